From an optimization exercise on the open Yosys and OpenROAD flow, aimed at small area; shortcuts taken in it are not production practice.
The RTL was checked by simulation tests, not by an equivalence proof against the original design.
Order is by start time. A run may have started before the one above it ended, and the first run may already hold edits.
The series may have gaps, and a smaller design here may also do less where the tests do not look.
Power is estimated from default activity; no workload was simulated.

<file path="flow/design.v">
package mips_rtype_pkg;
  localparam logic [5:0] OP_RTYPE = 6'b000000;
  localparam logic [5:0] F_SLL  = 6'h00;
  localparam logic [5:0] F_SRL  = 6'h02;
  localparam logic [5:0] F_ADD  = 6'h20;
  localparam logic [5:0] F_ADDU = 6'h21;
  localparam logic [5:0] F_SUB  = 6'h22;
  localparam logic [5:0] F_SUBU = 6'h23;
  localparam logic [5:0] F_AND  = 6'h24;
  localparam logic [5:0] F_OR   = 6'h25;
  localparam logic [5:0] F_NOR  = 6'h27;
  localparam logic [5:0] F_SLTU = 6'h2B;
  typedef enum logic [2:0] {
    ALU_ADD = 3'b000,
    ALU_SUB = 3'b001,
    ALU_AND = 3'b010,
    ALU_OR  = 3'b011,
    ALU_NOR = 3'b100,
    ALU_SRL = 3'b101,
    ALU_SLL = 3'b110,
    ALU_XOR = 3'b111
  } alu_op_t;
  typedef struct packed {
    logic sum_cout;
    logic sub_borrow;
    logic zero;
    logic sum_ovf;
    logic sub_ovf;
  } alu_flags_t;
endpackage
import mips_rtype_pkg::*;
module alu32
(
  input  logic [31:0] a,
  input  logic [31:0] b,
  input  mips_rtype_pkg::alu_op_t     ctrl,
  input  logic        arith,
  output logic [31:0] y,
  output mips_rtype_pkg::alu_flags_t flags
);
  logic [32:0] sum, diff;
  logic [31:0] srl_y;
  assign sum   = {1'b0, a} + {1'b0, b};
  assign diff  = {1'b0, a} - {1'b0, b};
  assign srl_y = arith ? $unsigned($signed(a) >>> b[4:0]) : a >> b[4:0];
  always_comb
    case (ctrl)
      ALU_ADD: y = sum[31:0];
      ALU_SUB: y = diff[31:0];
      ALU_AND: y = a & b;
      ALU_OR:  y = a | b;
      ALU_NOR: y = ~(a | b);
      ALU_SRL: y = srl_y;
      ALU_SLL: y = a << b[4:0];
      default: y = a ^ b;
    endcase
  assign flags.sum_cout   = sum[32];
  assign flags.sub_borrow = diff[32];
  assign flags.zero       = (y == '0);
  assign flags.sum_ovf    = (a[31] == b[31]) && (sum[31] != a[31]);
  assign flags.sub_ovf    = (a[31] != b[31]) && (diff[31] != a[31]);
endmodule
import mips_rtype_pkg::*;
module control_unit
(
  input  logic [5:0] opcode,
  input  logic [5:0] funct,
  output mips_rtype_pkg::alu_op_t    alu_ctrl,
  output logic       shift,
  output logic       sltu,
  output logic       reg_write
);
  logic known;
  always_comb begin
    alu_ctrl = ALU_ADD;
    shift    = 1'b0;
    sltu     = 1'b0;
    known    = 1'b1;
    case (funct)
      F_ADD, F_ADDU: alu_ctrl = ALU_ADD;
      F_SUB, F_SUBU: alu_ctrl = ALU_SUB;
      F_AND:         alu_ctrl = ALU_AND;
      F_OR:          alu_ctrl = ALU_OR;
      F_NOR:         alu_ctrl = ALU_NOR;
      F_SLTU: begin
        alu_ctrl = ALU_SUB;
        sltu     = 1'b1;
      end
      F_SLL: begin
        alu_ctrl = ALU_SLL;
        shift    = 1'b1;
      end
      F_SRL: begin
        alu_ctrl = ALU_SRL;
        shift    = 1'b1;
      end
      default: known = 1'b0;
    endcase
    reg_write = known && (opcode == OP_RTYPE);
  end
endmodule
module mips_registers (
  input  logic        clk,
  input  logic        rst_n,
  input  logic [4:0]  ra,
  input  logic [4:0]  rb,
  input  logic        we,
  input  logic [4:0]  wa,
  input  logic [31:0] wd,
  output logic [31:0] da,
  output logic [31:0] db
);
  logic [31:0] regs [0:31];
  always_ff @(posedge clk or negedge rst_n)
    if (!rst_n)
      for (int i = 0; i < 32; i++) regs[i] <= '0;
    else if (we && wa != 5'd0)
      regs[wa] <= wd;
  assign da = (ra == 5'd0) ? '0 : regs[ra];
  assign db = (rb == 5'd0) ? '0 : regs[rb];
endmodule
import mips_rtype_pkg::*;
module mips_rtype_datapath
(
  input  logic        clk,
  input  logic        rst_n,
  input  logic [31:0] instruction,
  output logic [31:0] result
);
  mips_rtype_pkg::alu_op_t alu_ctrl;
  mips_rtype_pkg::alu_flags_t flags;
  logic        shift, sltu, reg_write;
  logic [31:0] rs_data, rt_data, a, b, y;
  control_unit u_ctrl (
    .opcode    (instruction[31:26]),
    .funct     (instruction[5:0]),
    .alu_ctrl  (alu_ctrl),
    .shift     (shift),
    .sltu      (sltu),
    .reg_write (reg_write)
  );
  mips_registers u_regs (
    .clk   (clk),
    .rst_n (rst_n),
    .ra    (instruction[25:21]),
    .rb    (instruction[20:16]),
    .we    (reg_write),
    .wa    (instruction[15:11]),
    .wd    (result),
    .da    (rs_data),
    .db    (rt_data)
  );
  assign a = shift ? rt_data : rs_data;
  assign b = shift ? {27'b0, instruction[10:6]} : rt_data;
  alu32 u_alu (
    .a     (a),
    .b     (b),
    .ctrl  (alu_ctrl),
    .arith (1'b0),
    .y     (y),
    .flags (flags)
  );
  assign result = !reg_write ? '0 : sltu ? {31'b0, flags.sub_borrow} : y;
endmodule
</file>
<file path="flow/config.mk">
export PLATFORM = sky130hd
export DESIGN_NAME = mips_rtype_datapath
export DESIGN_NICKNAME = mips_rtype_datapath
export VERILOG_FILES = /design/flow/design.v
export SDC_FILE = /design/flow/constraint.sdc
export NUM_CORES = 4
export LEC_CHECK = 0
export CAP_MARGIN = 20
export CORE_MARGIN = 2
export CORE_UTILIZATION = 30
export SETUP_SLACK_MARGIN = 0.3
export SLEW_MARGIN = 20
</file>
<file path="flow/constraint.sdc">
create_clock -name core_clock -period 12.0 [get_ports {clk}]
set_input_delay 2.4000 -clock core_clock [delete_from_list [all_inputs] [get_ports {clk}]]
set_output_delay 2.4000 -clock core_clock [all_outputs]
set_load 0.01 [all_outputs]
</file>
<file path="flow/run.sh">
#!/bin/bash
# synth_recipe.tcl (not shown) runs the flow's synth.tcl, then flattens the netlist and writes it again
# the make line also repeats each setting of config.mk as NAME=value (left out here)
make -C /OpenROAD-flow-scripts/flow DESIGN_CONFIG=/design/flow/config.mk WORK_HOME=/design/flow/orfs CLKGATE_MAP_FILE= SYNTH_SCRIPT=/design/flow/synth_recipe.tcl finish
</file>
==> results of run 1 <==
worst max-delay path, stage by stage:
cell and delay, ps:
buf_2 260, buf_4 260, nand2b_1 160, buf_6 210, nor2_4 160, buf_4 240
a222oi_1 520, nand4_1 410, o221a_4 400, a22o_1 300, ha_1 320, inv_1 60
o311ai_0 400, buf_4 210, a221oi_2 70, buf_4 160, o211ai_1 370, a211oi_2 160
o311a_1 390, o21bai_1 250, buf_4 160, nand3_1 70, o31ai_1 130, a21oi_4 210
a21oi_4 290, buf_4 150, clkdlybuf4s50_1 530
metal layers:
metal | part of all wire | routed length (um)
met1 | 0.39 | 187000
met2 | 0.40 | 191000
met3 | 0.13 | 62000
met4 | 0.084 | 40300
met5 | 0.00066 | 317
power by group:
group	internal (W)	switching, W	total (W)
sequential	0.00335	0.00000207	0.00335
clock	0.00235	0.00170	0.00405
combinational	0.000280	0.000811	0.00109
cell families after synthesis:
kind of cell,after synthesis,synth area share
multiplexers,408,0.0766
AND/OR/NAND/NOR,2290,0.188
adder cells (fa/ha/maj),100,0.0207
AO/OA/AOI/OAI,2208,0.249
buffers and inverters,781,0.0539
XOR/XNOR,46,0.00657
flip-flops,992,0.405
per-stage QoR:
step	setup TNS, ps	power, W	cells
final	0	0.00849	9987
after global routing	0	0.00862	9926
after CTS	0	0.00842	9877
after detailed placement	-1250	0.00441	9653
after global placement	-2310	0.00442	9649
after floorplan	0	0.00378	6825
synthesized netlist by cell type (27+ instances only):
library cell,count,share of area
dfrtp_1,992,0.40
nand2_1,803,0.049
o21ai_0,618,0.050
and3_1,542,0.055
a22oi_1,469,0.057
clkbuf_1,465,0.028
nor2_1,320,0.020
mux2_2,271,0.050
a2111oi_0,170,0.024
a21oi_1,150,0.012
nand3_1,137,0.011
nand4_1,135,0.014
a22o_1,119,0.017
buf_2,116,0.0095
inv_1,111,0.0068
ha_1,98,0.020
mux2i_1,98,0.016
a31oi_1,95,0.0097
a221oi_1,83,0.012
o21ai_1,63,0.0051
o31ai_1,53,0.0065
nor3_1,48,0.0039
o22ai_1,44,0.0045
a211oi_1,43,0.0053
xnor2_1,42,0.0060
or3_1,40,0.0041
nor4_1,39,0.0040
buf_1,35,0.0021
nand3b_1,32,0.0039
o221ai_1,30,0.0043
nand2b_1,27,0.0028
cell type report:
| cell class | count | area [sq um] |
|---|---|---|
| clock inverter | 68 | 1040 |
| inverter | 120 | 455 |
| multi-input combinational | 5053 | 34500 |
| timing repair buffer | 866 | 7640 |
| clock buffer | 149 | 3210 |
| tap | 2672 | 3340 |
| fill | 20800 | 128000 |
| sequential | 992 | 24800 |
| antenna | 67 | 168 |
path summary, 6_finish.rpt:
kind	from	to	slack, ps	cells after the start
max	instruction[16]	result[30]	300	27
min	u_regs.regs[13][15]	u_regs.regs[13][15]	500	2
max reg2reg	u_regs.regs[15][2]	u_regs.regs[14][25]	4990	25
min reg2reg	u_regs.regs[13][15]	u_regs.regs[13][15]	500	2
max in group asynchronous	rst_n	u_regs.regs[3][3]	7910	3
min in group asynchronous	rst_n	u_regs.regs[22][28]	1690	1
what timing repair did:
item / 4_1_cts / 5_1_grt
setup buffers: 7 / 41
setup endpoints to repair: 15 / 16
gates cloned: 0 / 1
pin swaps: 4 / 24
hold buffers: 0 / 0
resized for setup: 41 / 100
==> metrics.csv, run 1 <==
metric,value,unit
wire_per_inst,48.1,um
ant_nets,0,
use_met2,0.616,
final_util,0.371,
fin_skew,103,ps
die_h,456,um
cts.sinks,992,
placed_area,69700,sq um
gr-total-overflow,0,
numCtsBuffers,117,
place_ws,-606,ps
rows,165,
ys_types,113,
drive_above_1_share,0.224,
syn_avg_cell_area,8.98,sq um
core_area,203000,sq um
mostFrequentLayoutCells,"992 x dfrtp_1, 777 x nand2_1, 717 x buf_4",
clk_path_buf_depth,3,
ys_async_sr_fraction,1.00,
dpl.hpwl,333000,um
ir_worst_vdd,0.000115,V
grt_first_pass_wirelength,629000,um
drc_errors,0,
fin_crit_sh,0.975,
cap_violations,0,
nNetsFinal,7284,
start_util,0.302,
dieArea,208000,sq um
netlist_instances,6825,
crit_type,input pin to output pin,
cp.required,9600,ps
slew_viol_final,0,
syn_to_final_growth,22.6,%
cp_data_arrival_time,9300,ps
relSlewSlack,0.103,
hold_violations,0,
worstPathMaxFanout,11,
layout_commonest_cell,dfrtp_1,
die_w,456,um
postLayoutCellArea,75100,sq um
powerDensity,113,nW/um^2
grtUsageMet3,0.173,
htreeDepth,3,
clkTransAtPathRegs,70,ps
synth_edf_count,0,
numPortBuffers,65,
first_iter_violations,12500,
period_needed,11700,ps
largest_reg_flops,992,
use_met1,0.570,
seq_area_frac_synth,0.405,
holdWs,500,ps
reg.largest.list,u_regs.regs x992,
synth_area,61300,sq um
largest_register,u_regs.regs,
critPathCaptureType,output pin,
finalSetupViolCount,0,
cts_tree,done,
grt_setup_unrepaired,no,
viasPerCell,7.05,
first_global_vias,64500,
root_buffer,clkbuf_16,
syn_nets,6959,
grt_use_total,0.446,
yosys_warnings,4,
min_path_type,flip-flop to flip-flop,
clock_latency,850,ps
setup_slack,301,ps
routed_wl,481000,um
timing.fmax,85.5,MHz
status,no timing/DRC/antenna violations,
grt_start_max_net_pins,160,
ys_ff_latch,992,
dr_total_vias,70400,
io_pins,66,
antenna_found_initial,76,
firstDrtPassIters,8,
power_leakage,34.0,nW
gr-max-usage-layer,met2,
cp-start-kind,input pin,
tightest_slew,1340,ps
ys.flop_type,dfrtp_1,
place_congestion,1.06,
==> inputs of run 2 (changes only) <==
==> flow/design.v (replaced) <==
package mips_rtype_pkg;
  localparam logic [5:0] OP_RTYPE = 6'b000000;
  localparam logic [5:0] F_SLL  = 6'h00;
  localparam logic [5:0] F_SRL  = 6'h02;
  localparam logic [5:0] F_ADD  = 6'h20;
  localparam logic [5:0] F_ADDU = 6'h21;
  localparam logic [5:0] F_SUB  = 6'h22;
  localparam logic [5:0] F_SUBU = 6'h23;
  localparam logic [5:0] F_AND  = 6'h24;
  localparam logic [5:0] F_OR   = 6'h25;
  localparam logic [5:0] F_NOR  = 6'h27;
  localparam logic [5:0] F_SLTU = 6'h2B;
  typedef enum logic [2:0] {
    ALU_ADD = 3'b000,
    ALU_SUB = 3'b001,
    ALU_AND = 3'b010,
    ALU_OR  = 3'b011,
    ALU_NOR = 3'b100,
    ALU_SRL = 3'b101,
    ALU_SLL = 3'b110,
    ALU_XOR = 3'b111
  } alu_op_t;
  typedef struct packed {
    logic sum_cout;
    logic sub_borrow;
    logic zero;
    logic sum_ovf;
    logic sub_ovf;
  } alu_flags_t;
endpackage
module alu_pg (
  input  logic       a_n,
  input  logic       b_n,
  input  logic [3:0] lut,
  input  logic       arith_n,
  output logic       p,
  output logic       g
);
  assign p = lut[{b_n, a_n}];
  assign g = ~(a_n | p | arith_n);
endmodule
module alu_xor (
  input  logic a, b,
  output logic y
);
  assign y = a ^ b;
endmodule
module alu_mux2i (
  input  logic s, a0, a1,
  output logic y
);
  assign y = ~(s ? a1 : a0);
endmodule
module alu_nand2 (
  input  logic a, b,
  output logic y
);
  assign y = ~(a & b);
endmodule
module alu_nor2 (
  input  logic a, b,
  output logic y
);
  assign y = ~(a | b);
endmodule
module alu_out (
  input  logic s,
  input  logic sltu_n,
  input  logic srl_n,
  input  logic r_n,
  input  logic sll_n,
  input  logic rr_n,
  output logic y_n
);
  logic x;
  assign x   = ~((srl_n | r_n) & (sll_n | rr_n));
  assign y_n = ~((s & sltu_n) | x);
endmodule
module alu_out0 (
  input  logic s,
  input  logic sltu,
  input  logic cout,
  input  logic srl_n,
  input  logic r_n,
  input  logic sll_n,
  input  logic rr_n,
  output logic y_n
);
  assign y_n = ~((s & ~sltu) | (sltu & ~cout) | ~((srl_n | r_n) & (sll_n | rr_n)));
endmodule
module alu_carry (
  input  logic [31:0] p,
  input  logic [31:0] g,
  input  logic        cin,
  output logic [32:0] c
);
  logic [31:0] gg [0:5];
  logic [31:0] pp [0:5];
  logic [31:0] co;
  always_comb begin
    gg[0] = g;
    pp[0] = p;
    gg[0][0] = g[0] | (p[0] & cin);
    for (int l = 1; l <= 5; l++) begin
      gg[l] = gg[l-1];
      pp[l] = pp[l-1];
      for (int i = 0; i < 32; i++)
        if (i % (1 << l) == (1 << l) - 1) begin
          gg[l][i] = gg[l-1][i] | (pp[l-1][i] & gg[l-1][i - (1 << (l-1))]);
          pp[l][i] = pp[l-1][i] & pp[l-1][i - (1 << (l-1))];
        end
    end
    co = gg[5];
    for (int l = 4; l >= 1; l--)
      for (int i = 0; i < 32; i++)
        if (i >= (1 << l) && i % (1 << l) == (1 << (l-1)) - 1)
          co[i] = co[i] | (pp[l-1][i] & co[i - (1 << (l-1))]);
    co[0] = gg[0][0];
  end
  assign c = {co, cin};
endmodule
module alu32
(
  input  logic [31:0] a_n,
  input  logic [31:0] b_n,
  input  logic [4:0]  shamt,
  input  logic [3:0]  lut,
  input  logic        arith_n,
  input  logic        cin,
  input  logic        sltu,
  input  logic        sltu_n,
  input  logic        sll,
  input  logic        srl_n,
  input  logic        sll_n,
  output logic [31:0] y_n
);
  logic [31:0] p, g, s;
  logic [32:0] c;
  for (genvar i = 0; i < 32; i++) begin : g_pg
    alu_pg u_pg (.a_n(a_n[i]), .b_n(b_n[i]), .lut(lut), .arith_n(arith_n), .p(p[i]), .g(g[i]));
    alu_xor u_s (.a(p[i]), .b(c[i]), .y(s[i]));
  end
  alu_carry u_carry (.p(p), .g(g), .cin(cin), .c(c));
  logic [31:0] lv [0:5];
  logic [4:0]  sh_n;
  assign sh_n = ~shamt;
  for (genvar i = 0; i < 32; i++) begin : g_rev
    alu_mux2i u_rev (.s(sll), .a0(b_n[i]), .a1(b_n[31-i]), .y(lv[0][i]));
  end
  for (genvar l = 0; l < 5; l++) begin : g_lvl
    for (genvar i = 0; i < 32; i++) begin : g_b
      if (i + (1 << l) < 32) begin : g_m
        alu_mux2i u_m (.s(shamt[l]), .a0(lv[l][i]), .a1(lv[l][i + (1 << l)]), .y(lv[l+1][i]));
      end else if (l % 2 == 0) begin : g_fn
        alu_nand2 u_f (.a(sh_n[l]), .b(lv[l][i]), .y(lv[l+1][i]));
      end else begin : g_fp
        alu_nor2 u_f (.a(shamt[l]), .b(lv[l][i]), .y(lv[l+1][i]));
      end
    end
  end
  alu_out0 u_out0 (.s(s[0]), .sltu(sltu), .cout(c[32]), .srl_n(srl_n), .r_n(lv[5][0]),
                   .sll_n(sll_n), .rr_n(lv[5][31]), .y_n(y_n[0]));
  for (genvar i = 1; i < 32; i++) begin : g_out
    alu_out u_out (.s(s[i]), .sltu_n(sltu_n), .srl_n(srl_n), .r_n(lv[5][i]),
                   .sll_n(sll_n), .rr_n(lv[5][31-i]), .y_n(y_n[i]));
  end
endmodule
import mips_rtype_pkg::*;
module control_unit
(
  input  logic [5:0] opcode,
  input  logic [5:0] funct,
  output logic [3:0] lut,
  output logic       arith_n,
  output logic       cin,
  output logic       sltu,
  output logic       sltu_n,
  output logic       sll,
  output logic       sll_n,
  output logic       srl_n,
  output logic       reg_write
);
  logic rtype, add, sub, op_and, op_or, op_nor, op_sltu, op_sll, op_srl;
  assign rtype   = (opcode == OP_RTYPE);
  assign add     = rtype && (funct == F_ADD || funct == F_ADDU);
  assign sub     = rtype && (funct == F_SUB || funct == F_SUBU);
  assign op_and  = rtype && (funct == F_AND);
  assign op_or   = rtype && (funct == F_OR);
  assign op_nor  = rtype && (funct == F_NOR);
  assign op_sltu = rtype && (funct == F_SLTU);
  assign op_sll  = rtype && (funct == F_SLL);
  assign op_srl  = rtype && (funct == F_SRL);
  always_comb
    for (int k = 0; k < 4; k++) begin
      logic a, b;
      a = !k[0];
      b = !k[1];
      lut[k] = (add && (a ^ b)) || ((sub || op_sltu) && (a ^ !b)) || (op_and && (a && b))
            || (op_or && (a || b)) || (op_nor && !(a || b));
    end
  assign arith_n   = !(add || sub || op_sltu);
  assign cin       = sub || op_sltu;
  assign sltu      = op_sltu;
  assign sltu_n    = !op_sltu;
  assign sll       = op_sll;
  assign sll_n     = !op_sll;
  assign srl_n     = !op_srl;
  assign reg_write = add || sub || op_and || op_or || op_nor || op_sltu || op_sll || op_srl;
endmodule
module rf_next (
  input  logic q,
  input  logic nwd,
  input  logic wen_n,
  output logic d
);
  assign d = ~((nwd | wen_n) & ~(q & wen_n));
endmodule
module rf_o22ai (
  input  logic a1, a2, b1, b2,
  output logic y
);
  assign y = ~((a1 | a2) & (b1 | b2));
endmodule
module rf_o21ai (
  input  logic a1, a2, b1,
  output logic y
);
  assign y = ~((a1 | a2) & b1);
endmodule
module rf_nor4 (
  input  logic a, b, c, d,
  output logic y
);
  assign y = ~(a | b | c | d);
endmodule
module rf_nand4 (
  input  logic a, b, c, d,
  output logic y
);
  assign y = ~(a & b & c & d);
endmodule
module rf_read_bit (
  input  logic [31:1] d,
  input  logic [31:1] sn,
  input  logic        vs,
  output logic        q_n
);
  logic [15:0] t;
  logic [3:0]  u;
  for (genvar k = 0; k < 15; k++) begin : g_pair
    rf_o22ai u_t (.a1(d[2*k+1]), .a2(sn[2*k+1]), .b1(d[2*k+2]), .b2(sn[2*k+2]), .y(t[k]));
  end
  rf_o21ai u_t15 (.a1(d[31]), .a2(sn[31]), .b1(vs), .y(t[15]));
  for (genvar j = 0; j < 4; j++) begin : g_or
    rf_nor4 u_u (.a(t[4*j]), .b(t[4*j+1]), .c(t[4*j+2]), .d(t[4*j+3]), .y(u[j]));
  end
  rf_nand4 u_q (.a(u[0]), .b(u[1]), .c(u[2]), .d(u[3]), .y(q_n));
endmodule
module mips_registers (
  input  logic        clk,
  input  logic        rst_n,
  input  logic [4:0]  ra,
  input  logic [4:0]  rb,
  input  logic [31:1] wen_n,
  input  logic [31:0] nwd,
  output logic [31:0] da_n,
  output logic [31:0] db_n
);
  logic [31:0] regs  [1:31];
  logic [31:0] nexts [1:31];
  logic [31:1] valid;
  logic [31:1] sa_n, sb_n;
  logic        va, vb;
  for (genvar r = 1; r < 32; r++) begin : g_reg
    for (genvar b = 0; b < 32; b++) begin : g_bit
      rf_next u_next (.q(regs[r][b]), .nwd(nwd[b]), .wen_n(wen_n[r]), .d(nexts[r][b]));
    end
    always_ff @(posedge clk)
      regs[r] <= nexts[r];
    always_ff @(posedge clk or negedge rst_n)
      if (!rst_n)
        valid[r] <= 1'b0;
      else if (!wen_n[r])
        valid[r] <= 1'b1;
    assign sa_n[r] = (ra != 5'(r));
    assign sb_n[r] = (rb != 5'(r));
  end
  assign va = |(~sa_n & valid);
  assign vb = |(~sb_n & valid);
  for (genvar b = 0; b < 32; b++) begin : g_rd
    logic [31:1] col;
    for (genvar r = 1; r < 32; r++) begin : g_col
      assign col[r] = regs[r][b];
    end
    rf_read_bit u_ra (.d(col), .sn(sa_n), .vs(va), .q_n(da_n[b]));
    rf_read_bit u_rb (.d(col), .sn(sb_n), .vs(vb), .q_n(db_n[b]));
  end
endmodule
module mips_rtype_datapath
(
  input  logic        clk,
  input  logic        rst_n,
  input  logic [31:0] instruction,
  output logic [31:0] result
);
  logic [3:0]  lut;
  logic        arith_n, cin, sltu, sltu_n, sll, sll_n, srl_n, reg_write;
  logic [31:0] rs_n, rt_n, result_n;
  logic [31:1] wen_n;
  control_unit u_ctrl (
    .opcode    (instruction[31:26]),
    .funct     (instruction[5:0]),
    .lut       (lut),
    .arith_n   (arith_n),
    .cin       (cin),
    .sltu      (sltu),
    .sltu_n    (sltu_n),
    .sll       (sll),
    .sll_n     (sll_n),
    .srl_n     (srl_n),
    .reg_write (reg_write)
  );
  for (genvar r = 1; r < 32; r++) begin : g_we
    assign wen_n[r] = !(reg_write && instruction[15:11] == 5'(r));
  end
  mips_registers u_regs (
    .clk   (clk),
    .rst_n (rst_n),
    .ra    (instruction[25:21]),
    .rb    (instruction[20:16]),
    .wen_n (wen_n),
    .nwd   (result_n),
    .da_n  (rs_n),
    .db_n  (rt_n)
  );
  alu32 u_alu (
    .a_n     (rs_n),
    .b_n     (rt_n),
    .shamt   (instruction[10:6]),
    .lut     (lut),
    .arith_n (arith_n),
    .cin     (cin),
    .sltu    (sltu),
    .sltu_n  (sltu_n),
    .sll     (sll),
    .srl_n   (srl_n),
    .sll_n   (sll_n),
    .y_n     (result_n)
  );
  assign result = ~result_n;
endmodule
--- a/flow/config.mk
+++ b/flow/config.mk
@@ -9,4 +9,5 @@
 export CORE_MARGIN = 2
-export CORE_UTILIZATION = 30
+export CORE_UTILIZATION = 55
 export SETUP_SLACK_MARGIN = 0.3
 export SLEW_MARGIN = 20
+export SYNTH_HIERARCHICAL = 1
==> metrics.csv, run 2 <==
metric,value,unit,change
dieArea,85100,sq um,-59%
routed_wl,209000,um,-57%
wire_per_inst,31.1,um,-35%
synth_edf_count,0,,unchanged
fill_cells,7125,,-66%
min_path_type,flip-flop to flip-flop,,
rows,105,,-36%
critPathCaptureType,output pin,,
start_util,0.556,,+0.253
largest_reg_flops,992,,unchanged
nNetsFinal,5578,,-23%
power_leakage,19.4,nW,-43%
ys_ff_latch,1023,,+3.1%
drive_above_1_share,0.150,,-0.0736
ys_async_sr_fraction,0.0303,,-0.970
multiInputGateArea,25100,sq um,-27%
fin_setup_tns,0,ps,unchanged
period_needed,11490,ps,-210 ps
core_area,82000,sq um,-60%
netlist_instances,5174,,-24%
clk_path_buf_depth,3,,unchanged
dr_total_vias,47400,,-33%
hold_violations,0,,unchanged
gr-total-overflow,0,,unchanged
die_h,292,um,-36%
numCtsBuffers,107,,-8.5%
syn_to_final_growth,17.2,%,
cts_resized,0,,-100%
synth.largest_area_cell,dfxtp_1,,
finalSetupViolCount,0,,unchanged
io_pins,66,,unchanged
powerDensity,137,nW/um^2,+21%
seq_area_frac_synth,0.453,,+0.0482
antenna_found_initial,12,,-84%
clkTransAtPathRegs,60,ps,about the same
die_w,292,um,-36%
holdWs,463,ps,-37.9 ps
syn_avg_cell_area,8.80,sq um,-2.0%
firstDrtPassIters,8,,unchanged
timing.fmax,87.0,MHz,+1.8%
ys_types,71,,-37%
ant_nets,0,,unchanged
grt_use_total,0.474,,+0.0278
hold_buffers,0,,unchanged
synth_area_leaders,"dfxtp_1 44%, o22ai_1 14%, o21ai_1 12%",,
layout_commonest_cell,nand2_1,,
numPortBuffers,65,,unchanged
root_buffer,clkbuf_16,,
yosys.area.top_type_share,0.436,,+0.0312
status,no timing/DRC/antenna violations,,
first_global_vias,43600,,-32%
dpl.hpwl,134000,um,-60%
cp-start-kind,input pin,,
grt_start_max_net_pins,66,,-59%
viasPerCell,7.08,,+0.37%
htreeDepth,3,,unchanged
synth.most_common_cell,nand2_1,,
crit_type,input pin to output pin,,
largest_register,u_regs.regs,,
synth_area,45500,sq um,-26%
mostFrequentLayoutCells,"1,071 x nand2_1, 1,059 x o21ai_1, 993 x o22ai_1",,
worstPathMaxFanout,21,,+10
cts.sinks,1023,,+3.1%
fin_skew,29.3,ps,-73.9 ps
cap_violations,0,,unchanged
reg.largest.list,"u_regs.regs x992, u_regs.valid x31",,
cp.required,9600,ps,about the same
ff_latch_area,20600,sq um,-17%
cp_data_arrival_time,9090,ps,-210 ps
clock_latency,720,ps,-130 ps
grt_first_pass_wirelength,297000,um,-53%
ir_worst_vdd,0.000122,V,+6.0%
fin_crit_sh,0.957,,-0.0175
drc_errors,0,,unchanged
ys.flop_type,dfxtp_1,,
tightest_slew,1210,ps,-129 ps
cts_setup_buffers,0,,-7
cts_tree,done,,
yosys_warnings,16,,+12
relSlewSlack,0.189,,+0.0863
first_iter_violations,6849,,-45%
place_congestion,1.04,,-2.2%
synth_common_cells,"1,125 x nand2_1, 1,059 x o21ai_1, 993 x o22ai_1",,
slew_viol_final,0,,unchanged
syn_nets,5208,,-25%
grt_setup_unrepaired,no,,
-- run 2: through the flow --
step                power, W  worst slack [ps]  cells  instance area (sq um)  utilization
finish               0.00729               510   6703                  53400        0.651
global route         0.00744               371   6702                  53400        0.651
CTS                  0.00726               695   6699                  53300        0.650
detailed placement   0.00401               717   6503                  49800        0.608
global placement     0.00401               650   6503                  49800        0.608
floorplan            0.00379              1330   5174                  45600            -
-- run 2: cell type report --
type	count	area share
multi-input combinational	4075	0.471
sequential	1023	0.387
clock buffer	154	0.0572
timing repair buffer	290	0.0488
tap	1070	0.0251
clock inverter	42	0.00809
inverter	47	0.00331
antenna	2	0.0000938
-- run 2: worst paths after layout --
| check | depth (start not counted) | slack, ps | start | endpoint |
|---|---|---|---|---|
| max in group asynchronous | 2 | 9600 | rst_n | u_regs.valid[7] |
| hold reg to reg | 2 | 460 | u_regs.regs[1][31] | u_regs.regs[1][31] |
| setup / recovery | 20 | 510 | instruction[24] | result[30] |
| hold / removal | 2 | 460 | u_regs.regs[1][31] | u_regs.regs[1][31] |
| min in group asynchronous | 2 | 2090 | rst_n | u_regs.valid[5] |
| setup reg to reg | 22 | 5640 | u_regs.valid[28] | u_regs.regs[31][30] |
-- run 2: cells by family after synthesis --
kind of cell / share of synthesized area
fa+ha+maj: 0.000220
buf+inv: 0.00742
simple gates: 0.198
flops: 0.453
mux: 0.0535
xor+xnor: 0.00615
compound gates: 0.282
-- run 2: modules after synthesis, one instance, submodules excluded, excerpt --
module	cell area (sq um)	flops+latches
alu_carry	539	0
alu_out0	21.3	0
alu_pg	43.8	0
mips_rtype_datapath	423	0
rf_next	8.76	0
rf_nor4	12.5	0
rf_o22ai	6.26	0
-- run 2: routing by layer --
| layer | global-route usage | share of wire | vias up |
|---|---|---|---|
| met1 | 0.593 | 0.37 | 22000 |
| li1 | - | - | 21100 |
| met2 | 0.670 | 0.40 | 3435 |
| met3 | 0.180 | 0.14 | 924 |
| met5 | 0 | 0.00033 | - |
| met4 | 0.329 | 0.080 | 12 |
-- run 2: where the power goes --
part           switching, W  internal [W]  leakage (nW)
logic              0.000369      0.000199          9.30
clock network       0.00146       0.00187          1.70
registers       0.000000988       0.00340          8.41
-- run 2: critical path: stages --
cell,delay (ps)
clkdlybuf4s50_1,920
buf_4,270
nor2b_1,110
nand2_2,630
buf_4,370
o22ai_1,140
nor4_2,270
nand4_1,530
mux4_2,710
nand4_1,160
o21ai_0,140
a211oi_1,290
a21oi_2,140
a221o_1,510
a31oi_4,300
inv_1,80
xor2_1,180
a21oi_2,370
inv_1,70
clkdlybuf4s50_1,480
==> inputs of run 3 (changes only) <==
==> flow/flow/run.sh (new file) <==
#!/bin/bash
# Standard ORFS flow with area steps: after the standard synthesis every combinational cell
# is swapped to the smallest cell of its family (timing repair upsizes where needed), ports
# get buf_1 buffers, and the clock tree uses clkbuf_8 clusters of at most 16 sinks and no
# dummy loads.
set -euo pipefail
W=$(pwd)
bash standard.sh synth > synth.log 2>&1
RESULTS_DIR=$W/orfs/results/sky130hd/mips_rtype_datapath/base openroad -no_init -exit flow/downsize.tcl > downsize.log 2>&1
CTS="-sink_clustering_enable -repair_clock_nets -dont_use_dummy_load -buf_list sky130_fd_sc_hd__clkbuf_8"
CTS="$CTS -sink_clustering_size 16 -sink_clustering_max_diameter 60"
bash standard.sh "BUFFER_PORTS_ARGS=-buffer_cell sky130_fd_sc_hd__buf_1" "CTS_ARGS=$CTS" finish > finish.log 2>&1
==> flow/flow/downsize.tcl (new file) <==
# Swap every combinational cell of the synthesized netlist to the smallest-area cell of the
# same function family (same name up to the drive suffix, same pins). Flip-flops, latches,
# clock cells and tie cells keep their master. Timing repair later upsizes where needed.
set res $::env(RESULTS_DIR)
read_db $res/1_synth.odb
set db [ord::get_db]
set dont_use {}
if { [info exists ::env(DONT_USE_CELLS)] } { set dont_use $::env(DONT_USE_CELLS) }
# family -> list of masters
array set fam {}
foreach lib [$db getLibs] {
  foreach m [$lib getMasters] {
    set n [$m getName]
    if { [lsearch -exact $dont_use $n] >= 0 } { continue }
    if { [regexp {^(sky130_fd_sc_hd__[a-z0-9]+)_([0-9]+)$} $n -> base drv] } {
      lappend fam($base) $m
    }
  }
}
proc pin_sig { m } {
  set l {}
  foreach t [$m getMTerms] { lappend l [$t getName] }
  return [lsort $l]
}
set skip {^sky130_fd_sc_hd__(df|sdf|edf|sedf|dl|sdl|conb|tap|fill|decap|diode|probe|lpflow)}
set n_swap 0
set area_before 0.0
set area_after 0.0
foreach inst [[$db getChip] getBlock] {}
foreach inst [[[$db getChip] getBlock] getInsts] {
  set m [$inst getMaster]
  set n [$m getName]
  set a [expr {[$m getWidth] * [$m getHeight]}]
  set area_before [expr {$area_before + $a}]
  set best $m
  if { ![regexp $skip $n] && [regexp {^(sky130_fd_sc_hd__[a-z0-9]+)_([0-9]+)$} $n -> base drv] && [info exists fam($base)] } {
    set sig [pin_sig $m]
    set best_a $a
    foreach c $fam($base) {
      set ca [expr {[$c getWidth] * [$c getHeight]}]
      if { $ca < $best_a && [pin_sig $c] eq $sig } {
        set best $c
        set best_a $ca
      }
    }
    if { $best ne $m } {
      $inst swapMaster $best
      incr n_swap
    }
  }
  set area_after [expr {$area_after + [$best getWidth] * [$best getHeight]}]
}
puts "downsize: swapped $n_swap instances; area [expr {$area_before / 1e6}] -> [expr {$area_after / 1e6}] um2"
write_db $res/1_synth.odb
==> flow/standard.sh (new file) <==
#!/bin/bash
# synth_recipe.tcl (not shown) runs the flow's synth.tcl, then flattens the netlist and writes it again
# the make line also repeats each setting of config.mk as NAME=value (left out here)
make -C /OpenROAD-flow-scripts/flow DESIGN_CONFIG=/design/flow/config.mk WORK_HOME=/design/flow/orfs CLKGATE_MAP_FILE= SYNTH_SCRIPT=/design/flow/synth_recipe.tcl "${@:-finish}"
--- a/flow/config.mk
+++ b/flow/config.mk
@@ -7,7 +7,7 @@
 export LEC_CHECK = 0
-export CAP_MARGIN = 20
+export CAP_MARGIN = 10
 export CORE_MARGIN = 2
 export CORE_UTILIZATION = 55
-export SETUP_SLACK_MARGIN = 0.3
-export SLEW_MARGIN = 20
+export SETUP_SLACK_MARGIN = 0.1
+export SLEW_MARGIN = 10
 export SYNTH_HIERARCHICAL = 1
removed: flow/run.sh
==> metrics.csv, run 3 <==
metric,value,unit,change
rows,103,,-1.9%
cp_data_arrival_time,9210,ps,+120 ps
ff2ff_path_depth,22,,unchanged
dpl.hpwl,129000,um,-3.9%
setup_slack,393,ps,-118 ps
whs_path_depth,2,,unchanged
viasPerCell,7.06,,-0.24%
dr_total_vias,46600,,-1.9%
min_path_type,flip-flop to flip-flop,,
grt_use_total,0.463,,-0.0105
syn_to_final_growth,12.0,%,
drc_errors,0,,unchanged
antenna_found_initial,20,,+8
drive_above_1_share,0.0853,,-0.0646
cp-start-kind,input pin,,
powerDensity,116,nW/um^2,-15%
final_util,0.620,,-0.0310
wire_per_inst,29.8,um,-4.1%
ant_nets,0,,unchanged
nNetsFinal,5572,,-0.11%
synth_area,43600,sq um,-4.3%
place_ws,823,ps,+106 ps
core_area,78700,sq um,-3.9%
yosys_warnings,16,,unchanged
grt_first_pass_wirelength,280000,um,-5.6%
root_buffer,clkbuf_8,,
postLayoutCellArea,48800,sq um,-8.5%
largest_reg_flops,992,,unchanged
die_w,286,um,-2.1%
gr-total-overflow,0,,unchanged
relSlewSlack,0.102,,-0.0876
timing.fmax,86.2,MHz,-1.0%
crit_type,input pin to output pin,,
layout_commonest_cell,nand2_1,,
fin_crit_sh,0.967,,+0.00982
cts_setup_buffers,0,,unchanged
reg.largest.list,"u_regs.regs x992, u_regs.valid x31",,
clock_latency,760,ps,+40 ps
cts_tree,done,,
routed_wl,197000,um,-5.7%
tightest_slew,1340,ps,+123 ps
slew_viol_final,0,,unchanged
largest_register,u_regs.regs,,
fin_skew,94.6,ps,+65.3 ps
ir_worst_vdd,0.000109,V,-10%
placed_area,47700,sq um,-4.4%
firstDrtPassIters,13,,+5
grt_start_max_net_pins,66,,unchanged
clk_path_buf_depth,3,,unchanged
dieArea,81600,sq um,-4.2%
die_h,286,um,-2.1%
start_util,0.554,,-0.00176
holdWs,468,ps,+5.72 ps
hold_violations,0,,unchanged
cap_violations,0,,unchanged
cts.sinks,1023,,unchanged
place_congestion,1.11,,+6.3%
syn_avg_cell_area,8.43,sq um,-4.3%
first_iter_violations,7710,,+13%
io_pins,66,,unchanged
mostFrequentLayoutCells,"1,078 x nand2_1, 1,059 x o21ai_1, 993 x o22ai_1",,
grt_setup_unrepaired,no,,
worstPathMaxFanout,13,,-38%
clkTransAtPathRegs,80,ps,+20 ps
syn_nets,5208,,unchanged
finalSetupViolCount,0,,unchanged
netlist_instances,5174,,unchanged
numPortBuffers,65,,unchanged
power_leakage,17.8,nW,-8.3%
first_global_vias,41600,,-4.6%
hold_buffers,0,,unchanged
htreeDepth,3,,unchanged
numCtsBuffers,83,,-22%
fill_cells,7235,,+1.5%
cp.required,9600,ps,about the same
fin_setup_tns,0,ps,unchanged
cts_resized,0,,unchanged
period_needed,11610,ps,+118 ps
status,no timing/DRC/antenna violations,,
critPathCaptureType,output pin,,
[run 3: worst paths after layout]
kind	endpoint	slack, ps	from
setup / recovery	result[31]	390	instruction[25]
hold / removal	u_regs.regs[13][26]	470	u_regs.regs[13][26]
setup reg to reg	u_regs.regs[31][30]	5180	u_regs.valid[17]
hold reg to reg	u_regs.regs[13][26]	470	u_regs.regs[13][26]
max in group asynchronous	u_regs.valid[2]	9650	rst_n
min in group asynchronous	u_regs.valid[20]	1730	rst_n
[run 3: final cells by class]
cell class	count	area, sq um	area share
multi-input cells	4075	23300	0.478
flip-flops and latches	1023	20600	0.423
diodes	7	17.5	0.000359
inverters	47	176	0.00361
well taps	1050	1310	0.0269
repair buffers	308	2220	0.0455
clock buffers	83	1140	0.0234
[run 3: layer usage]
| metal | GRT usage | wire length [um] | vias up |
|---|---|---|---|
| met5 | 0 | 173 | - |
| met2 | 0.653 | 78800 | 3474 |
| met3 | 0.171 | 29100 | 821 |
| li1 | - | - | 21000 |
| met1 | 0.606 | 75600 | 21300 |
| met4 | 0.269 | 13100 | 26 |
[run 3: power by group]
| group | internal, W | switching, W |
|---|---|---|
| registers | 0.00339 | 0.000000804 |
| logic | 0.000176 | 0.000370 |
| clock network | 0.000619 | 0.00112 |
| total | 0.00419 | 0.00149 |
[run 3: critical path: stages]
cell and delay [ps]:
buf_1 350, nor2b_1 660, nor3b_1 270, a311oi_1 70
o2111ai_1 130, or4b_1 770, buf_4 350, o21ai_1 90
nor4_1 640, nand4_1 250, mux4_2 550, a21oi_1 190
o21a_1 160, o21ai_0 100, a211oi_1 240, a21oi_1 170
a221o_1 390, a31oi_1 570, o21bai_1 150, xor2_1 280
a21oi_4 100, inv_1 120, buf_1 170
[run 3: stage by stage]
step,power (W),std cells
global placement,0.00397,6502
global route,0.00581,6587
floorplan,0.00373,5174
CTS,0.00564,6585
finish,0.00568,6593
detailed placement,0.00398,6502
==> inputs of run 4 (changes only) <==
--- a/flow/design.v
+++ b/flow/design.v
@@ -30,3 +30,3 @@
 endpackage
-module alu_pg (
+module alu_p (
   input  logic       a_n,
@@ -34,7 +34,12 @@
   input  logic [3:0] lut,
-  input  logic       arith_n,
-  output logic       p,
-  output logic       g
+  output logic       p
 );
   assign p = lut[{b_n, a_n}];
+endmodule
+module alu_g (
+  input  logic a_n,
+  input  logic p,
+  input  logic arith_n,
+  output logic g
+);
   assign g = ~(a_n | p | arith_n);
@@ -65,5 +70,3 @@
 endmodule
-module alu_out (
-  input  logic s,
-  input  logic sltu_n,
+module alu_shx (
   input  logic srl_n,
@@ -72,7 +75,13 @@
   input  logic rr_n,
-  output logic y_n
+  output logic x
 );
-  logic x;
-  assign x   = ~((srl_n | r_n) & (sll_n | rr_n));
-  assign y_n = ~((s & sltu_n) | x);
+  assign x = ~((srl_n | r_n) & (sll_n | rr_n));
+endmodule
+module alu_out (
+  input  logic s,
+  input  logic sltu_n,
+  input  logic x,
+  output logic y
+);
+  assign y = (s & sltu_n) | x;
 endmodule
@@ -82,9 +91,6 @@
   input  logic cout,
-  input  logic srl_n,
-  input  logic r_n,
-  input  logic sll_n,
-  input  logic rr_n,
-  output logic y_n
+  input  logic x,
+  output logic y
 );
-  assign y_n = ~((s & ~sltu) | (sltu & ~cout) | ~((srl_n | r_n) & (sll_n | rr_n)));
+  assign y = (s & ~sltu) | (sltu & ~cout) | x;
 endmodule
@@ -134,8 +140,9 @@
   input  logic        sll_n,
-  output logic [31:0] y_n
+  output logic [31:0] y
 );
-  logic [31:0] p, g, s;
+  logic [31:0] p, g, s, x;
   logic [32:0] c;
   for (genvar i = 0; i < 32; i++) begin : g_pg
-    alu_pg u_pg (.a_n(a_n[i]), .b_n(b_n[i]), .lut(lut), .arith_n(arith_n), .p(p[i]), .g(g[i]));
+    alu_p u_p (.a_n(a_n[i]), .b_n(b_n[i]), .lut(lut), .p(p[i]));
+    alu_g u_g (.a_n(a_n[i]), .p(p[i]), .arith_n(arith_n), .g(g[i]));
     alu_xor u_s (.a(p[i]), .b(c[i]), .y(s[i]));
@@ -160,7 +167,8 @@
   end
-  alu_out0 u_out0 (.s(s[0]), .sltu(sltu), .cout(c[32]), .srl_n(srl_n), .r_n(lv[5][0]),
-                   .sll_n(sll_n), .rr_n(lv[5][31]), .y_n(y_n[0]));
+  for (genvar i = 0; i < 32; i++) begin : g_shx
+    alu_shx u_shx (.srl_n(srl_n), .r_n(lv[5][i]), .sll_n(sll_n), .rr_n(lv[5][31-i]), .x(x[i]));
+  end
+  alu_out0 u_out0 (.s(s[0]), .sltu(sltu), .cout(c[32]), .x(x[0]), .y(y[0]));
   for (genvar i = 1; i < 32; i++) begin : g_out
-    alu_out u_out (.s(s[i]), .sltu_n(sltu_n), .srl_n(srl_n), .r_n(lv[5][i]),
-                   .sll_n(sll_n), .rr_n(lv[5][31-i]), .y_n(y_n[i]));
+    alu_out u_out (.s(s[i]), .sltu_n(sltu_n), .x(x[i]), .y(y[i]));
   end
@@ -211,3 +219,4 @@
   input  logic q,
-  input  logic nwd,
+  input  logic wd,
+  input  logic we,
   input  logic wen_n,
@@ -215,3 +224,3 @@
 );
-  assign d = ~((nwd | wen_n) & ~(q & wen_n));
+  assign d = (wd & we) | (q & wen_n);
 endmodule
@@ -263,4 +272,5 @@
   input  logic [4:0]  rb,
+  input  logic [31:1] we,
   input  logic [31:1] wen_n,
-  input  logic [31:0] nwd,
+  input  logic [31:0] wd,
   output logic [31:0] da_n,
@@ -272,6 +282,6 @@
   logic [31:1] sa_n, sb_n;
-  logic        va, vb;
+  logic        va, vb, va_n, vb_n, nza, nzb;
   for (genvar r = 1; r < 32; r++) begin : g_reg
     for (genvar b = 0; b < 32; b++) begin : g_bit
-      rf_next u_next (.q(regs[r][b]), .nwd(nwd[b]), .wen_n(wen_n[r]), .d(nexts[r][b]));
+      rf_next u_next (.q(regs[r][b]), .wd(wd[b]), .we(we[r]), .wen_n(wen_n[r]), .d(nexts[r][b]));
     end
@@ -287,4 +297,8 @@
   end
-  assign va = |(~sa_n & valid);
-  assign vb = |(~sb_n & valid);
+  assign nza = |ra;
+  assign nzb = |rb;
+  rf_read_bit u_va (.d(valid), .sn(sa_n), .vs(nza), .q_n(va_n));
+  rf_read_bit u_vb (.d(valid), .sn(sb_n), .vs(nzb), .q_n(vb_n));
+  assign va = ~va_n;
+  assign vb = ~vb_n;
   for (genvar b = 0; b < 32; b++) begin : g_rd
@@ -307,4 +321,4 @@
   logic        arith_n, cin, sltu, sltu_n, sll, sll_n, srl_n, reg_write;
-  logic [31:0] rs_n, rt_n, result_n;
-  logic [31:1] wen_n;
+  logic [31:0] rs_n, rt_n;
+  logic [31:1] we, wen_n;
   control_unit u_ctrl (
@@ -323,3 +337,4 @@
   for (genvar r = 1; r < 32; r++) begin : g_we
-    assign wen_n[r] = !(reg_write && instruction[15:11] == 5'(r));
+    assign we[r]    = reg_write && instruction[15:11] == 5'(r);
+    assign wen_n[r] = !we[r];
   end
@@ -330,4 +345,5 @@
     .rb    (instruction[20:16]),
+    .we    (we),
     .wen_n (wen_n),
-    .nwd   (result_n),
+    .wd    (result),
     .da_n  (rs_n),
@@ -347,5 +363,4 @@
     .sll_n   (sll_n),
-    .y_n     (result_n)
+    .y       (result)
   );
-  assign result = ~result_n;
 endmodule
==> metrics.csv, run 4 <==
metric,value,unit,change
hold_buffers,0,,unchanged
worstPathMaxFanout,9,,-4
wire_per_inst,40.5,um,+36%
fin_crit_sh,0.985,,+0.0177
fin_setup_tns,0,ps,unchanged
drive_above_1_share,0.104,,+0.0192
cp.required,9600,ps,about the same
crit_buf_inv,4,,unchanged
first_global_vias,41200,,-0.84%
use_met2,0.702,,+0.0484
violations,"capacitance limit, slew limit",,
viasPerCell,8.40,,+19%
power_leakage,19.5,nW,+9.7%
antenna_found_initial,43,,+110%
start_util,0.556,,+0.00173
use_met1,0.661,,+0.0542
p_int,0.00424,W,+1.3%
cts_setup_buffers,0,,unchanged
io_pins,66,,unchanged
grt_use_total,0.528,,+0.0645
firstDrtPassIters,13,,unchanged
tightest_slew,1570,ps,+238 ps
hold_violations,0,,unchanged
placed_area,46900,sq um,-1.5%
rows,102,,-0.97%
powerDensity,124,nW/um^2,+6.3%
slew_viol_final,5,,+5
numCtsBuffers,82,,-1.2%
critPathMaxStageDelay,990,ps,+220 ps
htreeDepth,3,,unchanged
clk_path_buf_depth,3,,unchanged
status,failed layout checks,,
ant_nets,0,,unchanged
layout_commonest_cell,o22ai_1,,
die_h,284,um,-0.65%
cts_tree,done,,
synth_area,43000,sq um,-1.3%
dieArea,80500,sq um,-1.3%
period_needed,11820,ps,+212 ps
die_w,284,um,-0.65%
drc_errors,0,,unchanged
postLayoutCellArea,48200,sq um,-1.4%
critPathCaptureType,output pin,,
gr-max-usage-layer,met2,,
grt_start_max_net_pins,38,,-42%
root_buffer,clkbuf_8,,
routed_wl,224000,um,+14%
pwr-share-comb,0.138,,+0.042
first_iter_violations,9780,,+27%
crit_top_cell,mux2i_1,,
dpl.hpwl,135000,um,+5.1%
ir_worst_vdd,0.000121,V,+11%
yosys_warnings,16,,unchanged
cts_resized,0,,unchanged
numPortBuffers,65,,unchanged
clock_latency,790,ps,+30 ps
final_util,0.622,,+0.00150
largest_reg_flops,992,,unchanged
gr-total-overflow,0,,unchanged
crit_type,input pin to output pin,,
fin_skew,139,ps,+44.2 ps
relSlewSlack,-0.0591,,-0.161
grtUsageMet3,0.264,,+0.0933
power_switching_share,0.287,,+0.0247
clkTransAtPathRegs,50,ps,-30 ps
switching_power,0.00171,W,+15%
core_area,77500,sq um,-1.6%
cp-start-kind,input pin,,
mostFrequentLayoutCells,"1,022 x o22ai_1, 992 x a22o_1, 992 x dfxtp_1",,
finalSetupViolCount,0,,unchanged
reg.largest.list,"u_regs.regs x992, u_regs.valid x31",,
clock_power_share,0.292,,-0.014
grt_setup_unrepaired,no,,
syn_nets,4128,,-21%
grt_first_pass_wirelength,311000,um,+11%
syn_to_final_growth,11.9,%,about the same
cap_violations,3,,+3
path_cells,"buf_1, nor2b_1, nand2_1, o22ai_1, nor4_1, nand4_1, inv_1, buf_4, o21ai_1, nor4_2, nand4_1, mux2i_1, mux2i_1, mux2i_1, mux2i_1, mux2i_1, mux2i_1, o22ai_1, a21o_1, buf_1",,
cp_data_arrival_time,9420,ps,+210 ps
place_congestion,1.12,,+1.2%
largest_register,u_regs.regs,,
netlist_instances,4094,,-21%
slowest_stage,nor4_2,,
timing.fmax,84.6,MHz,-1.8%
nNetsFinal,4505,,-19%
min_path_type,flip-flop to flip-flop,,
dr_total_vias,46500,,-0.21%
syn_avg_cell_area,10.5,sq um,+25%
holdWs,509,ps,+40.5 ps
crit_family,simple AND/OR/NAND/NOR gates,,
pwr-share-seq,0.570,,-0.028
cts.sinks,1023,,unchanged
==> run 4: changes by cell type in the layout (fill, tap and decap cells not counted), moves of 30 or more <==
cell	previous run	this run
a21o_1	25	57
nor2b_1	40	7
o21ai_1	1059	68
a21oi_4	30	0
nor4_1	252	207
nand2_1	1078	133
nor4_2	6	60
a22o_1	0	992
inv_1	46	11
a2111oi_0	33	0
nand2_2	47	0
==> run 4: path summary, 6_finish.rpt <==
kind	from	endpoint	slack, ps	depth (start not counted)
worst max-delay path	instruction[18]	result[0]	180	20
worst max register to register	u_regs.valid[10]	u_regs.regs[31][31]	4600	21
min in group asynchronous	rst_n	u_regs.valid[24]	1790	1
worst min register to register	u_regs.regs[18][0]	u_regs.regs[18][0]	510	1
max in group asynchronous	rst_n	u_regs.valid[9]	9460	1
worst min-delay path	u_regs.regs[18][0]	u_regs.regs[18][0]	510	1
==> run 4: area by class of cell <==
type,instances,area [sq um]
fillers,6588,29300
diodes,23,57.6
inverters,12,45.0
clock buffers,82,1130
multi-input cells,3040,22900
repair buffers,312,2100
well taps,1040,1300
flip-flops and latches,1023,20600
==> run 4: metrics by stage <==
step	total power [W]	worst slack, ps	instances
4_1_cts	0.00585	753	5506
2_1_floorplan	0.00378	405	4094
3_5_place_dp	0.00421	769	5424
6_report	0.00595	181	5532
5_1_grt	0.00603	271	5518
3_3_place_gp	0.00421	783	5422
==> run 4: worst register-to-register path: cells and delay by family (launching register included) <==
kind | cells | cell delay [ps]
and+or+nand+nor | 5 | 2300
AOI/OAI and AO/OA | 12 | 2670
muxes | 1 | 490
xor gates and xnor gates | 1 | 290
buffers and inverters | 2 | 1090
DFF | 1 | 440
==> run 4: layer usage <==
layer,up-vias,routed length [um],share of wire
met5,-,623,0.0028
li1,18400,-,-
met4,52,19600,0.087
met1,22200,78200,0.35
met2,4728,85200,0.38
met3,1083,40700,0.18
==> run 4: power by group through the flow <==
stage	Combinational, W	Sequential, W	Clock [W]
6_report	0.000820	0.00340	0.00174
5_1_grt	0.000796	0.00340	0.00183
4_1_cts	0.000741	0.00340	0.00171
3_5_place_dp	0.000740	0.00347	0
3_3_place_gp	0.000737	0.00347	0
2_1_floorplan	0.000303	0.00347	0
==> inputs of run 5 (changes only) <==
==> flow/flow/run.sh (replaced) <==
#!/bin/bash
# Standard ORFS flow with area steps:
#  - after the standard synthesis every combinational cell is swapped to the smallest cell of
#    its family (downsize.tcl; timing repair upsizes where needed);
#  - after placement, weak cells whose estimated load is above 55% of their limit are upsized
#    again (fixweak.tcl), since the extracted load ends up higher than the estimate;
#  - ports get buf_1 buffers, and the clock tree uses clkbuf_8 clusters of at most 16 sinks
#    and no dummy loads.
# Each step writes its full output to its own log file here.
set -euo pipefail
W=$(pwd)
R=$W/orfs/results/sky130hd/mips_rtype_datapath/base
PD=$FLOW_HOME/platforms/$FLOW_PLATFORM
BUF="BUFFER_PORTS_ARGS=-buffer_cell sky130_fd_sc_hd__buf_1"
CTS="-sink_clustering_enable -repair_clock_nets -dont_use_dummy_load -buf_list sky130_fd_sc_hd__clkbuf_8"
CTS="$CTS -sink_clustering_size 16 -sink_clustering_max_diameter 60"
bash standard.sh synth > synth.log 2>&1
RESULTS_DIR=$R openroad -no_init -exit flow/downsize.tcl > downsize.log 2>&1
bash standard.sh "$BUF" "CTS_ARGS=$CTS" place > place.log 2>&1
RESULTS_DIR=$R PLATFORM_DIR=$PD openroad -no_init -exit flow/fixweak.tcl > fixweak.log 2>&1
bash standard.sh "$BUF" "CTS_ARGS=$CTS" finish > finish.log 2>&1
==> flow/flow/fixweak.tcl (new file) <==
# After placement: a cell whose output load (placement estimate) is above FRAC of its max
# capacitance is swapped to the smallest larger cell of its family that keeps the load below
# FRAC of the new limit. Aimed at the weak stacked cells (nor4_1 and the like), whose loads
# grow by about a quarter from the placement estimate to the extracted layout.
set res $::env(RESULTS_DIR)
set P $::env(PLATFORM_DIR)
set FRAC 0.55
read_liberty $P/lib/sky130_fd_sc_hd__tt_025C_1v80.lib
read_db $res/3_place.odb
read_sdc $res/3_place.sdc
source $P/setRC.tcl
estimate_parasitics -placement
# output max_capacitance (pF) of the library's weak combinational cells; others are >= 0.07
array set maxcap {
  a2111oi_0 0.021067 o311ai_0 0.029307 a2111oi_1 0.031138 nor4b_1 0.033884 o41ai_1 0.033884
  nor4_1 0.036631 nor4bb_1 0.036631 a311oi_1 0.043955 o311ai_1 0.045786 o32ai_1 0.046702
  a211oi_1 0.047617 o31ai_1 0.047617 a21boi_0 0.048533 nor3b_1 0.049448 o21ai_0 0.050364
  nor3_1 0.052195 a221oi_1 0.054942 a2111oi_2 0.056773 nor4bb_2 0.060435 o41ai_2 0.062266
  nor4_2 0.064097 nor4b_2 0.065012 a222oi_1 0.065928 a31oi_1 0.065928 a41oi_1 0.065928
  mux2i_1 0.068675 a2bb2oi_1 0.06959 xnor2_1 0.06959
}
proc limit {short} {
  if {[info exists ::maxcap($short)]} { return $::maxcap($short) }
  return 0.07
}
set db [ord::get_db]
array set fam {}
foreach lib [$db getLibs] {
  foreach m [$lib getMasters] {
    if {[regexp {^sky130_fd_sc_hd__([a-z0-9]+)_([0-9]+)$} [$m getName] -> base drv]} {
      lappend fam($base) $m
    }
  }
}
set n_up 0
foreach inst [[$db getChip] getBlock] {}
foreach inst [[[$db getChip] getBlock] getInsts] {
  set m [$inst getMaster]
  if {![regexp {^sky130_fd_sc_hd__(([a-z0-9]+)_[0-9]+)$} [$m getName] -> short base]} { continue }
  if {![info exists maxcap($short)]} { continue }
  set net ""
  foreach it [$inst getITerms] { if {[$it isOutputSignal] && [$it getNet] ne "NULL"} { set net [$it getNet] } }
  if {$net eq ""} { continue }
  set cap [expr {[[get_nets [$net getName]] capacitance [sta::cmd_scene] max] * 1e12}]
  if {$cap <= $FRAC * [limit $short]} { continue }
  set a0 [expr {[$m getWidth] * [$m getHeight]}]
  set best ""
  set best_a 1e30
  foreach c $fam($base) {
    regexp {^sky130_fd_sc_hd__(.*)$} [$c getName] -> cs
    set ca [expr {[$c getWidth] * [$c getHeight]}]
    if {$ca > $a0 && $ca < $best_a && $cap <= $FRAC * [limit $cs]} {
      set best $c
      set best_a $ca
    }
  }
  if {$best ne ""} {
    puts "fixweak: [$inst getName] $short -> [$best getName] (load [format %.4f $cap] pF)"
    $inst swapMaster $best
    incr n_up
  }
}
puts "fixweak: upsized $n_up instances"
detailed_placement
check_placement
write_db $res/3_place.odb
--- a/flow/config.mk
+++ b/flow/config.mk
@@ -7,7 +7,7 @@
 export LEC_CHECK = 0
-export CAP_MARGIN = 10
+export CAP_MARGIN = 20
 export CORE_MARGIN = 2
 export CORE_UTILIZATION = 55
-export SETUP_SLACK_MARGIN = 0.1
-export SLEW_MARGIN = 10
+export SETUP_SLACK_MARGIN = 0.3
+export SLEW_MARGIN = 20
 export SYNTH_HIERARCHICAL = 1
==> metrics.csv, run 5 <==
metric,value,unit,change
status,no timing/DRC/antenna violations,,
clock_power_share,0.287,,-0.005
powerDensity,122,nW/um^2,-1.2%
grt_start_max_net_pins,38,,unchanged
grt_setup_unrepaired,no,,
ff2ff_path_depth,21,,unchanged
dieArea,80500,sq um,unchanged
cp-start-kind,input pin,,
htreeDepth,3,,unchanged
relSlewSlack,0.0296,,+0.0887
nNetsFinal,4503,,-0.044%
grt_use_total,0.530,,+0.00255
mostFrequentLayoutCells,"1,022 x o22ai_1, 992 x a22o_1, 992 x dfxtp_1",,
r2r_end,u_regs.regs[5][31],,
syn_to_final_growth,12.9,%,
fin_crit_sh,0.977,,-0.00772
timing.fmax,85.3,MHz,+0.79%
first_global_vias,41700,,+1.2%
fin_skew,85.6,ps,-53.3 ps
finalSetupViolCount,0,,unchanged
postLayoutCellArea,48600,sq um,+0.87%
hold_end,u_regs.regs[27][31],,
worstPathMaxFanout,18,,+9
dr_wl_met3,39900,um,-2.0%
io_pins,66,,unchanged
crit_type,input pin to output pin,,
die_h,284,um,unchanged
cts_tree,done,,
place_congestion,1.12,,unchanged
viasPerCell,8.40,,about the same
drt-met1-wl,78400,um,+0.23%
power_leakage,19.6,nW,+0.48%
start_util,0.556,,unchanged
largest_register,u_regs.regs,,
cp.required,9600,ps,about the same
min_path_type,flip-flop to flip-flop,,
antenna_found_initial,55,,+28%
die_w,284,um,unchanged
hold_start,u_regs.regs[27][31],,
pwr-share-comb,0.141,,+0.003
routed_wl,225000,um,+0.28%
numCtsBuffers,79,,-3.7%
synth_area,43000,sq um,unchanged
r2r_slack,4700,ps,+100 ps
cts.sinks,1023,,unchanged
dr_total_vias,46500,,+0.093%
power_switching_share,0.287,,-0.000363
slew_viol_final,0,,-5
p_total,0.00593,W,-0.36%
cap_violations,0,,-3
fill_cells,6495,,-1.4%
reg2reg_from,u_regs.valid[10],,
hold_violations,0,,unchanged
wire_per_inst,40.6,um,+0.23%
largest_reg_flops,992,,unchanged
syn_avg_cell_area,10.5,sq um,unchanged
switching_power,0.00170,W,-0.49%
root_buffer,clkbuf_8,,
dr_wl_met2,85900,um,+0.91%
whs_path_depth,1,,unchanged
clkTransAtPathRegs,100,ps,+50 ps
netlist_instances,4094,,unchanged
grt_first_pass_wirelength,313000,um,+0.47%
clk_path_buf_depth,3,,unchanged
core_area,77500,sq um,unchanged
period_needed,11730,ps,-92.7 ps
fin_setup_tns,0,ps,unchanged
dpl.hpwl,136000,um,about the same
tightest_slew,1440,ps,-131 ps
placed_area,46900,sq um,about the same
ant_nets,0,,unchanged
gr-total-overflow,0,,unchanged
first_iter_violations,10300,,+5.5%
top_layer_used,met5,,
critPathCaptureType,output pin,,
drc_errors,0,,unchanged
clock_latency,770,ps,-20 ps
pwr-share-seq,0.572,,+0.002
cp_data_arrival_time,9330,ps,-90 ps
firstDrtPassIters,9,,-4
numPortBuffers,65,,unchanged
yosys_warnings,16,,unchanged
cts_setup_buffers,0,,unchanged
layout_commonest_cell,o22ai_1,,
drive_above_1_share,0.117,,+0.0121
p_int,0.00423,W,-0.31%
syn_nets,4128,,unchanged
reg.largest.list,"u_regs.regs x992, u_regs.valid x31",,
ir_worst_vdd,0.000102,V,-16%
rows,102,,unchanged
[run 5: cell count changes in the layout (fill, tap and decap cells not counted), moves of 2 or more]
cell / before / now
nor4_2: 60 / 107
nor4_1: 207 / 154
buf_4: 246 / 244
clkbuf_8: 82 / 79
diode_2: 23 / 28
nor4_4: 0 / 6
[run 5: metal layers]
layer | vias up | track usage
met5 | - | 0.0357
met4 | 54 | 0.362
met3 | 1152 | 0.260
met2 | 4773 | 0.708
met1 | 22100 | 0.662
li1 | 18400 | -
[run 5: how the worst max path moves through the flow]
stage                     from         end  cells past startpoint
2_1_floorplan  instruction[30]   result[0]                     11
5_1_grt        instruction[18]  result[31]                     25
3_3_place_gp   instruction[23]  result[31]                     23
3_5_place_dp   instruction[23]  result[31]                     23
4_1_cts        instruction[23]  result[31]                     23
6_report       instruction[22]  result[31]                     23
[run 5: stage by stage]
step	util	hold WS, ps	setup slack (ps)	std cells
finish	0.627	508	273	5535
global route	0.627	513	341	5522
CTS	0.625	504	699	5504
detailed placement	0.606	479	725	5425
global placement	0.605	479	783	5422
floorplan	-	459	405	4094
[run 5: layout make-up]
cell class	count	area, sq um	area share
Antenna cell	28	70.1	0.00144
Clock buffer	79	1090	0.0224
Inverter	12	48.8	0.00100
Multi-Input combinational cell	3040	23300	0.479
Sequential cell	1023	20600	0.425
Tap cell	1040	1300	0.0268
Timing Repair Buffer	313	2140	0.0441
[run 5: power groups by stage]
stage / combinational [W] / clock, W / sequential (W)
after floorplan: 0.000303 / 0 / 0.00347
after global routing: 0.000812 / 0.00180 / 0.00340
final: 0.000835 / 0.00170 / 0.00340
after CTS: 0.000756 / 0.00167 / 0.00339
after detailed placement: 0.000740 / 0 / 0.00347
after global placement: 0.000737 / 0 / 0.00347
[run 5: critical path, cell delays in order]
cell        delay (ps)
buf_1              280
and3b_1            310
nand2_1            120
o22ai_1            100
nor4_1             590
nand4_1            250
clkinvlp_4         370
buf_4              350
o21ai_1            120
nor4_1             620
nand4_1            250
mux4_2             590
a21o_1             200
a31o_1             240
a211o_1            370
nand4_1            150
a21oi_1            120
a221o_1            380
a31oi_1            590
o21bai_1           190
xor2_1             300
a21o_1             230
buf_1              170
[run 5: what timing repair did]
action,in CTS,in global routing
hold buffers,0,0
setup endpoints to repair,0,2
hold endpoints to repair,0,0
gates resized for setup,0,1
==> inputs of run 6 (changes only) <==
--- a/flow/flow/run.sh
+++ b/flow/flow/run.sh
@@ -4,3 +4,3 @@
 #    its family (downsize.tcl; timing repair upsizes where needed);
-#  - after placement, weak cells whose estimated load is above 55% of their limit are upsized
+#  - after placement, weak cells whose estimated load is above 50% of their limit are upsized
 #    again (fixweak.tcl), since the extracted load ends up higher than the estimate;
--- a/flow/flow/fixweak.tcl
+++ b/flow/flow/fixweak.tcl
@@ -6,3 +6,3 @@
 set P $::env(PLATFORM_DIR)
-set FRAC 0.55
+set FRAC 0.5
 read_liberty $P/lib/sky130_fd_sc_hd__tt_025C_1v80.lib
--- a/flow/config.mk
+++ b/flow/config.mk
@@ -7,3 +7,3 @@
 export LEC_CHECK = 0
-export CAP_MARGIN = 20
+export CAP_MARGIN = 10
 export CORE_MARGIN = 2
@@ -11,3 +11,3 @@
 export SETUP_SLACK_MARGIN = 0.3
-export SLEW_MARGIN = 20
+export SLEW_MARGIN = 10
 export SYNTH_HIERARCHICAL = 1
==> metrics.csv, run 6 <==
metric,value,unit,change
status,no timing/DRC/antenna violations,,
root_buffer,clkbuf_8,,
cp-start-kind,input pin,,
power_switching_share,0.288,,+0.000899
tightest_slew,1410,ps,-37.3 ps
grt_start_max_net_pins,38,,unchanged
finalSetupViolCount,0,,unchanged
clk_path_buf_depth,3,,unchanged
yosys_warnings,16,,unchanged
crit_type,input pin to output pin,,
cts_resized,0,,unchanged
viasPerCell,8.46,,+0.65%
clock_latency,790,ps,+20 ps
clock_power_share,0.288,,about the same
dr_total_vias,46700,,+0.49%
worstPathMaxFanout,9,,-9
syn_nets,4128,,unchanged
nNetsFinal,4499,,-0.089%
mostFrequentLayoutCells,"1,022 x o22ai_1, 992 x a22o_1, 992 x dfxtp_1",,
relSlewSlack,0.0606,,+0.0310
core_area,77500,sq um,unchanged
antenna_found_initial,57,,+3.6%
gr-total-overflow,0,,unchanged
numCtsBuffers,79,,unchanged
dieArea,80500,sq um,unchanged
first_iter_violations,10200,,-1.5%
hold_buffers,0,,unchanged
reg.largest.list,"u_regs.regs x992, u_regs.valid x31",,
cts.sinks,1023,,unchanged
wire_per_inst,40.9,um,+0.69%
die_h,284,um,unchanged
grt_use_total,0.531,,about the same
power_leakage,19.6,nW,about the same
grt_first_pass_wirelength,313000,um,about the same
first_global_vias,41600,,-0.40%
routed_wl,226000,um,+0.52%
hold_violations,0,,unchanged
largest_reg_flops,992,,unchanged
cp_data_arrival_time,9280,ps,-50 ps
clkTransAtPathRegs,50,ps,-50 ps
critPathCaptureType,output pin,,
place_congestion,1.12,,unchanged
ir_worst_vdd,0.000101,V,-1.2%
p_total,0.00594,W,+0.14%
final_util,0.627,,about the same
fin_skew,89.6,ps,+4.04 ps
grt_setup_unrepaired,no,,
die_w,284,um,unchanged
synth_area,43000,sq um,unchanged
syn_to_final_growth,12.9,%,about the same
slew_viol_final,0,,unchanged
numPortBuffers,65,,unchanged
period_needed,11680,ps,-46.1 ps
p_int,0.00423,W,about the same
htreeDepth,3,,unchanged
cap_violations,0,,unchanged
io_pins,66,,unchanged
rows,102,,unchanged
firstDrtPassIters,9,,unchanged
dpl.hpwl,135000,um,about the same
syn_avg_cell_area,10.5,sq um,unchanged
netlist_instances,4094,,unchanged
fill_cells,6525,,+0.46%
cts_setup_buffers,0,,unchanged
timing.fmax,85.6,MHz,+0.40%
fin_crit_sh,0.973,,-0.00385
powerDensity,122,nW/um^2,+0.12%
drive_above_1_share,0.119,,+0.00279
cts_tree,done,,
pwr-share-seq,0.571,,about the same
largest_register,u_regs.regs,,
switching_power,0.00171,W,+0.45%
start_util,0.556,,unchanged
min_path_type,flip-flop to flip-flop,,
cp.required,9600,ps,about the same
ant_nets,0,,unchanged
drc_errors,0,,unchanged
fin_setup_tns,0,ps,unchanged
pwr-share-comb,0.141,,about the same
layout_commonest_cell,o22ai_1,,
[run 6: path summary, 6_finish.rpt]
kind                                          start                   to  slack (ps)  cells past startpoint
worst max register to register      u_regs.valid[9]  u_regs.regs[14][31]        4790                     21
min in group asynchronous                     rst_n     u_regs.valid[24]        1810                      1
worst min-delay path            u_regs.regs[29][28]  u_regs.regs[29][28]         510                      1
max in group asynchronous                     rst_n      u_regs.valid[1]        9450                      1
worst min register to register  u_regs.regs[29][28]  u_regs.regs[29][28]         510                      1
worst max-delay path                instruction[19]           result[31]         320                     25
[run 6: worst max-delay path, stage by stage]
cell      delay, ps
buf_1           400
nor2b_1         310
nand2_1         180
o22ai_1          90
nor4_1          680
nand4_1         170
inv_1           500
buf_4           280
o21ai_1          80
nor4_1          560
buf_4           250
nand4_1         230
mux4_2          390
nor3_1           80
a21oi_1         170
o21a_1          160
o21ai_0         110
a211oi_1        280
a21oi_1         140
a221o_1         380
a31oi_1         550
o21bai_1        180
xor2_1          290
a21o_1          220
buf_1           170
[run 6: power groups by stage]
| stage | Sequential [W] | Combinational, W | Clock, W |
|---|---|---|---|
| after floorplan | 0.00347 | 0.000303 | 0 |
| after global placement | 0.00347 | 0.000737 | 0 |
| after detailed placement | 0.00347 | 0.000740 | 0 |
| after CTS | 0.00339 | 0.000760 | 0.00168 |
| after global routing | 0.00340 | 0.000814 | 0.00180 |
| final | 0.00340 | 0.000837 | 0.00171 |
[run 6: layout make-up]
class | instances | area [sq um] | share of cell area
Multi-Input combinational cell | 3040 | 23400 | 0.481
Sequential cell | 1023 | 20600 | 0.425
Timing Repair Buffer | 309 | 2080 | 0.0429
Tap cell | 1040 | 1300 | 0.0268
Clock buffer | 79 | 1090 | 0.0224
Antenna cell | 23 | 57.6 | 0.00118
Inverter | 12 | 45.0 | 0.000927
[run 6: routing by layer]
metal / wire [um] / vias to the layer above / global-route usage
li1: - / 18400 / -
met1: 77800 / 22200 / 0.656
met2: 85900 / 4849 / 0.704
met3: 41200 / 1186 / 0.275
met4: 20600 / 68 / 0.367
met5: 611 / - / 0.0256
[run 6: stage by stage]
step	cells	setup WS, ps	area [sq um]	hold WS [ps]
4_1_cts	5503	736	48500	503
3_5_place_dp	5424	769	46900	481
3_3_place_gp	5422	783	46900	479
2_1_floorplan	4094	405	43000	459
6_report	5526	319	48600	507
5_1_grt	5513	338	48500	513

separate check: timing with driven ports:
Ports are ideal in the flow. The routed layouts listed here were re-timed in OpenROAD.
Step 1 (the two cells are an assumption about what drives the block):
set clk [get_ports {clk}]
set_driving_cell -lib_cell sky130_fd_sc_hd__clkbuf_16 $clk
set_driving_cell -lib_cell sky130_fd_sc_hd__buf_2 [delete_from_list [all_inputs] $clk]
Step 2 times the ports against the registers' clock, not the clock port: input delays grow and output delays shrink by t, the midpoint of the rising clock arrivals with the driver on.
Three values: ideal, step 1, step 2; two values: the first two.
run | t (ns) | slack for setup (ns) | latest minus earliest clock arrival (ns) | pins driven straight from the clock port
run 1 | 0.888 | 0.301 / 0.280 / 0.280 | 0.104 / 0.103 | 1
run 2 | 0.776 | 0.510 / 0.434 / 0.434 | 0.030 / 0.030 | 1
run 3 | 0.781 | 0.393 / 0.298 / 0.298 | 0.095 / 0.095 | 1
run 4 | 0.795 | 0.181 / 0.149 / 0.149 | 0.139 / 0.139 | 1
run 5 | 0.802 | 0.273 / 0.145 / 0.145 | 0.086 / 0.086 | 1
run 6 | 0.812 | 0.319 / 0.273 / 0.273 | 0.089 / 0.090 | 1
For run 5, which loses most, drivers alone change the setup slack by -0.128 ns; drivers and shift together by -0.128 ns.
